Background: an optimization exercise with open tools, aiming at small area. Do not read the settings as production practice. Function was checked by simulation only, so behaviour that the tests miss may differ from the original. Runs are listed by start time; runs that overlapped did not see each other's results, and the first one shown may already differ from the original design. Not every run is shown, and edits may drop behaviour that the tests do not exercise. No activity file was given, so power comes from the tool's default toggle rates. The clock port is modelled as an ideal driver; clocking choices that lean on that would not hold on a real chip.

==> flow/config.mk <==
export PLATFORM = sky130hd
export DESIGN_NAME = dmem_block_mem
export DESIGN_NICKNAME = dmem_block_mem
export VERILOG_FILES = /design/flow/design.v
export SDC_FILE = /design/flow/constraint.sdc
export NUM_CORES = 4
export LEC_CHECK = 0
export CAP_MARGIN = 20
export CORE_MARGIN = 2
export CORE_UTILIZATION = 45
export SLEW_MARGIN = 20
==> flow/constraint.sdc <==
create_clock -name core_clock -period 10.0 [get_ports {clock}]
set_input_delay 2.0000 -clock core_clock [delete_from_list [all_inputs] [get_ports {clock}]]
set_output_delay 2.0000 -clock core_clock [all_outputs]
set_load 0.01 [all_outputs]
==> flow/run.sh <==
#!/bin/bash
# synth_recipe.tcl (not shown) runs the flow's synth.tcl, then flattens the netlist and writes it again
# the make line also repeats each setting of config.mk as NAME=value (left out here)
make -C /OpenROAD-flow-scripts/flow DESIGN_CONFIG=/design/flow/config.mk WORK_HOME=/design/flow/orfs CLKGATE_MAP_FILE= SYNTH_SCRIPT=/design/flow/synth_recipe.tcl finish
==> flow/design.v <==
module dmem_block_mem (
  input  logic        clock,
  input  logic        reset,
  input  logic        read,
  input  logic        write,
  input  logic [5:0]  address,
  input  logic [31:0] writedata,
  output logic [31:0] readdata,
  output logic        busywait
);
  localparam int NTAP = 11;    
  logic [31:0] r_ring [64];
  logic [63:0] r_vld;
  logic [5:0]  r_phase;
  logic [2:0]  r_cnt;          
  logic [31:0] r_hold;
  logic [31:0] r_readdata;
  logic        w_req, w_active, w_commit_rd;
  logic [5:0]  w_pos;
  logic [NTAP-1:0] w_hit, w_rsel;
  logic        w_anyhit;
  logic [31:0] w_tap, w_hold_next;
  assign w_req    = read | write;
  assign w_active = (r_cnt == 3'd0) ? w_req : (r_cnt <= 3'd5);
  assign busywait = w_active & ~reset;
  assign readdata = r_readdata;
  assign w_pos    = address + r_phase;
  assign w_commit_rd = (r_cnt == 3'd5) & ~write;
  always_comb begin
    w_tap = 32'd0;
    for (int k = 0; k < NTAP; k++) begin
      w_hit[k]  = w_active & (w_pos == 6'(6 * k));
      w_rsel[k] = w_hit[k] & r_vld[6 * k];
      if (w_rsel[k]) w_tap = w_tap | r_ring[6 * k];
    end
  end
  assign w_anyhit    = |w_hit;
  assign w_hold_next = w_anyhit ? w_tap : r_hold;
  always_ff @(posedge clock) begin
    if (reset) begin
      r_cnt   <= 3'd0;
      r_phase <= 6'd0;
    end else begin
      r_phase <= r_phase + 6'd1;
      if (r_cnt == 3'd0) begin
        if (w_req) r_cnt <= 3'd1;
      end else if (r_cnt == 3'd6) begin
        r_cnt <= 3'd0;
      end else begin
        r_cnt <= r_cnt + 3'd1;
      end
    end
  end
  always_ff @(posedge clock) begin
    r_hold <= w_hold_next;
    if (reset)            r_readdata <= 32'd0;
    else if (w_commit_rd) r_readdata <= w_hold_next;
  end
  always_ff @(posedge clock) begin
    for (int p = 0; p < 64; p++) begin
      r_ring[(p + 1) % 64] <= r_ring[p];
      r_vld[(p + 1) % 64]  <= r_vld[p] & ~reset;
    end
    for (int k = 0; k < NTAP; k++) begin
      if (w_hit[k] & write) begin
        r_ring[6 * k + 1] <= writedata;
        r_vld[6 * k + 1]  <= ~reset;
      end
    end
  end
endmodule
==> results.txt, run 1 <==
Num CTS Buffers around 200; Worst-path clk slew about 60 ps; commonest cells after routing, fill and taps aside dfxtp_1 (2185), mux2_2 (353), clkbuf_16 (198); total track usage a little under a fifth; top area cells in the synthesized netlist dfxtp_1 (82%), mux2_2 (7.5%), nand3_1 (1.1%); combinational share of power under 10%; crit path cell chain clkdlybuf4s50_1, or4_1, nor2_1, a21o_1, nor2_1, clkdlybuf4s50_1; number of max-cap violations 0; hold buffer count at cts 0; Syn-to-layout area delta 17.6%; CP Max Fanout 11; CP Launch Type primary input; worst slew pin tran around 1100 ps; worst hold path type reg -> reg; RSZ-0062 raised after global routing false; CP Data Required Time around 8000 ps; Ys Warns 2; synthesized area per cell 15.5 µm²; Fin Setup TNS 0 ps; Gates resized, CTS repair 0; final WL 112000 µm; DRT antenna net count 0; Setup Skew about 34 ps; synthesized instance count 3434; slowest CP cell clkdlybuf4s50_1; Tmin final between 6000 and 7000 ps; io pins between 70 and 80; core box area around 120000 µm²; Clock power frac 44.3%; power per cell area about 280 nW/µm²; worst path bufs/invs 2; worst skew pair latency roughly 790 ps; Die X 347 µm; commonest non-fill, non-tap cell in the layout dfxtp_1; register share of total power 53.8%; Root Buffer clkbuf_16; Yosys reg bits about 2.2k; Die ar. 121000 µm²; fraction of registers with async set/reset 0%; Distinct cells, synth 61; Layout Utilization 53.5%; via count ~25k; Die H ~350 µm; Cell Int Power approximately 0.014 W; Via density around 4.8; Final nets between 3k and 4k; row count approximately 130; GP Congestion 0.798; Psw ~0.0036 W; Final setup viols 0; Final Hold Fails 0; Post-Synthesis Cell Area around 53000 µm²; Pins Over Slew Limit 0; clock sinks 2185; H-Tree Depth 4; status finished clean; Tcrit/Tclk final around two thirds; number of enable flip-flop cells after synthesis 0; initial antenna violation count 4; switch share ~20%; vias in the first global route about 25k; Starting Density about 46%; post-CTS setup buffer count 0; wire length per cell between 20 and 25 µm; Critical Path Sink Type output pin; CP Depth 6; grt ovf 0; DR iter-0 viols around 1.7k; CTS tree built; P_leak about 25 nW; Max VDD drop 0.191 mV; kind of critical path in -> out; CP top delay family buffers and inverters; DR pass1 iterations 7; largest net degree at the start of global routing 77; fmax ~0.15 GHz; Final HPWL DP roughly 66000 µm; DRC 0; Slew headroom about a quarter; arrival time at the worst endpoint 4500 ps; CTS Buffer Depth 3; ratio of cells with drive above 1 in the final layout 20.7%; first-pass GRT wire length 164000 µm; Hold Path Depth 0; max incr delay on CP roughly 800 ps; Most used DFF post-synth dfxtp_1; syn nets between 3k and 4k; Yosys top cell by area dfxtp_1; Yosys top cell area share approximately 82%; Register-to-Register Path Depth 9; IO Port Bufs 74; Seq/Total Area, Yosys 82.4%
-- layout make-up --
type                       instances  area [µm²]
clock buffer                     292        5870
fill                            9383       54100
antenna                            3        7.51
multi-input combinational       1079        8770
tap                             1524        1910
sequential                      2185       43700
timing repair buffer             113        1030
inverter                          15        56.3
clock inverter                    70        1010
-- flip-flops by register name, summed over array words and instances (netlist names) --
signal	flops
r_cnt	3
r_vld	64
r_ring	2048
r_phase	6
r_hold	32
r_readdata	32
-- synthesized netlist by cell type, drive strengths merged, types with 16 or more instances --
library cell  instances
a22oi                26
a211oi               19
dfxtp              2185
clkbuf               96
nand3               120
and3                 49
nor2                 28
buf                  59
mux2                353
nor2b                55
nand2               141
a221oi               17
o221ai               32
a222oi               19
a21oi                52
nor3                 16
-- logic make-up (layout without fill, tap and decap cells) --
family,count (synthesis),after routing,share of synthesized area (%)
other,0,3,0
AND/OR/NAND/NOR,445,445,4.18
buffers and inverters,170,490,1.35
AO/OA/AOI/OAI,256,256,4.02
XOR/XNOR,16,16,0.314
multiplexers,355,355,7.53
flip-flops,2185,2185,82.4
adder cells (fa/ha/maj),7,7,0.179
-- final timing paths --
path / end / start / slack (ps)
setup / recovery: busywait / write / 3500
hold / removal: r_ring[3][26]$_DFF_P_ / r_ring[2][26]$_DFF_P_ / 300
setup reg to reg: r_readdata[24]$_SDFFE_PP0P_ / r_phase[2]$_SDFF_PP0_ / 5130
hold reg to reg: r_ring[3][26]$_DFF_P_ / r_ring[2][26]$_DFF_P_ / 300
-- per-stage QoR --
stage | hold slack (ps) | instances | instance area, µm² | setup WS, ps | total power, W
4_1_cts | 298 | 5278 | 62400 | 3630 | 0.0175
3_5_place_dp | 312 | 4916 | 55500 | 2960 | 0.00986
2_1_floorplan | 310 | 3434 | 53100 | 5080 | 0.00965
6_report | 302 | 5281 | 62400 | 3500 | 0.0174
5_1_grt | 304 | 5278 | 62400 | 3530 | 0.0179
3_3_place_gp | 310 | 4916 | 55500 | 3100 | 0.00984
-- routing by layer --
metal	GRT usage (%)	up-vias	wire, µm
met5	0	-	0
met4	6.92	0	3060
met3	3.18	180	5150
met2	28.1	685	49100
met1	26.5	12400	55100
li1	-	11900	-
-- power groups by stage --
| stage | clock network, W | registers (W) | logic, W |
|---|---|---|---|
| 3_5_place_dp | 0 | 0.00953 | 0.000326 |
| 5_1_grt | 0.00822 | 0.00938 | 0.000346 |
| 3_3_place_gp | 0 | 0.00952 | 0.000321 |
| 2_1_floorplan | 0 | 0.00945 | 0.000201 |
| 6_report | 0.00770 | 0.00934 | 0.000330 |
| 4_1_cts | 0.00785 | 0.00935 | 0.000328 |
==> run 2, diff against run 1 <==
--- a/flow/design.v
+++ b/flow/design.v
@@ -11,19 +11,20 @@
   localparam int NTAP = 11;    
   logic [31:0] r_ring [64];
-  logic [63:0] r_vld;
   logic [5:0]  r_phase;
   logic [2:0]  r_cnt;          
+  logic        r_clr;          
   logic [31:0] r_hold;
   logic [31:0] r_readdata;
-  logic        w_req, w_active, w_commit_rd;
+  logic        w_req, w_active, w_commit_rd, w_clr;
   logic [5:0]  w_pos;
-  logic [NTAP-1:0] w_hit, w_rsel;
+  logic [NTAP-1:0] w_hit, w_rsel, w_wsel, w_keep;
   logic        w_anyhit;
   logic [31:0] w_tap, w_hold_next;
   assign w_req    = read | write;
-  assign w_active = (r_cnt == 3'd0) ? w_req : (r_cnt <= 3'd5);
-  assign busywait = w_active & ~reset;
+  assign w_active = ((r_cnt == 3'd0) ? w_req : (r_cnt <= 3'd5)) & ~reset;
+  assign busywait = w_active;
   assign readdata = r_readdata;
   assign w_pos    = address + r_phase;
+  assign w_clr    = reset | r_clr;
   assign w_commit_rd = (r_cnt == 3'd5) & ~write;
   always_comb begin
@@ -31,6 +32,8 @@
     for (int k = 0; k < NTAP; k++) begin
       w_hit[k]  = w_active & (w_pos == 6'(6 * k));
-      w_rsel[k] = w_hit[k] & r_vld[6 * k];
-      if (w_rsel[k]) w_tap = w_tap | r_ring[6 * k];
+      w_rsel[k] = w_hit[k] & ~w_clr;
+      w_wsel[k] = w_hit[k] & write;
+      w_keep[k] = ~w_wsel[k] & ~w_clr;
+      w_tap = w_tap | (r_ring[6 * k] & {32{w_rsel[k]}});
     end
   end
@@ -41,6 +44,8 @@
       r_cnt   <= 3'd0;
       r_phase <= 6'd0;
+      r_clr   <= 1'b1;
     end else begin
       r_phase <= r_phase + 6'd1;
+      if (r_phase == 6'd4) r_clr <= 1'b0;
       if (r_cnt == 3'd0) begin
         if (w_req) r_cnt <= 3'd1;
@@ -59,12 +64,8 @@
   always_ff @(posedge clock) begin
     for (int p = 0; p < 64; p++) begin
-      r_ring[(p + 1) % 64] <= r_ring[p];
-      r_vld[(p + 1) % 64]  <= r_vld[p] & ~reset;
-    end
-    for (int k = 0; k < NTAP; k++) begin
-      if (w_hit[k] & write) begin
-        r_ring[6 * k + 1] <= writedata;
-        r_vld[6 * k + 1]  <= ~reset;
-      end
+      if (p % 6 == 0 && p < 6 * NTAP)
+        r_ring[p + 1] <= (writedata & {32{w_wsel[p / 6]}}) | (r_ring[p] & {32{w_keep[p / 6]}});
+      else
+        r_ring[(p + 1) % 64] <= r_ring[p];
     end
   end
==> flow/flow/run.sh (new file) <==
#!/bin/bash
# The standard layout (standard.sh), with three changes:
#  - synthesis runs flow/synth.tcl: synth_recipe.tcl with an area-oriented ABC script;
#  - the port buffers are buf_1 cells (buffer_ports -buffer_cell), which repair may upsize;
#  - clock tree synthesis clusters up to 22 sinks per leaf buffer and inserts no dummy loads.
# make's output goes to flow.log; each ORFS step logs to orfs/logs/.
set -euo pipefail
here=$(pwd)
bash standard.sh \
  SYNTH_SCRIPT="$here/flow/synth.tcl" \
  "BUFFER_PORTS_ARGS=-buffer_cell sky130_fd_sc_hd__buf_1" \
  "CTS_ARGS=-sink_clustering_enable -repair_clock_nets -sink_clustering_size 22 -sink_clustering_max_diameter 50 -dont_use_dummy_load" \
  finish > "$here/flow.log" 2>&1
==> flow/flow/area.abc (new file) <==
strash
&get -n
&fraig -x
&put
scorr
dc2
strash
&get -n
&dch -f
&nf -R 1000
&put
==> flow/flow/synth.tcl (new file) <==
# The standard synthesis (synth_recipe.tcl), with one change: the combinational logic is
# mapped with an area-oriented ABC script (area.abc beside this file) instead of ORFS's speed
# script. Registers are mapped before ABC runs, so they are the same as the standard synthesis's.
set my_flow_dir [file dirname [file normalize [info script]]]
proc synth {args} { yosys synth -nofsm -noshare {*}$args }
proc abc {args} {
  global my_flow_dir
  set i [lsearch $args -script]
  if {$i >= 0} { set args [lreplace $args $i [expr {$i + 1}] -script $my_flow_dir/area.abc] }
  set i [lsearch $args -D]
  if {$i >= 0} { set args [lreplace $args $i [expr {$i + 1}]] }
  yosys abc {*}$args
}
source $::env(SCRIPTS_DIR)/synth.tcl
# left out here: clear keep_hierarchy, flatten, clean up, hide names made inside functions, write 1_2_yosys.v
==> flow/standard.sh (new file) <==
#!/bin/bash
# synth_recipe.tcl (not shown) runs the flow's synth.tcl, then flattens the netlist and writes it again
# the make line also repeats each setting of config.mk as NAME=value (left out here)
make -C /OpenROAD-flow-scripts/flow DESIGN_CONFIG=/design/flow/config.mk WORK_HOME=/design/flow/orfs CLKGATE_MAP_FILE= SYNTH_SCRIPT=/design/flow/synth_recipe.tcl "${@:-finish}"
--- a/flow/config.mk
+++ b/flow/config.mk
@@ -8,4 +8,4 @@
 export CAP_MARGIN = 20
 export CORE_MARGIN = 2
-export CORE_UTILIZATION = 45
+export CORE_UTILIZATION = 70
 export SLEW_MARGIN = 20
removed: flow/run.sh
==> run 2 against run 1 <==
Global-route usage rose by 12 points. Clock power down 38%. Utilization increased by 25 points. Wire length decreased by 4.7%. First-iteration DRC count increased by 69%. Fmax rose by 27%. Final area fell by 14%.
==> results.txt, run 2 <==
DRT antenna net count 0 (unchanged); Die X 267 µm (-23%); number of max-cap violations 0 (unchanged); Clock power frac 35.7% (-8.6 points); power per cell area 251 nW/µm² (-9.9%); Pins Over Slew Limit 0 (unchanged); combinational share of power 1.0% (-0.9 points); switch share 19.3% (-1.1 points); Final nets 3212 (-12%); Post-Synthesis Cell Area 48300 µm² (-8.9%); Cell Int Power 0.0108 W (-22%); DR iter-0 viols 2921 (+69%); met1 GRT Util 43.7% (+17 points); Placed Cells incl. Taps 3911 (-20%); gr busiest metal met2; io pins 75 (unchanged); post-CTS setup buffer count 0 (unchanged); via count 24.0k (-4.8%); GR Layer Usage met2 44.7% (+17 points); DR pass1 iterations 8 (+1); max reg flops 2048 (unchanged); count leader, synth dfxtp_1; synthesized area per cell 16.6 µm² (+7.2%); RSZ-0062 raised after global routing false; Yosys top cell area share 87.9% (+5.5 points); top area cells in the synthesized netlist dfxtp_1 (88%), a22o_1 (6.4%), a222oi_1 (1.6%); P_leak 21.0 nW (-16%); final WL 107000 µm (-4.7%); syn nets 2966 (-15%); fraction of registers with async set/reset 0% (unchanged); worst slew pin tran 1080 ps (-40.1 ps); Ys Warns 2 (unchanged); worst skew pair latency 740 ps (-50 ps); Die H 267 µm (-23%); M3 GR Usage 8.11% (+4.9 points); Final Hold Fails 0 (unchanged); worst hold path type reg -> reg; CP Data Required Time 10620 ps (+2620 ps); Via density 5.93 (+24%); Tcrit/Tclk final 51.1% (-14 points); Max VDD drop 0.229 mV (+20%); status finished clean; Starting Density 70.6% (+25 points); synthesized instance count 2916 (-15%); wire length per cell 26.5 µm (+25%); hold buffer count at cts 0 (unchanged); commonest non-fill, non-tap cell in the layout dfxtp_1; Distinct cells, synth 30 (-51%); Tmin final 5110 ps (-1390 ps); arrival time at the worst endpoint 5720 ps (+1220 ps); Yosys top cell by area dfxtp_1; flop2flop setup slack 5880 ps (+750 ps); top flop regs r_ring (2048), r_hold (32), r_readdata (32); Psw 0.00259 W (-27%); Final setup viols 0 (unchanged); CTS Buffer Depth 3 (unchanged); Num CTS Buffers 131 (-34%); grt ovf 0 (unchanged); row count 96 (-23%); number of enable flip-flop cells after synthesis 0 (unchanged); placed inst area 50200 µm² (-9.5%); core box area 68500 µm² (-41%); Setup Skew 47.5 ps (+13.3 ps); Critical Path Sink Type register; Non-Filler Instances 4042 (-23%); Worst-path clk slew 80 ps (+20 ps); total track usage 30.3% (+12 points); largest net degree at the start of global routing 41 (-47%); CP Max Fanout 19 (+8); ratio of cells with drive above 1 in the final layout 6.58% (-14 points); Fin Setup TNS 0 ps (unchanged); register share of total power 63.3% (+9.5 points); H-Tree Depth 4 (unchanged); fin area 53500 µm² (-14%); commonest cells after routing, fill and taps aside dfxtp_1 (2122), a22o_1 (354), clkbuf_16 (131); DRC 0 (unchanged); critical path launch point address[1]; Gates resized, CTS repair 0 (unchanged); Synth top cells by count dfxtp_1 (2122), a22o_1 (354), nor2_1 (96); Crit Reg-Reg Startpoint r_phase[1]$_SDFF_PP0_; clock sinks 2122 (-2.9%); first-pass GRT wire length 155000 µm (-5.1%); GP Congestion 0.774 (-3.0%); IO Port Bufs 74 (unchanged); Syn-to-layout area delta 10.7%; CTS tree built; Root Buffer clkbuf_16; fmax 0.196 GHz (+27%); Layout Utilization 78.2% (+25 points); vias in the first global route 24.4k (-2.1%); CP Launch Type primary input; Register-to-Register Path Depth 15 (+6); Yosys reg bits 2122 (-2.9%); post-placement setup slack 4350 ps (+1390 ps); Most used DFF post-synth dfxtp_1; largest register by flop count r_ring; Final HPWL DP 53100 µm (-19%); kind of critical path in -> reg; Seq/Total Area, Yosys 87.9% (+5.5 points); Hold Path Depth 0 (unchanged); Die ar. 71200 µm² (-41%); Slew headroom 27.7% (+2.5 points); Hold Path Origin r_ring[39][22]$_DFF_P_; initial antenna violation count 3 (-1); Antenna Cells 0 (-3); final worst setup slack 4890 ps (+1390 ps)
## run 2: worst max-delay path: stages
cell      delay [ps]
buf_1            130
ha_1             330
a21o_1           160
a21oi_1          210
o21bai_1          90
a21oi_1          270
xnor2_1          160
nor2_1           170
nand3_1          250
nor2_4           640
buf_4            510
a222oi_1         130
and3_1           240
nand4_1          120
nor2_1            70
nor3_1           220
## run 2: final timing paths
check	end
setup / recovery	r_readdata[13]$_SDFFE_PP0P_
hold reg to reg	r_ring[40][22]$_DFF_P_
setup reg to reg	r_readdata[13]$_SDFFE_PP0P_
hold / removal	r_ring[40][22]$_DFF_P_
## run 2: cells by family after synthesis
kind of cell,synth area share [%]
adders and majority gates,0.223
xor gates and xnor gates,0.145
AOI/OAI and AO/OA,9.12
and+or+nand+nor,2.56
buffers and inverters,0.0388
DFF,87.9
## run 2: cell type report
| cell class | count | area, µm² |
|---|---|---|
| flip-flops and latches | 2122 | 42500 |
| fillers | 3880 | 15000 |
| multi-input cells | 789 | 6050 |
| clock buffers | 131 | 3280 |
| well taps | 882 | 1100 |
| repair buffers | 113 | 572 |
| inverters | 5 | 18.8 |
## run 2: power groups by stage
stage | logic [W] | registers, W | clock network (W)
global placement | 0.000123 | 0.00869 | 0
CTS | 0.000128 | 0.00849 | 0.00486
global route | 0.000136 | 0.00850 | 0.00515
finish | 0.000132 | 0.00849 | 0.00480
detailed placement | 0.000127 | 0.00869 | 0
floorplan | 0.0000447 | 0.00869 | 0
## run 2: metrics by stage
step | total power, W | hold WS (ps)
finish | 0.0134 | 284
CTS | 0.0135 | 281
global route | 0.0138 | 292
detailed placement | 0.00882 | 312
global placement | 0.00881 | 310
floorplan | 0.00873 | 310
## run 2: per-layer routing
metal	routed length, µm	vias to the layer above
met5	26	-
met4	3420	4
met3	10400	266
met2	46400	1186
met1	46900	11900
li1	-	10600
==> run 3, diff against run 2 <==
==> flow/flow/run.sh (replaced) <==
#!/bin/bash
# The standard layout (standard.sh), with three changes:
#  - synthesis runs flow/synth.tcl: synth_recipe.tcl with an area-oriented ABC script;
#  - the port buffers are buf_1 cells (buffer_ports -buffer_cell), which repair may upsize;
#  - clock tree synthesis clusters up to 30 sinks per leaf buffer and inserts no dummy loads.
# make's output goes to flow.log; each ORFS step logs to orfs/logs/.
set -euo pipefail
here=$(pwd)
bash standard.sh \
  SYNTH_SCRIPT="$here/flow/synth.tcl" \
  "BUFFER_PORTS_ARGS=-buffer_cell sky130_fd_sc_hd__buf_1" \
  "CTS_ARGS=-sink_clustering_enable -repair_clock_nets -sink_clustering_size 30 -sink_clustering_max_diameter 60 -dont_use_dummy_load" \
  finish > "$here/flow.log" 2>&1
==> run 3 against run 2 <==
Still clean. Global-route usage fell by 0.83 points. Clock power down 19%. Critical path depth unchanged. Sequential share of layout area increased by 1.7 points. Fmax is 1.2% lower. Critical endpoint is now r_readdata[28]$_SDFFE_PP0P_.
==> results.txt, run 3 <==
status finished clean; vias in the first global route 23.6k (-3.5%); Gates resized, CTS repair 0 (unchanged); Hold Path Depth 0 (unchanged); Slew headroom 25.9% (-1.8 points); clock sinks 2122 (unchanged); P_leak 20.4 nW (-2.6%); synthesized area per cell 16.6 µm² (unchanged); Critical Path Sink Type register; initial antenna violation count 3 (unchanged); max incr delay on CP 660 ps (+20 ps); Final nets 3167 (-1.4%); CP Max Fanout 19 (unchanged); commonest cells after routing, fill and taps aside dfxtp_1 (2122), a22o_1 (354), clkbuf_16 (86); wire length per cell 26.3 µm (-0.64%); DRT antenna net count 0 (unchanged); Starting Density 70.6% (unchanged); fraction of registers with async set/reset 0% (unchanged); Fin Setup TNS 0 ps (unchanged); register area 42500 µm² (unchanged); Yosys top cell by area dfxtp_1; Placed Cells incl. Taps 3911 (unchanged); row count 96 (unchanged); Die ar. 71200 µm² (unchanged); hold buffer count at cts 0 (unchanged); Pins Over Slew Limit 0 (unchanged); Syn-to-layout area delta 8.39%; number of max-cap violations 0 (unchanged); Synth top cells by count dfxtp_1 (2122), a22o_1 (354), nor2_1 (96); worst skew pair latency 640 ps (-100 ps); Most used DFF post-synth dfxtp_1; power per cell area 239 nW/µm² (-4.9%); core box area 68500 µm² (unchanged); Seq/Total Area, Yosys 87.9% (unchanged); Final HPWL DP 53100 µm (unchanged); Die X 267 µm (unchanged); DRC 0 (unchanged); Register-to-Register Path Depth 15 (unchanged); largest register by flop count r_ring; Antenna Cells 0 (unchanged); via count 23.5k (-2.0%); CP Launch Type primary input; Final setup viols 0 (unchanged); total track usage 29.5% (-0.83 points); Tcrit/Tclk final 51.7% (+0.63 points); worst hold path type reg -> reg; ratio of cells with drive above 1 in the final layout 5.23% (-1.3 points); CTS tree built; RSZ-0062 raised after global routing false; max reg flops 2048 (unchanged); arrival time at the worst endpoint 5710 ps (about the same); Ys Warns 2 (unchanged); crit path cell chain buf_1, ha_1, a21o_1, a21oi_1, o21bai_1, a21oi_1, xor2_1, nand3_1, nor2_4, buf_4, a22o_1, a221oi_1, nand4_1, a21o_1, nor2_1, nor3_1; final WL 105000 µm (-1.7%); Setup Skew 49.7 ps (+2.20 ps); IO Port Bufs 74 (unchanged); Tmin final 5170 ps (+62.9 ps); Max VDD drop 0.184 mV (-20%); CTS Buffer Depth 3 (unchanged); largest net degree at the start of global routing 41 (unchanged); first-pass GRT wire length 152000 µm (-2.3%); Non-Filler Instances 3997 (-1.1%); GP Congestion 0.774 (unchanged); number of enable flip-flop cells after synthesis 0 (unchanged); Yosys reg bits 2122 (unchanged); top area cells in the synthesized netlist dfxtp_1 (88%), a22o_1 (6.4%), a222oi_1 (1.6%); H-Tree Depth 3 (-1); Die H 267 µm (unchanged); fmax 0.193 GHz (-1.2%); Distinct cells, synth 30 (unchanged); kind of critical path in -> reg; io pins 75 (unchanged); Num CTS Buffers 86 (-34%); Root Buffer clkbuf_16; commonest non-fill, non-tap cell in the layout dfxtp_1; grt ovf 0 (unchanged); syn nets 2966 (unchanged); DR pass1 iterations 8 (unchanged); post-CTS setup buffer count 0 (unchanged); Via density 5.88 (-0.86%); Yosys top cell area share 87.9% (unchanged); count leader, synth dfxtp_1; fillers 4082 (+5.2%); Multi-input gate area 6050 µm² (unchanged); Final Hold Fails 0 (unchanged); CP Data Required Time 10530 ps (-90 ps); top flop regs r_ring (2048), r_hold (32), r_readdata (32); synthesized instance count 2916 (unchanged); Post-Synthesis Cell Area 48300 µm² (unchanged); slowest CP cell nor2_4; Worst-path clk slew 100 ps (+20 ps); DR iter-0 viols 2677 (-8.4%); worst slew pin tran 1110 ps (+26.9 ps)
==> run 3: critical path: cells and delay by family <==
kind | cells | cell delay, ps
xor+xnor | 1 | 280
simple gates | 5 | 1340
fa+ha+maj | 1 | 310
buf+inv | 2 | 640
compound gates | 7 | 1110
==> run 3: final timing paths <==
check / start / end / slack (ps)
setup reg to reg: r_phase[1]$_SDFF_PP0_ / r_readdata[28]$_SDFFE_PP0P_ / 5870
setup / recovery: address[1] / r_readdata[28]$_SDFFE_PP0P_ / 4830
hold / removal: r_ring[4][4]$_DFF_P_ / r_ring[5][4]$_DFF_P_ / 270
hold reg to reg: r_ring[4][4]$_DFF_P_ / r_ring[5][4]$_DFF_P_ / 270
==> run 3: kinds of logic after synthesis <==
group	share of synthesized area, %
flops	87.9
compound gates	9.12
simple gates	2.56
xor+xnor	0.145
fa+ha+maj	0.223
buf+inv	0.0388
==> run 3: stage by stage <==
stage	area [µm²]	setup WS [ps]	total power (W)	util, %	hold WS (ps)
6_report	52400	4830	0.0125	76.5	265
3_3_place_gp	50200	4400	0.00881	73.4	310
3_5_place_dp	50200	4350	0.00882	73.4	312
4_1_cts	52400	5020	0.0125	76.5	271
2_1_floorplan	48300	3440	0.00873	-	310
5_1_grt	52400	4680	0.0128	76.5	278
==> run 3: cell type report <==
class,count,area share [%]
sequential,2122,81.1
tap,882,2.11
inverter,5,0.0358
timing repair buffer,113,1.09
multi-input combinational,789,11.6
clock buffer,86,4.11
==> run 3: report_power, final <==
part           leakage, nW  total (W)  switching, W  internal [W]
Sequential            17.1    0.00850     0.0000162       0.00848
Clock                 1.06    0.00387       0.00232       0.00155
Combinational         2.29   0.000131      0.000104     0.0000272
Total                 20.4     0.0125       0.00244        0.0101
==> run 3: routing by layer <==
metal / global-route usage [%] / routed length (µm)
met1: 43.2 / 46600
met2: 43.7 / 45300
met3: 7.21 / 9900
met4: 9.35 / 3340
met5: 0 / 24
==> run 4, diff against run 3 <==
==> flow/flow/run.sh (replaced) <==
#!/bin/bash
# The standard layout (standard.sh), with three changes:
#  - synthesis runs flow/synth.tcl: synth_recipe.tcl with an area-oriented ABC script;
#  - the port buffers are buf_1 cells (buffer_ports -buffer_cell), which repair may upsize;
#  - clock tree synthesis uses clkbuf_8 buffers, clusters up to 20 sinks per leaf buffer and inserts no dummy loads.
# make's output goes to flow.log; each ORFS step logs to orfs/logs/.
set -euo pipefail
here=$(pwd)
bash standard.sh \
  SYNTH_SCRIPT="$here/flow/synth.tcl" \
  "BUFFER_PORTS_ARGS=-buffer_cell sky130_fd_sc_hd__buf_1" \
  "CTS_ARGS=-sink_clustering_enable -repair_clock_nets -buf_list sky130_fd_sc_hd__clkbuf_8 -sink_clustering_size 20 -sink_clustering_max_diameter 40 -dont_use_dummy_load" \
  finish > "$here/flow.log" 2>&1
==> run 4 against run 3 <==
Synthesized cell count did not move. Clock-buffer cell count rose by 63. Critical path depth fell by 1. First-iteration DRC count rose by 5.3%.
==> results.txt, run 4 <==
status finished clean; IO Port Bufs 74 (unchanged); fraction of registers with async set/reset 0% (unchanged); Starting Density 70.6% (unchanged); kind of critical path in -> reg; synthesized instance count 2916 (unchanged); top area cells in the synthesized netlist dfxtp_1 (88%), a22o_1 (6.4%), a222oi_1 (1.6%); worst skew pair latency 820 ps (+180 ps); io pins 75 (unchanged); number of enable flip-flop cells after synthesis 0 (unchanged); Pins Over Slew Limit 0 (unchanged); total track usage 29.3% (-0.16 points); Critical Path Sink Type register; Gates resized, CTS repair 0 (unchanged); most used cell, CP a21oi_1; commonest cells after routing, fill and taps aside dfxtp_1 (2122), a22o_1 (354), clkbuf_8 (149); Die X 267 µm (unchanged); largest net degree at the start of global routing 41 (unchanged); Layout Utilization 76.4% (-0.14 points); max reg flops 2048 (unchanged); GP Congestion 0.774 (unchanged); Setup Skew 81.5 ps (+31.8 ps); CP Data Required Time 10730 ps (+200 ps); DRC 0 (unchanged); Yosys reg bits 2122 (unchanged); ratio of cells with drive above 1 in the final layout 7.11% (+1.9 points); Tcrit/Tclk final 49.6% (-2.1 points); CP Launch Type primary input; Yosys top cell area share 87.9% (unchanged); arrival time at the worst endpoint 5690 ps (-20 ps); Placed Cells incl. Taps 3911 (unchanged); Tmin final 4960 ps (-214 ps); worst slew pin tran 1100 ps (-13.7 ps); Worst-path clk slew 110 ps (about the same); Die ar. 71200 µm² (unchanged); fmax 0.202 GHz (+4.3%); Final Hold Fails 0 (unchanged); DRT antenna net count 0 (unchanged); Yosys top cell by area dfxtp_1; placed inst area 50200 µm² (unchanged); row count 96 (unchanged); hold buffer count at cts 0 (unchanged); Final HPWL DP 53100 µm (unchanged); Non-Filler Instances 4061 (+1.6%); top flop regs r_ring (2048), r_hold (32), r_readdata (32); overall power 0.0123 W (-1.7%); slowest CP cell nor2_4; wire length per cell 25.6 µm (-2.8%); number of max-cap violations 0 (unchanged); Final nets 3230 (+2.0%); synthesized area per cell 16.6 µm² (unchanged); DR iter-0 viols 2820 (+5.3%); Fin Setup TNS 0 ps (unchanged); clock sinks 2122 (unchanged); max incr delay on CP 640 ps (-20 ps); CTS Buffer Depth 3 (unchanged); Synth top cells by count dfxtp_1 (2122), a22o_1 (354), nor2_1 (96); final WL 104000 µm (-1.2%); Post-Synthesis Cell Area 48300 µm² (unchanged); Num CTS Buffers 149 (+73%); largest register by flop count r_ring; via count 23.7k (+0.77%); Final setup viols 0 (unchanged); core box area 68500 µm² (unchanged); Root Buffer clkbuf_8; initial antenna violation count 4 (+1); H-Tree Depth 4 (+1); RSZ-0062 raised after global routing false; fin area 52300 µm² (-0.19%); Most used DFF post-synth dfxtp_1; first-pass GRT wire length 150000 µm (-0.92%); commonest non-fill, non-tap cell in the layout dfxtp_1; flop2flop setup slack 5980 ps (+110 ps); Distinct cells, synth 30 (unchanged); post-CTS setup buffer count 0 (unchanged); count leader, synth dfxtp_1; Seq/Total Area, Yosys 87.9% (unchanged); crit path cell chain buf_1, ha_1, a21o_1, a21oi_1, o21bai_1, a21oi_1, xor2_1, nand3_1, nor2_4, buf_4, a222oi_1, and3_1, nand4_1, nor2_1, nor3_1; Die H 267 µm (unchanged); vias in the first global route 23.9k (+1.3%); syn nets 2966 (unchanged); power per cell area 235 nW/µm² (-1.5%); fillers 4107 (+0.61%); CP top delay family simple AND/OR/NAND/NOR gates; DR pass1 iterations 9 (+1); Ys Warns 2 (unchanged); Via density 5.83 (-0.81%); Slew headroom 26.8% (+0.92 points); Max VDD drop 0.204 mV (+11%); CP Max Fanout 19 (unchanged); CTS tree built; Syn-to-layout area delta 8.19%; P_leak 20.4 nW (about the same); worst hold path type reg -> reg; worst path bufs/invs 2 (unchanged); grt ovf 0 (unchanged)
run 4: cell types whose count changed in the layout (fill, tap and decap cells not counted), sizes merged:
cell / previous run / this run
clkbuf: 87 / 150
diode: 0 / 1
run 4: final timing paths:
path,start,endpoint,depth (start not counted)
max,address[1],r_readdata[23]$_SDFFE_PP0P_,15
min,r_ring[20][11]$_DFF_P_,r_ring[21][11]$_DFF_P_,0
max reg2reg,r_phase[1]$_SDFF_PP0_,r_readdata[23]$_SDFFE_PP0P_,14
min reg2reg,r_ring[20][11]$_DFF_P_,r_ring[21][11]$_DFF_P_,0
run 4: layout make-up:
class | count | area [µm²] | share of cell area [%]
clock buffers | 149 | 2050 | 3.92
diodes | 1 | 2.50 | 0.00479
flip-flops and latches | 2122 | 42500 | 81.3
inverters | 5 | 18.8 | 0.0359
well taps | 882 | 1100 | 2.11
repair buffers | 113 | 572 | 1.09
multi-input cells | 789 | 6050 | 11.6
run 4: cells by family (layout without fill, tap and decap cells):
family	after synthesis	in the layout	synth area share, %
flops	2122	2122	87.9
compound gates	500	500	9.12
simple gates	273	273	2.56
fa+ha+maj	8	8	0.223
xor+xnor	8	8	0.145
buf+inv	5	267	0.0388
other cells	0	1	0
run 4: where the power goes:
group / switching (W) / leakage, nW / total (W) / internal [W]
Clock: 0.00233 / 1.07 / 0.00367 / 0.00134
Sequential: 0.0000158 / 17.1 / 0.00850 / 0.00848
Combinational: 0.000104 / 2.29 / 0.000131 / 0.0000272
run 4: layer usage:
metal  wire [µm]  global-route usage [%]
met1       46700                    42.6
met2       44200                    42.4
met3        9680                    8.00
met4        3340                    11.2
met5          15                       0
run 4: metrics by stage:
stage | hold slack (ps) | setup slack [ps]
2_1_floorplan | 310 | 3440
3_3_place_gp | 310 | 4400
3_5_place_dp | 312 | 4350
4_1_cts | 246 | 5130
5_1_grt | 244 | 4820
6_report | 246 | 5040
==> run 5, diff against run 4 <==
==> flow/flow/run.sh (replaced) <==
#!/bin/bash
# The standard layout (standard.sh), with three changes:
#  - synthesis runs flow/synth.tcl: synth_recipe.tcl with an area-oriented ABC script;
#  - the port buffers are buf_1 cells (buffer_ports -buffer_cell), which repair may upsize;
#  - clock tree synthesis clusters up to 34 sinks per leaf buffer and inserts no dummy loads.
# make's output goes to flow.log; each ORFS step logs to orfs/logs/.
set -euo pipefail
here=$(pwd)
bash standard.sh \
  SYNTH_SCRIPT="$here/flow/synth.tcl" \
  "BUFFER_PORTS_ARGS=-buffer_cell sky130_fd_sc_hd__buf_1" \
  "CTS_ARGS=-sink_clustering_enable -repair_clock_nets -sink_clustering_size 34 -sink_clustering_max_diameter 70 -dont_use_dummy_load" \
  finish > "$here/flow.log" 2>&1
==> run 5 against run 4 <==
Final area fell by 0.48%. Global-route usage is essentially flat. Sequential share of layout area is 0.39 points higher. Non-clock buffer count did not move. Die area did not move. Clock power fell by 3%. Register-to-register slack got worse by 70 ps. Utilization shrank 0.37 points. Combinational power barely moved. Total power down 0.74%. Critical path type unchanged.
==> results.txt, run 5 <==
CP top delay family simple AND/OR/NAND/NOR gates; Final nets 3153 (-2.4%); Yosys reg bits 2122 (unchanged); Clock power frac 29.3% (-0.5 points); kind of critical path in -> reg; max reg flops 2048 (unchanged); crit path cell chain buf_1, ha_1, a21o_1, a21oi_1, o21bai_1, a21oi_1, xor2_1, nand3_1, nor2_4, buf_4, a22o_1, a221oi_1, nand4_1, a21o_1, nor2_1, nor3_1; Yosys top cell by area dfxtp_1; clock sinks 2122 (unchanged); largest net degree at the start of global routing 41 (unchanged); DRT antenna net count 0 (unchanged); Psw 0.00237 W (-3.0%); CP Launch Type primary input; hold buffer count at cts 0 (unchanged); wire length per cell 26.2 µm (+2.6%); register share of total power 69.7% (+0.6 points); Worst-path clk slew 120 ps (about the same); DR pass1 iterations 7 (-2); Setup Skew 64.0 ps (-17.6 ps); status finished clean; worst slew pin tran 1100 ps (+6.83 ps); Pins Over Slew Limit 0 (unchanged); Die ar. 71200 µm² (unchanged); fmax 0.195 GHz (-3.3%); number of enable flip-flop cells after synthesis 0 (unchanged); first-pass GRT wire length 151000 µm (+0.30%); worst hold path type reg -> reg; max incr delay on CP 630 ps (about the same); count leader, synth dfxtp_1; slowest CP cell nor2_4; Final setup viols 0 (unchanged); Hold Path Depth 0 (unchanged); fin area 52000 µm² (-0.48%); post-CTS setup buffer count 0 (unchanged); P_leak 20.3 nW (-0.90%); power per cell area 235 nW/µm² (-0.26%); Tmin final 5120 ps (+168 ps); Slew headroom 26.3% (-0.46 points); Post-Synthesis Cell Area 48300 µm² (unchanged); Gates resized, CTS repair 0 (unchanged); CP Max Fanout 19 (unchanged); Seq/Total Area, Yosys 87.9% (unchanged); commonest non-fill, non-tap cell in the layout dfxtp_1; Yosys top cell area share 87.9% (unchanged); RSZ-0062 raised after global routing false; Ys Warns 2 (unchanged); IO Port Bufs 74 (unchanged); final WL 105000 µm (+0.61%); core box area 68500 µm² (unchanged); Fin Setup TNS 0 ps (unchanged); CTS Buffer Depth 3 (unchanged); io pins 75 (unchanged); syn nets 2966 (unchanged); Die H 267 µm (unchanged); worst path bufs/invs 2 (unchanged); DR iter-0 viols 2564 (-9.1%); CTS tree built; vias in the first global route 23.4k (-2.2%); top flop regs r_ring (2048), r_hold (32), r_readdata (32); Die X 267 µm (unchanged); grt ovf 0 (unchanged); top area cells in the synthesized netlist dfxtp_1 (88%), a22o_1 (6.4%), a222oi_1 (1.6%); CP Data Required Time 10550 ps (-180 ps); synthesized instance count 2916 (unchanged); Num CTS Buffers 72 (-52%); ratio of cells with drive above 1 in the final layout 4.80% (-2.3 points); CP Depth 16 (+1); number of max-cap violations 0 (unchanged); Starting Density 70.6% (unchanged); Syn-to-layout area delta 7.67%; Synth top cells by count dfxtp_1 (2122), a22o_1 (354), nor2_1 (96); Via density 5.86 (+0.43%); Critical Path Sink Type register; synthesized area per cell 16.6 µm² (unchanged); Final HPWL DP 53100 µm (unchanged); Max VDD drop 0.197 mV (-3.4%); fraction of registers with async set/reset 0% (unchanged); initial antenna violation count 3 (-1); Antenna Cells 0 (-1); Cell Int Power 0.00983 W (-0.20%); GP Congestion 0.774 (unchanged); via count 23.3k (-1.5%); placed inst area 50200 µm² (unchanged); worst skew pair latency 660 ps (-160 ps); Root Buffer clkbuf_16; largest register by flop count r_ring; combinational share of power 1.1% (about the same); Tcrit/Tclk final 51.2% (+1.7 points); Final Hold Fails 0 (unchanged); DRC 0 (unchanged); row count 96 (unchanged); switch share 19.5% (-0.44 points); Distinct cells, synth 30 (unchanged); Register-to-Register Path Depth 15 (+1); total track usage 29.4% (about the same); arrival time at the worst endpoint 5680 ps (about the same); Most used DFF post-synth dfxtp_1; H-Tree Depth 3 (-1); commonest cells after routing, fill and taps aside dfxtp_1 (2122), a22o_1 (354), nor2_1 (75), a222oi_1 (75), buf_1 (73)
run 5: cell counts after synthesis:
No cell type changed its count.
run 5: per-stage QoR:
stage	hold slack [ps]	utilization, %	cells	setup slack [ps]	power (W)
final	284	76.0	3983	4880	0.0122
after global routing	288	76.0	3983	4690	0.0125
after CTS	279	76.0	3983	5020	0.0122
after detailed placement	312	73.4	3911	4350	0.00882
after global placement	310	73.4	3911	4400	0.00881
after floorplan	310	-	2916	3440	0.00873
run 5: routing by layer:
metal	global-route usage, %	vias to the layer above	wire length [µm]	part of all wire [%]
li1	-	10500	-	-
met1	43.1	11600	46500	44
met2	43.4	1043	44700	43
met3	6.94	234	9710	9.3
met4	9.60	4	3620	3.5
met5	0	-	26	0.025
run 5: final cells by class:
| cell class | instances | area, µm² |
|---|---|---|
| flip-flops and latches | 2122 | 42500 |
| clock buffers | 72 | 1800 |
| well taps | 882 | 1100 |
| multi-input cells | 789 | 6050 |
| repair buffers | 113 | 572 |
| fillers | 4095 | 16400 |
| inverters | 5 | 18.8 |
run 5: final timing paths:
check                             start                           to  slack [ps]
setup / recovery             address[1]  r_readdata[28]$_SDFFE_PP0P_        4880
hold / removal    r_ring[15][7]$_DFF_P_        r_ring[16][7]$_DFF_P_         280
setup reg to reg  r_phase[1]$_SDFF_PP0_  r_readdata[28]$_SDFFE_PP0P_        5910
hold reg to reg   r_ring[15][7]$_DFF_P_        r_ring[16][7]$_DFF_P_         280
run 5: kinds of logic (layout without fill, tap and decap cells):
kind of cell	count (synthesis)	in the layout	share of synthesized area, %
simple gates	273	273	2.56
flops	2122	2122	87.9
xor+xnor	8	8	0.145
fa+ha+maj	8	8	0.223
buf+inv	5	190	0.0388
compound gates	500	500	9.12
run 5: worst register-to-register path, delay by kind of cell (launching register included):
| family | cells | cell delay [ps] |
|---|---|---|
| flip-flops | 1 | 480 |
| AO/OA/AOI/OAI | 7 | 1140 |
| adder cells (fa/ha/maj) | 1 | 290 |
| AND/OR/NAND/NOR | 5 | 1310 |
| buffers and inverters | 1 | 540 |
| XOR/XNOR | 1 | 280 |
run 5: power groups by stage:
stage          combinational [W]  clock (W)  sequential (W)
2_1_floorplan          0.0000447          0         0.00869
3_3_place_gp            0.000123          0         0.00869
3_5_place_dp            0.000127          0         0.00869
4_1_cts                 0.000128    0.00361         0.00850
5_1_grt                 0.000136    0.00389         0.00851
6_report                0.000132    0.00357         0.00850
==> run 6, diff against run 5 <==
--- a/flow/config.mk
+++ b/flow/config.mk
@@ -6,6 +6,6 @@
 export NUM_CORES = 4
 export LEC_CHECK = 0
-export CAP_MARGIN = 20
+export CAP_MARGIN = 5
 export CORE_MARGIN = 2
 export CORE_UTILIZATION = 70
-export SLEW_MARGIN = 20
+export SLEW_MARGIN = 5
==> run 6 against run 5 <==
Register-to-register slack about the same. Die area unchanged. Still clean on timing, DRC and antenna. Utilization unchanged. First-iteration DRC count unchanged. Sequential share of layout area unchanged. Wire length unchanged. Setup slack unchanged. Non-clock buffer count unchanged. Critical path type unchanged. Critical endpoint unchanged. Highest routed layer unchanged. Clock power about the same. Via count unchanged. Combinational power about the same.
==> results.txt, run 6 <==
IO Port Bufs 74 (unchanged); Die H 267 µm (unchanged); overall power 0.0122 W (unchanged); GP Congestion 0.774 (unchanged); Most used DFF post-synth dfxtp_1; Syn-to-layout area delta 7.67% (unchanged); Final nets 3153 (unchanged); count leader, synth dfxtp_1; Ys Warns 2 (unchanged); placed inst area 50200 µm² (unchanged); RSZ-0062 raised after global routing false; Final HPWL DP 53100 µm (unchanged); Tcrit/Tclk final 51.2% (unchanged); worst slew pin tran 1100 ps (unchanged); Pins Over Slew Limit 0 (unchanged); CTS Buffer Depth 3 (unchanged); first-pass GRT wire length 151000 µm (unchanged); largest net degree at the start of global routing 41 (unchanged); CP Data Required Time 10550 ps (about the same); number of max-cap violations 0 (unchanged); synthesized area per cell 16.6 µm² (unchanged); P_leak 20.3 nW (unchanged); total track usage 29.4% (unchanged); Num CTS Buffers 72 (unchanged); Die ar. 71200 µm² (unchanged); Starting Density 70.6% (unchanged); Fin Setup TNS 0 ps (unchanged); initial antenna violation count 3 (unchanged); CTS tree built; Root Buffer clkbuf_16; CP Launch Type primary input; fmax 0.195 GHz (unchanged); wire length per cell 26.2 µm (unchanged); slowest CP cell nor2_4; Final Hold Fails 0 (unchanged); max incr delay on CP 630 ps (about the same); status finished clean; Worst Hold Slack 284 ps (unchanged); Slew headroom 26.3% (unchanged); top flop regs r_ring (2048), r_hold (32), r_readdata (32); commonest cells after routing, fill and taps aside dfxtp_1 (2122), a22o_1 (354), nor2_1 (75), a222oi_1 (75), buf_1 (73); H-Tree Depth 3 (unchanged); Distinct cells, synth 30 (unchanged); Post-Synthesis Cell Area 48300 µm² (unchanged); syn nets 2966 (unchanged); Yosys reg bits 2122 (unchanged); io pins 75 (unchanged); Antenna Cells 0 (unchanged); row count 96 (unchanged); final WL 105000 µm (unchanged); Placed Cells incl. Taps 3911 (unchanged); Gates resized, CTS repair 0 (unchanged); DR iter-0 viols 2564 (unchanged); largest register by flop count r_ring; Yosys top cell by area dfxtp_1; arrival time at the worst endpoint 5680 ps (about the same); clock sinks 2122 (unchanged); DRC 0 (unchanged); Non-Filler Instances 3983 (unchanged); ratio of cells with drive above 1 in the final layout 4.80% (unchanged); Max VDD drop 0.197 mV (unchanged); kind of critical path in -> reg; core box area 68500 µm² (unchanged); grt ovf 0 (unchanged); worst path bufs/invs 2 (unchanged); CP top delay family simple AND/OR/NAND/NOR gates; Seq/Total Area, Yosys 87.9% (unchanged); fraction of registers with async set/reset 0% (unchanged); Setup Skew 64.0 ps (unchanged); DR pass1 iterations 7 (unchanged); Via density 5.86 (unchanged); hold buffer count at cts 0 (unchanged); via count 23.3k (unchanged); worst skew pair latency 660 ps (about the same); synthesized instance count 2916 (unchanged); number of enable flip-flop cells after synthesis 0 (unchanged); post-CTS setup buffer count 0 (unchanged); fin area 52000 µm² (unchanged); DRT antenna net count 0 (unchanged); top area cells in the synthesized netlist dfxtp_1 (88%), a22o_1 (6.4%), a222oi_1 (1.6%); Critical Path Sink Type register; Worst-path clk slew 120 ps (about the same); max reg flops 2048 (unchanged); Synth top cells by count dfxtp_1 (2122), a22o_1 (354), nor2_1 (96); commonest non-fill, non-tap cell in the layout dfxtp_1; vias in the first global route 23.4k (unchanged); Tmin final 5120 ps (unchanged); worst hold path type reg -> reg; power per cell area 235 nW/µm² (unchanged); Final setup viols 0 (unchanged); Yosys top cell area share 87.9% (unchanged); crit path cell chain buf_1, ha_1, a21o_1, a21oi_1, o21bai_1, a21oi_1, xor2_1, nand3_1, nor2_4, buf_4, a22o_1, a221oi_1, nand4_1, a21o_1, nor2_1, nor3_1; CP Max Fanout 19 (unchanged); Die X 267 µm (unchanged)
[run 6: cell counts after synthesis]
No cell type changed its count.
[run 6: area by class of cell]
class                           count  area [µm²]
Multi-Input combinational cell    789        6050
Tap cell                          882        1100
Clock buffer                       72        1800
Sequential cell                  2122       42500
Timing Repair Buffer              113         572
Fill cell                        4095       16400
Inverter                            5        18.8
[run 6: cells by family (layout without fill, tap and decap cells)]
group	Yosys count	in the layout	synth area share [%]
XOR/XNOR	8	8	0.145
adder cells (fa/ha/maj)	8	8	0.223
buffers and inverters	5	190	0.0388
flip-flops	2122	2122	87.9
AO/OA/AOI/OAI	500	500	9.12
AND/OR/NAND/NOR	273	273	2.56
[run 6: path summary, 6_finish.rpt]
check | slack [ps] | end | depth (start not counted) | startpoint
max | 4880 | r_readdata[28]$_SDFFE_PP0P_ | 16 | address[1]
min | 280 | r_ring[16][7]$_DFF_P_ | 0 | r_ring[15][7]$_DFF_P_
max reg2reg | 5910 | r_readdata[28]$_SDFFE_PP0P_ | 15 | r_phase[1]$_SDFF_PP0_
min reg2reg | 280 | r_ring[16][7]$_DFF_P_ | 0 | r_ring[15][7]$_DFF_P_
[run 6: power breakdown]
part / total (W) / internal (W) / switching, W / leakage (nW)
registers: 0.00850 / 0.00848 / 0.0000161 / 17.1
clock network: 0.00357 / 0.00132 / 0.00225 / 0.887
logic: 0.000132 / 0.0000272 / 0.000105 / 2.29
[run 6: stage by stage]
stage | util [%] | setup slack [ps]
2_1_floorplan | - | 3440
3_5_place_dp | 73.4 | 4350
5_1_grt | 76.0 | 4690
6_report | 76.0 | 4880
3_3_place_gp | 73.4 | 4400
4_1_cts | 76.0 | 5020
[run 6: worst register-to-register path, cell delays in order, from the launching register on]
cell,delay (ps)
dfxtp_1,480
ha_1,290
a21o_1,150
a21oi_1,210
o21bai_1,90
a21oi_1,270
xor2_1,280
nand3_1,270
nor2_4,630
buf_4,540
a22o_1,250
a221oi_1,50
nand4_1,140
a21o_1,120
nor2_1,50
nor3_1,220
[run 6: routing by layer]
metal | track usage, % | part of all wire, % | routed length [µm]
met4 | 9.60 | 3.5 | 3620
met5 | 0 | 0.025 | 26
met3 | 6.94 | 9.3 | 9710
met2 | 43.4 | 43 | 44700
met1 | 43.1 | 44 | 46500
==> run 7, diff against run 6 <==
--- a/flow/config.mk
+++ b/flow/config.mk
@@ -6,6 +6,6 @@
 export NUM_CORES = 4
 export LEC_CHECK = 0
-export CAP_MARGIN = 5
+export CAP_MARGIN = 20
 export CORE_MARGIN = 2
-export CORE_UTILIZATION = 70
-export SLEW_MARGIN = 5
+export CORE_UTILIZATION = 75
+export SLEW_MARGIN = 20
==> run 7 against run 6 <==
Largest cell class unchanged. Final area hardly changed. Synthesized cell count stayed put. Total power hardly changed. Highest routed layer unchanged.
==> results.txt, run 7 <==
register share of total power 69.6% (about the same); final worst setup slack 4690 ps (-189 ps); Syn-to-layout area delta 7.60% (about the same); combinational share of power 1.0% (about the same); DRT antenna net count 0 (unchanged); final WL 105000 µm (+0.35%); total track usage 31.5% (+2.1 points); Die X 258 µm (-3.3%); RSZ-0062 raised after global routing false; number of max-cap violations 0 (unchanged); CTS tree built; row count 93 (-3.1%); Final setup viols 0 (unchanged); ratio of cells with drive above 1 in the final layout 4.80% (unchanged); worst hold path type reg -> reg; power per cell area 235 nW/µm² (+0.12%); Synth top cells by count dfxtp_1 (2122), a22o_1 (354), nor2_1 (96); Critical Path Sink busywait; Layout Utilization 81.1% (+5.1 points); commonest non-fill, non-tap cell in the layout dfxtp_1; DR pass1 iterations 6 (-1); Post-Synthesis Cell Area 48300 µm² (unchanged); placed inst area 50200 µm² (about the same); hold buffer count at cts 0 (unchanged); Slew headroom 30.8% (+4.4 points); Seq/Total Area, Yosys 87.9% (unchanged); IO Port Bufs 74 (unchanged); fillers 3333 (-19%); Setup Skew 51.7 ps (-12.3 ps); initial antenna violation count 2 (-1); largest register by flop count r_ring; Final Hold Fails 0 (unchanged); number of enable flip-flop cells after synthesis 0 (unchanged); largest net degree at the start of global routing 43 (+4.9%); Most used DFF post-synth dfxtp_1; Cell Int Power 0.00983 W (about the same); count leader, synth dfxtp_1; wire length per cell 26.5 µm (+0.98%); Worst Hold Slack 299 ps (+15.1 ps); fraction of registers with async set/reset 0% (unchanged); fin area 52000 µm² (about the same); Tmin final 5310 ps (+189 ps); Die H 258 µm (-3.3%); Distinct cells, synth 30 (unchanged); arrival time at the worst endpoint 3310 ps (-2370 ps); core box area 64100 µm² (-6.4%); P_leak 20.3 nW (about the same); commonest cells after routing, fill and taps aside dfxtp_1 (2122), a22o_1 (354), nor2_1 (75), a222oi_1 (75), buf_1 (73); DR iter-0 viols 2830 (+10%); top area cells in the synthesized netlist dfxtp_1 (88%), a22o_1 (6.4%), a222oi_1 (1.6%); max reg flops 2048 (unchanged); CP Launch Type primary input; Die ar. 66500 µm² (-6.6%); kind of critical path in -> out; critical path launch point reset; DRC 0 (unchanged); fmax 0.188 GHz (-3.6%); io pins 75 (unchanged); switch share 19.5% (+0.042 points); Num CTS Buffers 72 (unchanged); Root Buffer clkbuf_16; Starting Density 75.4% (+4.8 points); Pins Over Slew Limit 0 (unchanged); Ys Warns 2 (unchanged); Worst-path clk slew 120 ps (about the same); Yosys top cell area share 87.9% (unchanged); worst skew pair latency 660 ps (about the same); CP Data Required Time 8000 ps (-2550 ps); first-pass GRT wire length 153000 µm (+1.7%); Tcrit/Tclk final 53.1% (+1.9 points); Crit Reg-Reg Startpoint r_phase[1]$_SDFF_PP0_; synthesized area per cell 16.6 µm² (unchanged); CTS Buffer Depth 3 (unchanged); clock sinks 2122 (unchanged); grt ovf 0 (unchanged); via count 23.7k (+1.6%); Yosys reg bits 2122 (unchanged); DR WL met3 8960 µm (-7.7%); Gates resized, CTS repair 0 (unchanged); Worst R2R End r_readdata[8]$_SDFFE_PP0P_; met1 wire length 46500 µm (about the same); status finished clean; Final HPWL DP 52900 µm (-0.39%); worst slew pin tran 1040 ps (-64.1 ps); H-Tree Depth 3 (unchanged); synthesized instance count 2916 (unchanged); post-CTS setup buffer count 0 (unchanged); top flop regs r_ring (2048), r_hold (32), r_readdata (32); Critical Path Sink Type output pin; Final nets 3153 (unchanged); Clock power frac 29.3% (about the same); flop2flop setup slack 5800 ps (-110 ps); GP Congestion 0.830 (+7.2%); CP Max Fanout 42 (+23); Yosys top cell by area dfxtp_1; Top Layer Used met5; syn nets 2966 (unchanged); Via density 5.99 (+2.2%); post-placement setup slack 4250 ps (-102 ps); WL met2 46000 µm (+3.0%); Fin Setup TNS 0 ps (unchanged); Psw 0.00238 W (+0.27%); vias in the first global route 23.9k (+2.1%); Register-to-Register Path Depth 15 (unchanged); Max VDD drop 0.273 mV (+38%)
==> run 7: through the flow <==
stage | instances | power (W)
CTS | 3956 | 0.0122
detailed placement | 3884 | 0.00881
floorplan | 2916 | 0.00873
global placement | 3884 | 0.00881
global route | 3956 | 0.0125
finish | 3958 | 0.0122
==> run 7: metal layers <==
metal	global-route usage [%]	vias up
li1	-	10500
met1	47.3	11800
met3	5.52	240
met2	46.7	1167
met5	0	-
met4	11.1	2
==> run 7: cell type report <==
cell class | instances | area (µm²) | area share, %
Sequential cell | 2122 | 42500 | 81.7
Multi-Input combinational cell | 789 | 6050 | 11.6
Clock buffer | 72 | 1800 | 3.47
Tap cell | 855 | 1070 | 2.06
Timing Repair Buffer | 113 | 572 | 1.10
Inverter | 5 | 18.8 | 0.0361
Antenna cell | 2 | 5.00 | 0.00963
==> run 7: cells by family after synthesis <==
| logic type | share of synthesized area, % |
|---|---|
| AND/OR/NAND/NOR | 2.56 |
| XOR/XNOR | 0.145 |
| AO/OA/AOI/OAI | 9.12 |
| flip-flops | 87.9 |
| adder cells (fa/ha/maj) | 0.223 |
| buffers and inverters | 0.0388 |
==> run 7: power groups by stage <==
stage / sequential, W / combinational (W) / clock [W]
final: 0.00850 / 0.000128 / 0.00358
after global routing: 0.00851 / 0.000133 / 0.00387
after global placement: 0.00869 / 0.000121 / 0
after floorplan: 0.00869 / 0.0000447 / 0
after CTS: 0.00850 / 0.000124 / 0.00360
after detailed placement: 0.00869 / 0.000123 / 0
==> run 7: worst max-delay path: stages <==
cell and delay (ps):
clkbuf_2 80, buf_4 640, a21o_1 190, a21o_1 170, clkinv_1 70, buf_1 120
==> run 7: worst min-delay path by stage <==
| stage | to | depth (start not counted) | slack (ps) | start |
|---|---|---|---|---|
| 2_1_floorplan | r_ring[0][0]$_DFF_P_ | 0 | 310 | r_ring[63][0]$_DFF_P_ |
| 3_3_place_gp | r_ring[24][1]$_DFF_P_ | 0 | 310 | r_ring[23][1]$_DFF_P_ |
| 3_5_place_dp | r_ring[2][0]$_DFF_P_ | 0 | 310 | r_ring[1][0]$_DFF_P_ |
| 4_1_cts | r_ring[59][28]$_DFF_P_ | 0 | 300 | r_ring[58][28]$_DFF_P_ |
| 5_1_grt | r_ring[45][14]$_DFF_P_ | 0 | 310 | r_ring[44][14]$_DFF_P_ |
| 6_report | r_ring[59][28]$_DFF_P_ | 0 | 300 | r_ring[58][28]$_DFF_P_ |
==> run 8, diff against run 7 <==
--- a/flow/config.mk
+++ b/flow/config.mk
@@ -8,4 +8,5 @@
 export CAP_MARGIN = 20
 export CORE_MARGIN = 2
-export CORE_UTILIZATION = 75
+export CORE_UTILIZATION = 70
+export GPL_TIMING_DRIVEN = 0
 export SLEW_MARGIN = 20
==> run 8 against run 7 <==
Still clean on timing, DRC and antenna. Synthesized cell count stayed put. Sequential share of layout area is 2.3 points lower. Total power is 0.18% higher. Final area is 2.8% higher. Register-to-register slack better by 30 ps. Clock skew is 31 ps lower. Critical endpoint unchanged. Highest routed layer is now met4.
==> results.txt, run 8 <==
Non-Filler Instances 4060 (+2.6%); via count 24.1k (+1.7%); Multi-input gate area 6060 µm² (+0.23%); vias in the first global route 24.0k (+0.43%); Tmin final 5360 ps (+47.4 ps); worst slew pin tran 1000 ps (-33.8 ps); final WL 106000 µm (+1.3%); grt ovf 0 (unchanged); Starting Density 70.6% (-4.8 points); Die X 267 µm (+3.5%); synthesized instance count 2916 (unchanged); crit path cell chain buf_2, buf_12, a21o_1, a21o_1, clkinv_1, buf_1; status finished clean; IO Port Bufs 74 (unchanged); most used cell, CP a21o_1; Root Buffer clkbuf_16; post-placement setup slack 4130 ps (-115 ps); Pins Over Slew Limit 0 (unchanged); Worst-path clk slew 120 ps (about the same); Psw 0.00239 W (+0.21%); Syn-to-layout area delta 10.7%; commonest non-fill, non-tap cell in the layout dfxtp_1; Fin Setup TNS 0 ps (unchanged); post-CTS setup buffer count 0 (unchanged); arrival time at the worst endpoint 3360 ps (+50 ps); slowest CP cell buf_2; fraction of registers with async set/reset 0% (unchanged); Die H 267 µm (+3.5%); Yosys top cell by area dfxtp_1; Ys Warns 2 (unchanged); fillers 3917 (+18%); switch share 19.5% (about the same); Die ar. 71200 µm² (+7.0%); largest net degree at the start of global routing 35 (-19%); Distinct cells, synth 30 (unchanged); worst path bufs/invs 4 (unchanged); Simple-Gate Fraction of Synth Area 2.56% (unchanged); commonest cells after routing, fill and taps aside dfxtp_1 (2122), a22o_1 (354), nor2_1 (75), a222oi_1 (75), buf_1 (73); Final Hold Fails 0 (unchanged); RSZ-0062 raised after global routing false; Clock power frac 29.2% (about the same); Post-Synthesis Cell Area 48300 µm² (unchanged); Register-to-Register Path Depth 17 (+2); register share of total power 69.5% (about the same); adder-cell share of the synthesized area 0.223% (unchanged); CP Max Fanout 24 (-43%); Cell Int Power 0.00984 W (+0.17%); CP top delay family buffers and inverters; Placed Cells incl. Taps 3987 (+2.7%); core box area 68500 µm² (+6.8%); main combinational cell family by area after synthesis compound AO/OA/AOI/OAI gates; Most used DFF post-synth dfxtp_1; Synth top cells by count dfxtp_1 (2122), a22o_1 (354), nor2_1 (96); max incr delay on CP 520 ps (-120 ps); Final nets 3229 (+2.4%); flop2flop setup slack 5830 ps (+30 ps); DR pass1 iterations 6 (unchanged); Yosys reg bits 2122 (unchanged); Final HPWL DP 66500 µm (+26%); worst skew pair latency 650 ps (about the same); H-Tree Depth 3 (unchanged); kind of critical path in -> out; CP Data Required Time 8000 ps (about the same); top flop regs r_ring (2048), r_hold (32), r_readdata (32); Slew headroom 33.0% (+2.3 points); Hold Path Depth 0 (unchanged); post-synthesis compound-gate area fraction 9.12% (unchanged); CTS Buffer Depth 3 (unchanged); Hold Path Origin r_ring[49][12]$_DFF_P_; worst hold path type reg -> reg; clock sinks 2122 (unchanged); synthesized area per cell 16.6 µm² (unchanged); Num CTS Buffers 72 (unchanged); largest register by flop count r_ring; Tcrit/Tclk final 53.6% (+0.47 points); CP Launch Type primary input; Final setup viols 0 (unchanged); mux cell area share after synthesis 0% (unchanged); P_leak 20.9 nW (+3.2%); power per cell area 229 nW/µm² (-2.6%); combinational share of power 1.2% (+0.2 points); ratio of cells with drive above 1 in the final layout 7.08% (+2.3 points); final worst setup slack 4640 ps (-47.4 ps); first-pass GRT wire length 155000 µm (+1.3%); fmax 0.187 GHz (-0.88%); xor/xnor cell area share of the yosys netlist 0.145% (unchanged); wire length per cell 26.2 µm (-1.2%); initial antenna violation count 2 (unchanged); hold buffer count at cts 0 (unchanged); max reg flops 2048 (unchanged); DRC 0 (unchanged); number of enable flip-flop cells after synthesis 0 (unchanged); Seq/Total Area, Yosys 87.9% (unchanged); Gates resized, CTS repair 0 (unchanged); Crit Reg-Reg Startpoint r_phase[1]$_SDFF_PP0_; register area 42500 µm² (unchanged); count leader, synth dfxtp_1; top area cells in the synthesized netlist dfxtp_1 (88%), a22o_1 (6.4%), a222oi_1 (1.6%); DRT antenna net count 0 (unchanged); row count 96 (+3.2%); Setup Skew 20.6 ps (-31.1 ps); Worst R2R End r_readdata[17]$_SDFFE_PP0P_; number of max-cap violations 0 (unchanged); Via density 5.94 (-0.85%); io pins 75 (unchanged); Max VDD drop 0.206 mV (-24%); Critical Path Sink Type output pin; Hold Crit Endpoint r_ring[50][12]$_DFF_P_; Yosys top cell area share 87.9% (unchanged); CTS tree built; DR iter-0 viols 2905 (+2.7%); total track usage 30.1% (-1.4 points); syn nets 2966 (unchanged); GP Congestion 0.776 (-6.5%)
-- run 8: worst max path at each step --
stage,start,endpoint,slack [ps],cells after the start
after floorplan,address[0],r_ring[7][0]$_DFF_P_,3440,9
after global placement,reset,r_ring[19][1]$_DFF_P_,-10300,8
after detailed placement,reset,r_readdata[17]$_SDFFE_PP0P_,4130,16
after CTS,reset,busywait,4640,6
after global routing,reset,busywait,4560,6
final,reset,busywait,4640,6
-- run 8: routing by layer --
metal | vias to the layer above | global-route usage [%] | part of all wire (%)
li1 | 10600 | - | -
met1 | 12000 | 47.5 | 47
met2 | 1178 | 41.2 | 40
met3 | 263 | 5.62 | 9.2
met4 | 0 | 11.3 | 3.7
met5 | - | 0 | 0
-- run 8: cells by family after synthesis --
kind of cell    count (synthesis)
xor+xnor                        8
compound gates                500
simple gates                  273
buf+inv                         5
flops                        2122
fa+ha+maj                       8
-- run 8: through the flow --
step                      hold WS [ps]  power, W  utilization [%]  area [µm²]
after detailed placement           312   0.00884             75.5       51700
final                              317    0.0122             78.1       53500
after global routing               324    0.0126             78.1       53500
after global placement             310   0.00880             72.6       49700
after CTS                          313    0.0123             78.1       53500
after floorplan                    310   0.00873                -       48300
-- run 8: layout make-up --
| cell class | count | share of cell area, % |
|---|---|---|
| clock buffers | 72 | 3.37 |
| diodes | 1 | 0.00468 |
| repair buffers | 189 | 3.76 |
| multi-input cells | 789 | 11.3 |
| flip-flops and latches | 2122 | 79.4 |
| well taps | 882 | 2.06 |
| inverters | 5 | 0.0351 |
-- run 8: worst register-to-register path, delay by kind of cell, from the launching register on --
kind,cells,cell delay (ps)
fa+ha+maj,1,280
flops,1,470
xor+xnor,1,250
compound gates,5,840
buf+inv,4,730
simple gates,6,1540
-- run 8: power by group through the flow --
| stage | logic (W) | registers, W | clock network, W |
|---|---|---|---|
| 2_1_floorplan | 0.0000447 | 0.00869 | 0 |
| 3_3_place_gp | 0.000115 | 0.00869 | 0 |
| 3_5_place_dp | 0.000148 | 0.00869 | 0 |
| 4_1_cts | 0.000149 | 0.00850 | 0.00362 |
| 5_1_grt | 0.000158 | 0.00851 | 0.00391 |
| 6_report | 0.000153 | 0.00850 | 0.00358 |
==> run 9, diff against run 8 <==
--- a/flow/config.mk
+++ b/flow/config.mk
@@ -6,7 +6,7 @@
 export NUM_CORES = 4
 export LEC_CHECK = 0
-export CAP_MARGIN = 20
+export CAP_MARGIN = 10
 export CORE_MARGIN = 2
 export CORE_UTILIZATION = 70
 export GPL_TIMING_DRIVEN = 0
-export SLEW_MARGIN = 20
+export SLEW_MARGIN = 10
==> run 9 against run 8 <==
Register-to-register slack lost 100 ps. Critical path type is now in -> reg. Sequential cell count is the same. Fmax shrank 1.6%. Largest cell class unchanged. Still clean. Wire length shrank 0.65%. Clock power is essentially flat. Worst hold slack lost 12 ps. Sequential power is essentially flat. First-iteration DRC count shrank 2.3%. Combinational power is essentially flat. Largest power group unchanged. Non-clock buffer count shrank 15.
==> results.txt, run 9 <==
number of max-cap violations 0 (unchanged); mux cell area share after synthesis 0% (unchanged); Antenna Cells 0 (-1); Hold Path Origin r_ring[41][7]$_DFF_P_; Die H 267 µm (unchanged); Final setup viols 0 (unchanged); hold buffer count at cts 0 (unchanged); Syn-to-layout area delta 10.1%; arrival time at the worst endpoint 5950 ps (+2590 ps); worst skew pair latency 650 ps (about the same); commonest non-fill, non-tap cell in the layout dfxtp_1; CTS Buffer Depth 3 (unchanged); number of enable flip-flop cells after synthesis 0 (unchanged); fmax 0.184 GHz (-1.6%); Gates resized, CTS repair 0 (unchanged); top area cells in the synthesized netlist dfxtp_1 (88%), a22o_1 (6.4%), a222oi_1 (1.6%); io pins 75 (unchanged); Via density 5.94 (+0.12%); overall power 0.0122 W (about the same); post-synthesis compound-gate area fraction 9.12% (unchanged); combinational share of power 1.2% (about the same); CTS tree built; Setup Skew 37.4 ps (+16.8 ps); CP Max Fanout 24 (unchanged); Most used DFF post-synth dfxtp_1; H-Tree Depth 3 (unchanged); fillers 3961 (+1.1%); final worst setup slack 4550 ps (-86.8 ps); count leader, synth dfxtp_1; IO Port Bufs 74 (unchanged); post-placement setup slack 3980 ps (-150 ps); kind of critical path in -> reg; Final HPWL DP 64700 µm (-2.7%); fraction of registers with async set/reset 0% (unchanged); Distinct cells, synth 30 (unchanged); clock sinks 2122 (unchanged); Tmin final 5450 ps (+86.8 ps); syn nets 2966 (unchanged); vias in the first global route 23.7k (-0.89%); Worst-path clk slew 110 ps (about the same); crit path cell chain buf_2, buf_12, or2_2, nor3_2, buf_4, buf_4, buf_4, a222oi_1, nand2_1, a221oi_1, nand4_1, nor2_1, nor3_1; P_leak 20.8 nW (-0.58%); register share of total power 69.5% (about the same); Final nets 3214 (-0.46%); Num CTS Buffers 72 (unchanged); Fin Setup TNS 0 ps (unchanged); Cell Int Power 0.00984 W (about the same); Yosys top cell area share 87.9% (unchanged); core box area 68500 µm² (unchanged); main combinational cell family by area after synthesis compound AO/OA/AOI/OAI gates; post-CTS setup buffer count 0 (unchanged); max reg flops 2048 (unchanged); synthesized area per cell 16.6 µm² (unchanged); DRT antenna net count 0 (unchanged); slowest CP cell or2_2; largest net degree at the start of global routing 35 (unchanged); Die X 267 µm (unchanged); Die ar. 71200 µm² (unchanged); Synth top cells by count dfxtp_1 (2122), a22o_1 (354), nor2_1 (96); Ys Warns 2 (unchanged); wire length per cell 26.1 µm (-0.25%); switch share 19.5% (-0.021 points); worst slew pin tran 1050 ps (+44.0 ps); Clock power frac 29.2% (about the same); Crit Reg-Reg Startpoint r_phase[0]$_SDFF_PP0_; synthesized instance count 2916 (unchanged); Root Buffer clkbuf_16; via count 24.0k (-0.27%); critical path launch point reset; largest register by flop count r_ring; CP Data Required Time 10500 ps (+2500 ps); Slew headroom 29.7% (-3.3 points); DRC 0 (unchanged); top flop regs r_ring (2048), r_hold (32), r_readdata (32); ratio of cells with drive above 1 in the final layout 6.64% (-0.44 points); Final Hold Fails 0 (unchanged); Psw 0.00238 W (-0.16%); first-pass GRT wire length 154000 µm (-0.94%); power per cell area 230 nW/µm² (+0.42%); Post-Synthesis Cell Area 48300 µm² (unchanged); Worst Hold Slack 304 ps (-12.5 ps); adder-cell share of the synthesized area 0.223% (unchanged); Yosys top cell by area dfxtp_1; GP Congestion 0.776 (unchanged); grt ovf 0 (unchanged); Max VDD drop 0.207 mV (+0.26%); Simple-Gate Fraction of Synth Area 2.56% (unchanged); xor/xnor cell area share of the yosys netlist 0.145% (unchanged); row count 96 (unchanged); RSZ-0062 raised after global routing false; most used cell, CP buf_4; max incr delay on CP 820 ps (+300 ps); commonest cells after routing, fill and taps aside dfxtp_1 (2122), a22o_1 (354), nor2_1 (75), a222oi_1 (75), buf_1 (73); Seq/Total Area, Yosys 87.9% (unchanged); final WL 106000 µm (-0.65%); status finished clean; Tcrit/Tclk final 54.5% (+0.87 points); Starting Density 70.6% (unchanged); CP Launch Type primary input; Critical Path Sink Type register; Yosys reg bits 2122 (unchanged); DR pass1 iterations 8 (+2); Pins Over Slew Limit 0 (unchanged); DR iter-0 viols 2837 (-2.3%); total track usage 29.8% (-0.28 points); initial antenna violation count 0 (-2); worst hold path type reg -> reg
[run 9: cell counts after synthesis]
Identical to the previous run, type by type.
[run 9: kinds of logic (layout without fill, tap and decap cells)]
kind of cell	after synthesis	in the layout
fa+ha+maj	8	8
buf+inv	5	251
flops	2122	2122
compound gates	500	500
simple gates	273	273
xor+xnor	8	8
[run 9: per-layer routing]
metal / share of wire [%] / up-vias / track usage (%) / routed length (µm)
met5: 0 / - / 0 / 0
met4: 3.5 / 0 / 10.4 / 3750
met3: 9.7 / 275 / 6.99 / 10300
met2: 41 / 1187 / 41.1 / 42900
met1: 46 / 12000 / 46.2 / 48700
li1: - / 10600 / - / -
[run 9: power groups by stage]
stage / clock [W] / sequential [W] / combinational (W)
floorplan: 0 / 0.00869 / 0.0000447
global placement: 0 / 0.00869 / 0.000115
detailed placement: 0 / 0.00869 / 0.000143
CTS: 0.00362 / 0.00850 / 0.000145
global route: 0.00391 / 0.00851 / 0.000156
finish: 0.00357 / 0.00850 / 0.000150
[run 9: final cells by class]
class                      count  area (µm²)  share of cell area, %
tap                          882        1100                   2.07
sequential                  2122       42500                   79.8
inverter                       5        18.8                 0.0353
clock buffer                  72        1800                   3.39
multi-input combinational    789        6060                   11.4
timing repair buffer         174        1760                   3.31
[run 9: critical path, delay by kind of cell]
| kind | cells | cell delay (ps) |
|---|---|---|
| and+or+nand+nor | 6 | 1770 |
| AOI/OAI and AO/OA | 2 | 640 |
| buffers and inverters | 5 | 1470 |
[run 9: worst paths after layout]
check / to / slack [ps] / cells past startpoint
max: r_readdata[26]$_SDFFE_PP0P_ / 4550 / 13
min: r_ring[42][7]$_DFF_P_ / 300 / 0
max reg2reg: r_readdata[26]$_SDFFE_PP0P_ / 5730 / 16
min reg2reg: r_ring[42][7]$_DFF_P_ / 300 / 0
[run 9: stage by stage]
step,std cells,cell area [µm²],utilization [%]
floorplan,2916,48300,-
finish,4044,53200,77.7
global placement,3872,49700,72.6
CTS,4044,53200,77.7
global route,4044,53200,77.7
detailed placement,3972,51400,75.1

-- afterwards: timing with drivers on the ports --
No port has a modelled driver above. Below, the same layouts with a new extraction and two added sets of constraints. Step 1 (the two cells are an assumption about what drives the block):
set clk [get_ports {clock}]
set_driving_cell -lib_cell sky130_fd_sc_hd__clkbuf_16 $clk
set_driving_cell -lib_cell sky130_fd_sc_hd__buf_2 [delete_from_list [all_inputs] $clk]
Step 2 also shifts input and output timing later by t, the mid clock arrival at the registers, as if the neighbouring blocks saw the same clock. Three values: ideal, step 1, step 2; two values: the first two.
run | shift t [ns] | slack for setup (ns) | worst setup path after step 2 | worst slew at a driven data input, ns | cell pins on the clock port's net
run 1 | 0.848 | 3.502 / 3.353 / 2.945 | input to register | 0.17 | 1
run 2 | 0.773 | 4.892 / 4.936 / 4.163 | input to register | 0.13 | 1
run 3 | 0.693 | 4.829 / 4.874 / 4.181 | input to register | 0.13 | 1
run 4 | 0.838 | 5.043 / 5.067 / 4.247 | input to register | 0.14 | 1
run 5 | 0.689 | 4.875 / 4.921 / 4.232 | input to register | 0.14 | 1
run 6 | 0.689 | 4.875 / 4.921 / 4.232 | input to register | 0.14 | 1
run 7 | 0.702 | 4.686 / 4.662 / 4.131 | input to register | 0.10 | 1
run 8 | 0.705 | 4.639 / 4.617 / 4.003 | input to register | 0.12 | 1
run 9 | 0.700 | 4.552 / 4.592 / 3.892 | input to register | 0.11 | 1
After both steps setup and hold are still met in every run listed. The setup slack of run 4, which loses most, moves by +0.024 ns with the drivers and by -0.796 ns with both steps.
